Background: an optimization exercise with open tools, aiming at small area and a short achievable clock period. Do not read the settings as production practice. Function was checked by simulation only, so behaviour that the tests miss may differ from the original. The runs stand in the order in which they began. Some may have run side by side, so a run need not build on the results above it, and the first need not be the original design. Some runs may be left out. An edit can pass the tests and still lose a function that they never use. Power and IR drop assume default switching activity.

File: design/flow/design.v
module audio_regs_gen2 #(
    parameter int NCH = 4,
    parameter int PW  = 256,
    parameter int CW  = 16,
    parameter int AW  = 10
) (
    input  logic              clk,
    input  logic              rst,
    input  logic              val,
    input  logic [AW-1:0]     addr,
    input  logic              write,
    input  logic [31:0]       wdata,
    output logic [31:0]       rdata,
    output logic              ready,
    output logic              rx_en,
    output logic [7:0]        rx_clk_mask,
    output logic [7:0]        rx_clk_patt,
    input  logic              rx_sample,
    input  logic              rx_valid,
    input  logic [PW-1:0]     rx_pdata,
    output logic              tx_en,
    input  logic              tx_retrans_incr,
    input  logic              tx_drop_incr,
    output logic              tx_valid,
    output logic [PW-1:0]     tx_pdata,
    output logic [8*NCH-1:0]  gain,
    output logic [8*NCH-1:0]  bal,
    output logic              sel,
    output logic              irq
);
    localparam int NW = PW / 32;
    localparam logic [CW-1:0] CMAX = '1;
    localparam logic [AW-1:0] A_RX_CTRL = AW'('h000);
    localparam logic [AW-1:0] A_STAT    = AW'('h004);
    localparam logic [AW-1:0] A_RX_SCNT = AW'('h008);
    localparam logic [AW-1:0] A_IRQ_EN  = AW'('h00C);
    localparam logic [AW-1:0] A_RX_PD   = AW'('h010);
    localparam logic [AW-1:0] A_TX_CTRL = AW'('h100);
    localparam logic [AW-1:0] A_TX_CNT  = AW'('h104);
    localparam logic [AW-1:0] A_TX_GO   = AW'('h108);
    localparam logic [AW-1:0] A_TX_PD   = AW'('h110);
    localparam logic [AW-1:0] A_GAIN    = AW'('h200);
    localparam logic [AW-1:0] A_COMMIT  = AW'('h2FC);
    localparam logic [AW-1:0] A_SEL     = AW'('h300);
    logic [AW-1:0]    a;
    logic             unused_addr_lsb;
    logic [3:0]       stat;
    logic [3:0]       irq_en;
    logic [CW-1:0]    scnt;
    logic [CW-1:0]    retr;
    logic [CW-1:0]    drop;
    logic [PW-1:0]    cap;
    logic [8*NCH-1:0] gain_sh;
    logic [8*NCH-1:0] bal_sh;
    logic             dirty;
    logic [31:0]      rd_val;
    assign a = {addr[AW-1:2], 2'b00};
    assign unused_addr_lsb = ^addr[1:0];
    logic wr, wr_rxctrl, wr_stat, wr_scnt, wr_irqen, wr_txctrl, wr_txcnt, wr_txgo;
    logic wr_commit, wr_sel, wr_gsh;
    assign wr        = val & write;
    assign wr_rxctrl = wr && (a == A_RX_CTRL);
    assign wr_stat   = wr && (a == A_STAT);
    assign wr_scnt   = wr && (a == A_RX_SCNT);
    assign wr_irqen  = wr && (a == A_IRQ_EN);
    assign wr_txctrl = wr && (a == A_TX_CTRL);
    assign wr_txcnt  = wr && (a == A_TX_CNT);
    assign wr_txgo   = wr && (a == A_TX_GO);
    assign wr_commit = wr && (a == A_COMMIT);
    assign wr_sel    = wr && (a == A_SEL);
    always_comb begin
        wr_gsh = 1'b0;
        for (int c = 0; c < NCH; c++) begin
            if (wr && (a == A_GAIN + AW'(4 * c))) wr_gsh = 1'b1;
        end
    end
    logic samp_inc, cap_load, cap_ovf, samp_sat, tx_sat;
    logic [3:0] stat_set, stat_clr;
    assign samp_inc = rx_sample & rx_en;
    assign cap_load = rx_valid & rx_en & ~stat[0];
    assign cap_ovf  = rx_valid & rx_en & stat[0];
    assign samp_sat = samp_inc && (scnt == CMAX);
    assign tx_sat   = (tx_retrans_incr && (retr == CMAX)) || (tx_drop_incr && (drop == CMAX));
    assign stat_set = {tx_sat, samp_sat, cap_ovf, cap_load};
    assign stat_clr = wr_stat ? wdata[3:0] : 4'd0;
    always_comb begin
        rd_val = 32'hBADACE55;
        if (a == A_RX_CTRL) rd_val = {rx_en, 15'd0, rx_clk_mask, rx_clk_patt};
        if (a == A_STAT)    rd_val = {28'd0, stat};
        if (a == A_RX_SCNT) rd_val = 32'(scnt);
        if (a == A_IRQ_EN)  rd_val = {28'd0, irq_en};
        if (a == A_TX_CTRL) rd_val = {tx_en, 31'd0};
        if (a == A_TX_CNT)  rd_val = {16'(retr), 16'(drop)};
        if (a == A_TX_GO)   rd_val = 32'd0;
        if (a == A_COMMIT)  rd_val = {31'd0, dirty};
        if (a == A_SEL)     rd_val = {31'd0, sel};
        for (int k = 0; k < NW; k++) begin
            if (a == A_RX_PD + AW'(4 * k)) rd_val = cap[32*k +: 32];
            if (a == A_TX_PD + AW'(4 * k)) rd_val = tx_pdata[32*k +: 32];
        end
        for (int c = 0; c < NCH; c++) begin
            if (a == A_GAIN + AW'(4 * c)) rd_val = {16'd0, bal_sh[8*c +: 8], gain_sh[8*c +: 8]};
        end
    end
    always_ff @(posedge clk) begin
        if (rst) begin
            ready       <= 1'b0;
            rdata       <= 32'd0;
            rx_en       <= 1'b0;
            rx_clk_mask <= 8'd0;
            rx_clk_patt <= 8'd0;
            stat        <= 4'd0;
            irq_en      <= 4'd0;
            scnt        <= '0;
            retr        <= '0;
            drop        <= '0;
            cap         <= '0;
            tx_en       <= 1'b0;
            tx_valid    <= 1'b0;
            tx_pdata    <= '0;
            gain_sh     <= '0;
            bal_sh      <= '0;
            gain        <= '0;
            bal         <= '0;
            dirty       <= 1'b0;
            sel         <= 1'b0;
            irq         <= 1'b0;
        end else begin
            ready <= val;
            rdata <= val ? (write ? wdata : rd_val) : 32'd0;
            if (wr_rxctrl) begin
                rx_en       <= wdata[31];
                rx_clk_mask <= wdata[15:8];
                rx_clk_patt <= wdata[7:0];
            end
            stat <= (stat & ~stat_clr) | stat_set;
            if (wr_irqen) irq_en <= wdata[3:0];
            if (cap_load) cap <= rx_pdata;
            if (wr_scnt) scnt <= wdata[CW-1:0];
            else if (samp_inc && (scnt != CMAX)) scnt <= scnt + CW'(1);
            if (wr_txcnt) begin
                retr <= wdata[16 +: CW];
                drop <= wdata[CW-1:0];
            end else begin
                if (tx_retrans_incr && (retr != CMAX)) retr <= retr + CW'(1);
                if (tx_drop_incr && (drop != CMAX)) drop <= drop + CW'(1);
            end
            if (wr_txctrl) tx_en <= wdata[31];
            tx_valid <= wr_txgo & wdata[0] & tx_en;
            for (int k = 0; k < NW; k++) begin
                if (wr && (a == A_TX_PD + AW'(4 * k))) tx_pdata[32*k +: 32] <= wdata;
            end
            for (int c = 0; c < NCH; c++) begin
                if (wr && (a == A_GAIN + AW'(4 * c))) begin
                    gain_sh[8*c +: 8] <= wdata[7:0];
                    bal_sh[8*c +: 8]  <= wdata[15:8];
                end
            end
            if (wr_gsh) begin
                dirty <= 1'b1;
            end else if (wr_commit && wdata[0]) begin
                gain  <= gain_sh;
                bal   <= bal_sh;
                dirty <= 1'b0;
            end
            if (wr_sel) sel <= wdata[0];
            irq <= |(stat & irq_en);
        end
    end
endmodule
File: design/flow/config.mk
export PLATFORM = sky130hd
export DESIGN_NAME = audio_regs_gen2
export DESIGN_NICKNAME = audio_regs_gen2
export VERILOG_FILES = /design/flow/design.v
export SDC_FILE = /design/flow/constraint.sdc
export NUM_CORES = 4
export LEC_CHECK = 0
export CAP_MARGIN = 20
export CORE_MARGIN = 2
export CORE_UTILIZATION = 40
export SLEW_MARGIN = 20
File: design/flow/constraint.sdc
create_clock -name core_clock -period 5.0 [get_ports {clk}]
set_input_delay 1.0000 -clock core_clock [delete_from_list [all_inputs] [get_ports {clk}]]
set_output_delay 1.0000 -clock core_clock [all_outputs]
set_load 0.01 [all_outputs]
File: design/flow/run.sh
#!/bin/bash
# synth_recipe.tcl (not shown) runs the flow's synth.tcl, then flattens the netlist and writes it again
# the make line also repeats each setting of config.mk as NAME=value (left out here)
make -C /OpenROAD-flow-scripts/flow DESIGN_CONFIG=/design/flow/config.mk WORK_HOME=/design/flow/orfs CLKGATE_MAP_FILE= SYNTH_SCRIPT=/design/flow/synth_recipe.tcl finish
==> results of run 1 <==
## stage by stage
stage               setup slack, ns  hold slack [ns]  std cells  power (mW)  area [um2]
finish                       0.8726           0.4512       6248       13.27       44680
global route                 0.9380           0.4676       6246       13.52       44680
CTS                           1.082           0.4528       6238       13.24       44660
detailed placement           0.4236           0.4444       6090       7.127       41950
global placement             0.4136           0.4409       6090       7.128       41950
floorplan                     2.092           0.4316       4511       6.509       33610
## worst min-delay path: cells and delay by family, from the launching register on
kind	cells	cell delay, ns
AOI/OAI and AO/OA	1	0.05
DFF	1	0.30
and+or+nand+nor	1	0.05
## layer usage
| layer | part of all wire | global-route usage |
|---|---|---|
| met1 | 0.38 | 0.5240 |
| met2 | 0.43 | 0.6188 |
| met3 | 0.12 | 0.1221 |
| met4 | 0.070 | 0.2424 |
| met5 | 0.00039 | 0 |
## logic make-up (layout without fill, tap and decap cells)
family	Yosys count	in the layout	synth area share
buffers and inverters	405	1052	0.05097
and+or+nand+nor	1937	1937	0.2415
muxes	30	30	0.01050
xor gates and xnor gates	38	38	0.009903
AOI/OAI and AO/OA	1347	1347	0.2387
adders and majority gates	3	3	0.001117
DFF	751	751	0.4474
other	0	10	0
## sequential cells by signal (all words and copies together) (netlist names), 4 cells and up
register and count:
bal 32, bal_sh 32, cap 256, drop 16
gain 32, gain_sh 32, irq_en 4, rdata 32
retr 16, rx_clk_mask 8, rx_clk_patt 8, scnt 16
stat 4, tx_pdata 256
## where the power goes
group / leakage (nW) / switching (mW) / total [mW] / internal (mW)
Combinational: 7.43 / 0.630 / 1.01 / 0.383
Clock: 1.33 / 2.72 / 6.23 / 3.51
Sequential: 6.05 / 0.0213 / 6.02 / 6.00
## placed cells by master (no fill, tap or decap), types with 8 or more instances in the layout
master                            instances
sky130_fd_sc_hd__o22ai_1                 76
sky130_fd_sc_hd__clkinv_2                14
sky130_fd_sc_hd__or3_1                   17
sky130_fd_sc_hd__dfxtp_1                751
sky130_fd_sc_hd__nor2_2                  17
sky130_fd_sc_hd__nand4_1                 20
sky130_fd_sc_hd__diode_2                 10
sky130_fd_sc_hd__a22o_1                  11
sky130_fd_sc_hd__a221o_1                 11
sky130_fd_sc_hd__o21ai_1                 13
sky130_fd_sc_hd__o221ai_1                31
sky130_fd_sc_hd__nor2b_1                 12
sky130_fd_sc_hd__buf_4                  200
sky130_fd_sc_hd__xor2_1                  30
sky130_fd_sc_hd__a221oi_1                49
sky130_fd_sc_hd__o211ai_1                29
sky130_fd_sc_hd__buf_12                  19
sky130_fd_sc_hd__o31ai_1                  8
sky130_fd_sc_hd__o2111ai_1               11
sky130_fd_sc_hd__nor3_1                  40
sky130_fd_sc_hd__nand3_1                 48
sky130_fd_sc_hd__o21ai_0                138
sky130_fd_sc_hd__a31oi_1                 14
sky130_fd_sc_hd__a21oi_1                783
sky130_fd_sc_hd__clkbuf_8                15
sky130_fd_sc_hd__clkbuf_16               86
sky130_fd_sc_hd__nand2_1               1489
sky130_fd_sc_hd__xnor2_1                  8
sky130_fd_sc_hd__a22oi_1                 31
sky130_fd_sc_hd__a211oi_1                50
sky130_fd_sc_hd__nand2b_1                11
sky130_fd_sc_hd__a32oi_1                 10
sky130_fd_sc_hd__mux2i_1                 24
sky130_fd_sc_hd__clkbuf_1                23
sky130_fd_sc_hd__and3_1                  12
sky130_fd_sc_hd__clkdlybuf4s50_1        668
sky130_fd_sc_hd__nor2_1                 180
sky130_fd_sc_hd__nor4_1                   9
## layout make-up
cell class	instances	area share
Inverter	9	0.0007561
Sequential cell	751	0.3365
Antenna cell	10	0.0005601
Clock inverter	24	0.005797
Multi-Input combinational cell	3355	0.3785
Timing Repair Buffer	895	0.1929
Tap cell	1080	0.03024
Clock buffer	124	0.05472
## path summary, 6_finish.rpt
check	slack, ns	startpoint	end	cells after the start
max reg2reg	1.80	scnt[3]	rdata[3]	8
min reg2reg	0.45	gain[4]	gain[4]	2
max	0.87	addr[6]	rdata[10]	10
min	0.45	gain[4]	gain[4]	2
==> load_flow_metrics.sql, run 1 <==
INSERT INTO impl_metrics (metric_group, metric, value, unit) VALUES
('final_layout', 'post-route-util', '0.5356', ''),
('yosys', 'ys_async_sr_fraction', '0', ''),
('cts', 'cts.hold.buffers_added', '0', ''),
('yosys', 'synth_unique_cells', '102', ''),
('sta', 'timing_worst_slew_pin_value', '1.316', 'ns'),
('global_routing', 'grt_pass1_vias', '34590', ''),
('cts', 'post-cts-setup-buffers', '0', ''),
('power', 'vdd_ir_drop_max', '268.5', 'uV'),
('placement', 'placer_congestion_estimate', '1.022', ''),
('worst_setup_path', 'cp_top_family', 'simple AND/OR/NAND/NOR gates', ''),
('global_routing', 'grt_usage', '0.4125', ''),
('final_layout', 'fillers', '8160', ''),
('detailed_routing', 'ant_nets', '0', ''),
('sta', 'clock-skew-final', '0.02511', 'ns'),
('yosys', 'post-synth-top-count-cell', 'sky130_fd_sc_hd__nand2_1', ''),
('die', 'die_h', '293.9', 'um'),
('sta', 'period_share', '0.8255', ''),
('detailed_routing', 'routed_wl', '185.7', 'mm'),
('power', 'leakage', '14.81', 'nW'),
('detailed_routing', 'wl_per_cell', '29.72', 'um'),
('yosys', 'synth_largest_type_area_fraction', '0.4474', ''),
('cts', 'clockRootBuffer', 'sky130_fd_sc_hd__clkbuf_16', ''),
('yosys', 'ys_seq_elements', '751', ''),
('worst_setup_path', 'max_stage_delay', '0.73', 'ns'),
('worst_setup_path', 'cp.required', '5.58', 'ns'),
('detailed_routing', 'drt-pass1-iter-count', '8', ''),
('sta', 'finalSetupViolations', '0', ''),
('die', 'row_cnt', '106', ''),
('sta', 'achievable-frequency', '242.3', 'MHz'),
('worst_setup_path', 'path_cells', 'clkdlybuf4s50_1 > or4b_1 > nor2_2 > a211oi_2 > a32oi_1 > nor4_1 > buf_4 > o211ai_1 > buf_4 > a21oi_1', ''),
('cts', 'clk_pin_slew_worst_paths', '0.06', 'ns'),
('cts', 'gates_resized_cts_repair', '0', ''),
('die', 'area_of_the_placeable_core', '0.08342', 'mm2'),
('final_layout', 'multi_input_comb_area', '0.01691', 'mm2'),
('cts', 'clk_latency', '0.67', 'ns'),
('die', 'initial_core_util', '0.4029', ''),
('global_routing', 'grt_residual_overflow', '0', ''),
('worst_setup_path', 'crit_type', 'in -> reg', ''),
('yosys', 'synthesis.instances', '4511', ''),
('worst_setup_path', 'critPathArrivalTime', '4.71', 'ns'),
('yosys', 'synth_edf_count', '0', ''),
('detailed_routing', 'drcViolationCount', '0', ''),
('yosys', 'synthesis.nets', '4820', ''),
('run_status', 'status', 'finished clean', ''),
('final_layout', 'final_layout_size_suffix_gt1_frac', '0.08317', ''),
('final_layout', 'register_area', '0.01503', 'mm2'),
('die', 'die_area', '0.08635', 'mm2'),
('placement', 'portBuffers', '677', ''),
('global_routing', 'number_of_antenna_violations_at_the_first_check_in_global_routing', '19', ''),
('yosys', 'netlist_area', '0.03361', 'mm2'),
('global_routing', 'grt_start_max_net_pins', '191', ''),
('worst_setup_path', 'timing.critical_path.slowest_stage_cell', 'sky130_fd_sc_hd__nor4_1', ''),
('yosys', 'synth.avg_cell_area', '7.450', 'um2'),
('yosys', 'synth.cells.most_frequent', 'sky130_fd_sc_hd__nand2_1, sky130_fd_sc_hd__a21oi_1, sky130_fd_sc_hd__dfxtp_1, sky130_fd_sc_hd__clkbuf_1, sky130_fd_sc_hd__nor2_1', ''),
('detailed_routing', 'via_count', '38370', ''),
('cts', 'cts_tree', 'done', ''),
('sta', 'slew_violations', '0', ''),
('detailed_routing', 'routed_via_density', '6.141', ''),
('detailed_routing', 'drt_first_iter_violations', '5082', ''),
('yosys', 'synth_top_cell_by_area', 'sky130_fd_sc_hd__dfxtp_1', ''),
('job', 'drv_cap', '0', ''),
('yosys', 'yosys-top-cells-area', 'sky130_fd_sc_hd__dfxtp_1, sky130_fd_sc_hd__nand2_1, sky130_fd_sc_hd__a21oi_1', ''),
('placement', 'post_detail_place_hpwl', '135.8', 'mm'),
('worst_setup_path', 'start_kind', 'input port', ''),
('cts', 'cts_made_buffers', '85', ''),
('global_routing', 'grt_first_pass_wirelength', '256.5', 'mm'),
('yosys', 'postSynth.topFlopCell', 'sky130_fd_sc_hd__dfxtp_1', ''),
('worst_setup_path', 'crit_fanout', '9', ''),
('min_path', 'hold_class', 'reg -> reg', ''),
('final_layout', 'finalNetCount', '5406', ''),
('sta', 'setup_tns', '0', 'ns');
==> run 2, diff against run 1 <==
==> design/flow/design.v (replaced) <==
module audio_regs_gen2 #(
    parameter int NCH = 4,
    parameter int PW  = 256,
    parameter int CW  = 16,
    parameter int AW  = 10
) (
    input  logic              clk,
    input  logic              rst,
    input  logic              val,
    input  logic [AW-1:0]     addr,
    input  logic              write,
    input  logic [31:0]       wdata,
    output logic [31:0]       rdata,
    output logic              ready,
    output logic              rx_en,
    output logic [7:0]        rx_clk_mask,
    output logic [7:0]        rx_clk_patt,
    input  logic              rx_sample,
    input  logic              rx_valid,
    input  logic [PW-1:0]     rx_pdata,
    output logic              tx_en,
    input  logic              tx_retrans_incr,
    input  logic              tx_drop_incr,
    output logic              tx_valid,
    output logic [PW-1:0]     tx_pdata,
    output logic [8*NCH-1:0]  gain,
    output logic [8*NCH-1:0]  bal,
    output logic              sel,
    output logic              irq
);
    localparam int NW = PW / 32;
    localparam logic [CW-1:0] CMAX = '1;
    logic [3:0]       stat;
    logic [3:0]       irq_en;
    logic [CW-1:0]    scnt;
    logic [CW-1:0]    retr;
    logic [CW-1:0]    drop;
    logic [PW-1:0]    cap;
    logic [8*NCH-1:0] gain_sh;
    logic [8*NCH-1:0] bal_sh;
    logic             dirty;
    logic [7:0] wa;
    assign wa = addr[AW-1:2];
    logic s_rxctrl, s_stat, s_scnt, s_irqen, s_txctrl, s_txcnt, s_txgo, s_commit, s_sel;
    logic [NW-1:0]  s_cap, s_tx;
    logic [NCH-1:0] s_gain;
    logic           s_bad;
    assign s_rxctrl = (wa == 8'h00);
    assign s_stat   = (wa == 8'h01);
    assign s_scnt   = (wa == 8'h02);
    assign s_irqen  = (wa == 8'h03);
    assign s_txctrl = (wa == 8'h40);
    assign s_txcnt  = (wa == 8'h41);
    assign s_txgo   = (wa == 8'h42);
    assign s_commit = (wa == 8'hBF);
    assign s_sel    = (wa == 8'hC0);
    always_comb begin
        for (int k = 0; k < NW; k++) begin
            s_cap[k] = (wa == 8'(8'h04 + k));
            s_tx[k]  = (wa == 8'(8'h44 + k));
        end
        for (int c = 0; c < NCH; c++) s_gain[c] = (wa == 8'(8'h80 + c));
    end
    assign s_bad = ~(s_rxctrl | s_stat | s_scnt | s_irqen | s_txctrl | s_txcnt | s_txgo |
                     s_commit | s_sel | (|s_cap) | (|s_tx) | (|s_gain));
    logic nr, wr, e_rd, e_wr;
    assign nr   = ~rst;
    assign wr   = val & write;
    assign e_rd = val & ~write & nr;
    assign e_wr = wr & nr;
    logic [7:0] wa_c;
    assign wa_c = ~wa;
    logic erd_n;
    arg_erdn u_erdn (.v(val), .w(write), .r(rst), .y(erd_n));
    logic r_rxctrl, r_stat, r_scnt, r_irqen, r_txctrl, r_txcnt, r_commit, r_sel;
    logic [NW-1:0]  r_cap, r_tx;
    logic [NCH-1:0] r_gain;
    logic hi_n0;
    arg_nand4 u_hi0 (.a(wa_c[4]), .b(wa_c[5]), .c(wa_c[6]), .d(wa_c[7]), .y(hi_n0));
    logic hi_n4;
    arg_nand4 u_hi4 (.a(wa_c[4]), .b(wa_c[5]), .c(wa[6]), .d(wa_c[7]), .y(hi_n4));
    logic hi_n8;
    arg_nand4 u_hi8 (.a(wa_c[4]), .b(wa_c[5]), .c(wa_c[6]), .d(wa[7]), .y(hi_n8));
    logic hi_nB;
    arg_nand4 u_hiB (.a(wa[4]), .b(wa[5]), .c(wa_c[6]), .d(wa[7]), .y(hi_nB));
    logic hi_nC;
    arg_nand4 u_hiC (.a(wa_c[4]), .b(wa_c[5]), .c(wa[6]), .d(wa[7]), .y(hi_nC));
    logic lo_n0;
    arg_nand4 u_lo0 (.a(wa_c[0]), .b(wa_c[1]), .c(wa_c[2]), .d(wa_c[3]), .y(lo_n0));
    logic lo_n1;
    arg_nand4 u_lo1 (.a(wa[0]), .b(wa_c[1]), .c(wa_c[2]), .d(wa_c[3]), .y(lo_n1));
    logic lo_n2;
    arg_nand4 u_lo2 (.a(wa_c[0]), .b(wa[1]), .c(wa_c[2]), .d(wa_c[3]), .y(lo_n2));
    logic lo_n3;
    arg_nand4 u_lo3 (.a(wa[0]), .b(wa[1]), .c(wa_c[2]), .d(wa_c[3]), .y(lo_n3));
    logic lo_n4;
    arg_nand4 u_lo4 (.a(wa_c[0]), .b(wa_c[1]), .c(wa[2]), .d(wa_c[3]), .y(lo_n4));
    logic lo_n5;
    arg_nand4 u_lo5 (.a(wa[0]), .b(wa_c[1]), .c(wa[2]), .d(wa_c[3]), .y(lo_n5));
    logic lo_n6;
    arg_nand4 u_lo6 (.a(wa_c[0]), .b(wa[1]), .c(wa[2]), .d(wa_c[3]), .y(lo_n6));
    logic lo_n7;
    arg_nand4 u_lo7 (.a(wa[0]), .b(wa[1]), .c(wa[2]), .d(wa_c[3]), .y(lo_n7));
    logic lo_n8;
    arg_nand4 u_lo8 (.a(wa_c[0]), .b(wa_c[1]), .c(wa_c[2]), .d(wa[3]), .y(lo_n8));
    logic lo_n9;
    arg_nand4 u_lo9 (.a(wa[0]), .b(wa_c[1]), .c(wa_c[2]), .d(wa[3]), .y(lo_n9));
    logic lo_nA;
    arg_nand4 u_loA (.a(wa_c[0]), .b(wa[1]), .c(wa_c[2]), .d(wa[3]), .y(lo_nA));
    logic lo_nB;
    arg_nand4 u_loB (.a(wa[0]), .b(wa[1]), .c(wa_c[2]), .d(wa[3]), .y(lo_nB));
    logic lo_nF;
    arg_nand4 u_loF (.a(wa[0]), .b(wa[1]), .c(wa[2]), .d(wa[3]), .y(lo_nF));
    arg_nor3 u_r_rxctrl (.a(hi_n0), .b(lo_n0), .c(erd_n), .y(r_rxctrl));
    arg_nor3 u_r_stat (.a(hi_n0), .b(lo_n1), .c(erd_n), .y(r_stat));
    arg_nor3 u_r_scnt (.a(hi_n0), .b(lo_n2), .c(erd_n), .y(r_scnt));
    arg_nor3 u_r_irqen (.a(hi_n0), .b(lo_n3), .c(erd_n), .y(r_irqen));
    arg_nor3 u_r_cap0 (.a(hi_n0), .b(lo_n4), .c(erd_n), .y(r_cap[0]));
    arg_nor3 u_r_cap1 (.a(hi_n0), .b(lo_n5), .c(erd_n), .y(r_cap[1]));
    arg_nor3 u_r_cap2 (.a(hi_n0), .b(lo_n6), .c(erd_n), .y(r_cap[2]));
    arg_nor3 u_r_cap3 (.a(hi_n0), .b(lo_n7), .c(erd_n), .y(r_cap[3]));
    arg_nor3 u_r_cap4 (.a(hi_n0), .b(lo_n8), .c(erd_n), .y(r_cap[4]));
    arg_nor3 u_r_cap5 (.a(hi_n0), .b(lo_n9), .c(erd_n), .y(r_cap[5]));
    arg_nor3 u_r_cap6 (.a(hi_n0), .b(lo_nA), .c(erd_n), .y(r_cap[6]));
    arg_nor3 u_r_cap7 (.a(hi_n0), .b(lo_nB), .c(erd_n), .y(r_cap[7]));
    arg_nor3 u_r_txctrl (.a(hi_n4), .b(lo_n0), .c(erd_n), .y(r_txctrl));
    arg_nor3 u_r_txcnt (.a(hi_n4), .b(lo_n1), .c(erd_n), .y(r_txcnt));
    arg_nor3 u_r_tx0 (.a(hi_n4), .b(lo_n4), .c(erd_n), .y(r_tx[0]));
    arg_nor3 u_r_tx1 (.a(hi_n4), .b(lo_n5), .c(erd_n), .y(r_tx[1]));
    arg_nor3 u_r_tx2 (.a(hi_n4), .b(lo_n6), .c(erd_n), .y(r_tx[2]));
    arg_nor3 u_r_tx3 (.a(hi_n4), .b(lo_n7), .c(erd_n), .y(r_tx[3]));
    arg_nor3 u_r_tx4 (.a(hi_n4), .b(lo_n8), .c(erd_n), .y(r_tx[4]));
    arg_nor3 u_r_tx5 (.a(hi_n4), .b(lo_n9), .c(erd_n), .y(r_tx[5]));
    arg_nor3 u_r_tx6 (.a(hi_n4), .b(lo_nA), .c(erd_n), .y(r_tx[6]));
    arg_nor3 u_r_tx7 (.a(hi_n4), .b(lo_nB), .c(erd_n), .y(r_tx[7]));
    arg_nor3 u_r_gain0 (.a(hi_n8), .b(lo_n0), .c(erd_n), .y(r_gain[0]));
    arg_nor3 u_r_gain1 (.a(hi_n8), .b(lo_n1), .c(erd_n), .y(r_gain[1]));
    arg_nor3 u_r_gain2 (.a(hi_n8), .b(lo_n2), .c(erd_n), .y(r_gain[2]));
    arg_nor3 u_r_gain3 (.a(hi_n8), .b(lo_n3), .c(erd_n), .y(r_gain[3]));
    arg_nor3 u_r_commit (.a(hi_nB), .b(lo_nF), .c(erd_n), .y(r_commit));
    arg_nor3 u_r_sel (.a(hi_nC), .b(lo_n0), .c(erd_n), .y(r_sel));
    logic r_bad;
    assign r_bad = e_rd & s_bad;
    logic samp_inc, cap_load, cap_ovf, samp_sat, retr_sat, drop_sat, tx_sat;
    logic [3:0] stat_set, stat_clr;
    assign samp_inc = rx_sample & rx_en;
    assign cap_load = rx_valid & rx_en & ~stat[0];
    assign cap_ovf  = rx_valid & rx_en & stat[0];
    assign samp_sat = samp_inc & (&scnt);
    assign retr_sat = &retr;
    assign drop_sat = &drop;
    assign tx_sat   = (tx_retrans_incr & retr_sat) | (tx_drop_incr & drop_sat);
    assign stat_set = {tx_sat, samp_sat, cap_ovf, cap_load};
    assign stat_clr = (wr & s_stat) ? wdata[3:0] : 4'd0;
    logic w_rxctrl, w_irqen, w_scnt, w_txcnt, w_txctrl, w_sel, w_commit;
    logic [NW-1:0]  w_tx;
    logic [NCH-1:0] w_gain;
    assign w_rxctrl = wr & s_rxctrl;
    assign w_irqen  = wr & s_irqen;
    assign w_scnt   = wr & s_scnt;
    assign w_txcnt  = wr & s_txcnt;
    assign w_txctrl = wr & s_txctrl;
    assign w_sel    = wr & s_sel;
    assign w_commit = wr & s_commit & wdata[0];
    assign w_tx     = {NW{wr}} & s_tx;
    assign w_gain   = {NCH{wr}} & s_gain;
    logic e_cap, h_cap, e_com, h_com;
    logic [NW-1:0]  e_tx, h_tx;
    logic [NCH-1:0] e_gs, h_gs;
    assign e_cap = cap_load & nr;
    assign h_cap = ~cap_load & nr;
    assign e_com = w_commit & nr;
    assign h_com = ~w_commit & nr;
    assign e_tx  = w_tx & {NW{nr}};
    assign h_tx  = ~w_tx & {NW{nr}};
    assign e_gs  = w_gain & {NCH{nr}};
    assign h_gs  = ~w_gain & {NCH{nr}};
    logic [PW-1:0]    cap_d, tx_d;
    logic [8*NCH-1:0] gsh_d, bsh_d, gain_d, bal_d;
    for (genvar i = 0; i < PW; i++) begin : g_cap
        arg_ao22 u_cap (.a(e_cap), .b(rx_pdata[i]), .c(h_cap), .d(cap[i]), .y(cap_d[i]));
        arg_ao22 u_tx  (.a(e_tx[i/32]), .b(wdata[i%32]), .c(h_tx[i/32]), .d(tx_pdata[i]), .y(tx_d[i]));
    end
    for (genvar i = 0; i < 8*NCH; i++) begin : g_gain
        arg_ao22 u_gsh  (.a(e_gs[i/8]), .b(wdata[i%8]),     .c(h_gs[i/8]), .d(gain_sh[i]), .y(gsh_d[i]));
        arg_ao22 u_bsh  (.a(e_gs[i/8]), .b(wdata[8 + i%8]), .c(h_gs[i/8]), .d(bal_sh[i]),  .y(bsh_d[i]));
        arg_ao22 u_gain (.a(e_com), .b(gain_sh[i]), .c(h_com), .d(gain[i]), .y(gain_d[i]));
        arg_ao22 u_bal  (.a(e_com), .b(bal_sh[i]),  .c(h_com), .d(bal[i]),  .y(bal_d[i]));
    end
    logic [31:0] rdata_d;
    logic rq0_0;
    arg_or4p u_rq0_0 (.s0(e_wr), .d0(wdata[0]), .s1(r_cap[0]), .d1(cap[0]), .s2(r_tx[0]), .d2(tx_pdata[0]), .s3(r_cap[1]), .d3(cap[32]), .y(rq0_0));
    logic rq0_1;
    arg_or4p u_rq0_1 (.s0(r_tx[1]), .d0(tx_pdata[32]), .s1(r_cap[2]), .d1(cap[64]), .s2(r_tx[2]), .d2(tx_pdata[64]), .s3(r_cap[3]), .d3(cap[96]), .y(rq0_1));
    logic rq0_2;
    arg_or4p u_rq0_2 (.s0(r_tx[3]), .d0(tx_pdata[96]), .s1(r_cap[4]), .d1(cap[128]), .s2(r_tx[4]), .d2(tx_pdata[128]), .s3(r_cap[5]), .d3(cap[160]), .y(rq0_2));
    logic rq0_3;
    arg_or4p u_rq0_3 (.s0(r_tx[5]), .d0(tx_pdata[160]), .s1(r_cap[6]), .d1(cap[192]), .s2(r_tx[6]), .d2(tx_pdata[192]), .s3(r_cap[7]), .d3(cap[224]), .y(rq0_3));
    logic rq0_4;
    arg_or4p u_rq0_4 (.s0(r_tx[7]), .d0(tx_pdata[224]), .s1(r_rxctrl), .d1(rx_clk_patt[0]), .s2(r_stat), .d2(stat[0]), .s3(r_irqen), .d3(irq_en[0]), .y(rq0_4));
    logic rq0_5;
    arg_or4p u_rq0_5 (.s0(r_scnt), .d0(scnt[0]), .s1(r_txcnt), .d1(drop[0]), .s2(r_commit), .d2(dirty), .s3(r_sel), .d3(sel), .y(rq0_5));
    logic rq0_6;
    arg_or4p u_rq0_6 (.s0(r_gain[0]), .d0(gain_sh[0]), .s1(r_gain[1]), .d1(gain_sh[8]), .s2(r_gain[2]), .d2(gain_sh[16]), .s3(r_gain[3]), .d3(gain_sh[24]), .y(rq0_6));
    logic rl0_7;
    arg_nor2 u_rl0_7 (.a(r_bad), .b(rq0_0), .y(rl0_7));
    logic rl0_8;
    arg_nor2 u_rl0_8 (.a(rq0_1), .b(rq0_2), .y(rl0_8));
    logic rl0_9;
    arg_nor2 u_rl0_9 (.a(rq0_3), .b(rq0_4), .y(rl0_9));
    logic rl0_10;
    arg_nor2 u_rl0_10 (.a(rq0_5), .b(rq0_6), .y(rl0_10));
    arg_nand4 u_ro0 (.a(rl0_7), .b(rl0_8), .c(rl0_9), .d(rl0_10), .y(rdata_d[0]));
    logic rq1_0;
    arg_or4p u_rq1_0 (.s0(e_wr), .d0(wdata[1]), .s1(r_cap[0]), .d1(cap[1]), .s2(r_tx[0]), .d2(tx_pdata[1]), .s3(r_cap[1]), .d3(cap[33]), .y(rq1_0));
    logic rq1_1;
    arg_or4p u_rq1_1 (.s0(r_tx[1]), .d0(tx_pdata[33]), .s1(r_cap[2]), .d1(cap[65]), .s2(r_tx[2]), .d2(tx_pdata[65]), .s3(r_cap[3]), .d3(cap[97]), .y(rq1_1));
    logic rq1_2;
    arg_or4p u_rq1_2 (.s0(r_tx[3]), .d0(tx_pdata[97]), .s1(r_cap[4]), .d1(cap[129]), .s2(r_tx[4]), .d2(tx_pdata[129]), .s3(r_cap[5]), .d3(cap[161]), .y(rq1_2));
    logic rq1_3;
    arg_or4p u_rq1_3 (.s0(r_tx[5]), .d0(tx_pdata[161]), .s1(r_cap[6]), .d1(cap[193]), .s2(r_tx[6]), .d2(tx_pdata[193]), .s3(r_cap[7]), .d3(cap[225]), .y(rq1_3));
    logic rq1_4;
    arg_or4p u_rq1_4 (.s0(r_tx[7]), .d0(tx_pdata[225]), .s1(r_rxctrl), .d1(rx_clk_patt[1]), .s2(r_stat), .d2(stat[1]), .s3(r_irqen), .d3(irq_en[1]), .y(rq1_4));
    logic rq1_5;
    arg_or4p u_rq1_5 (.s0(r_scnt), .d0(scnt[1]), .s1(r_txcnt), .d1(drop[1]), .s2(r_gain[0]), .d2(gain_sh[1]), .s3(r_gain[1]), .d3(gain_sh[9]), .y(rq1_5));
    logic rq1_6;
    arg_ao22 u_rq1_6 (.a(r_gain[2]), .b(gain_sh[17]), .c(r_gain[3]), .d(gain_sh[25]), .y(rq1_6));
    logic rl1_7;
    arg_nor2 u_rl1_7 (.a(rq1_0), .b(rq1_1), .y(rl1_7));
    logic rl1_8;
    arg_nor2 u_rl1_8 (.a(rq1_2), .b(rq1_3), .y(rl1_8));
    logic rl1_9;
    arg_nor3 u_rl1_9 (.a(rq1_4), .b(rq1_5), .c(rq1_6), .y(rl1_9));
    arg_nand3 u_ro1 (.a(rl1_7), .b(rl1_8), .c(rl1_9), .y(rdata_d[1]));
    logic rq2_0;
    arg_or4p u_rq2_0 (.s0(e_wr), .d0(wdata[2]), .s1(r_cap[0]), .d1(cap[2]), .s2(r_tx[0]), .d2(tx_pdata[2]), .s3(r_cap[1]), .d3(cap[34]), .y(rq2_0));
    logic rq2_1;
    arg_or4p u_rq2_1 (.s0(r_tx[1]), .d0(tx_pdata[34]), .s1(r_cap[2]), .d1(cap[66]), .s2(r_tx[2]), .d2(tx_pdata[66]), .s3(r_cap[3]), .d3(cap[98]), .y(rq2_1));
    logic rq2_2;
    arg_or4p u_rq2_2 (.s0(r_tx[3]), .d0(tx_pdata[98]), .s1(r_cap[4]), .d1(cap[130]), .s2(r_tx[4]), .d2(tx_pdata[130]), .s3(r_cap[5]), .d3(cap[162]), .y(rq2_2));
    logic rq2_3;
    arg_or4p u_rq2_3 (.s0(r_tx[5]), .d0(tx_pdata[162]), .s1(r_cap[6]), .d1(cap[194]), .s2(r_tx[6]), .d2(tx_pdata[194]), .s3(r_cap[7]), .d3(cap[226]), .y(rq2_3));
    logic rq2_4;
    arg_or4p u_rq2_4 (.s0(r_tx[7]), .d0(tx_pdata[226]), .s1(r_rxctrl), .d1(rx_clk_patt[2]), .s2(r_stat), .d2(stat[2]), .s3(r_irqen), .d3(irq_en[2]), .y(rq2_4));
    logic rq2_5;
    arg_or4p u_rq2_5 (.s0(r_scnt), .d0(scnt[2]), .s1(r_txcnt), .d1(drop[2]), .s2(r_gain[0]), .d2(gain_sh[2]), .s3(r_gain[1]), .d3(gain_sh[10]), .y(rq2_5));
    logic rq2_6;
    arg_ao22 u_rq2_6 (.a(r_gain[2]), .b(gain_sh[18]), .c(r_gain[3]), .d(gain_sh[26]), .y(rq2_6));
    logic rl2_7;
    arg_nor2 u_rl2_7 (.a(r_bad), .b(rq2_0), .y(rl2_7));
    logic rl2_8;
    arg_nor2 u_rl2_8 (.a(rq2_1), .b(rq2_2), .y(rl2_8));
    logic rl2_9;
    arg_nor2 u_rl2_9 (.a(rq2_3), .b(rq2_4), .y(rl2_9));
    logic rl2_10;
    arg_nor2 u_rl2_10 (.a(rq2_5), .b(rq2_6), .y(rl2_10));
    arg_nand4 u_ro2 (.a(rl2_7), .b(rl2_8), .c(rl2_9), .d(rl2_10), .y(rdata_d[2]));
    logic rq3_0;
    arg_or4p u_rq3_0 (.s0(e_wr), .d0(wdata[3]), .s1(r_cap[0]), .d1(cap[3]), .s2(r_tx[0]), .d2(tx_pdata[3]), .s3(r_cap[1]), .d3(cap[35]), .y(rq3_0));
    logic rq3_1;
    arg_or4p u_rq3_1 (.s0(r_tx[1]), .d0(tx_pdata[35]), .s1(r_cap[2]), .d1(cap[67]), .s2(r_tx[2]), .d2(tx_pdata[67]), .s3(r_cap[3]), .d3(cap[99]), .y(rq3_1));
    logic rq3_2;
    arg_or4p u_rq3_2 (.s0(r_tx[3]), .d0(tx_pdata[99]), .s1(r_cap[4]), .d1(cap[131]), .s2(r_tx[4]), .d2(tx_pdata[131]), .s3(r_cap[5]), .d3(cap[163]), .y(rq3_2));
    logic rq3_3;
    arg_or4p u_rq3_3 (.s0(r_tx[5]), .d0(tx_pdata[163]), .s1(r_cap[6]), .d1(cap[195]), .s2(r_tx[6]), .d2(tx_pdata[195]), .s3(r_cap[7]), .d3(cap[227]), .y(rq3_3));
    logic rq3_4;
    arg_or4p u_rq3_4 (.s0(r_tx[7]), .d0(tx_pdata[227]), .s1(r_rxctrl), .d1(rx_clk_patt[3]), .s2(r_stat), .d2(stat[3]), .s3(r_irqen), .d3(irq_en[3]), .y(rq3_4));
    logic rq3_5;
    arg_or4p u_rq3_5 (.s0(r_scnt), .d0(scnt[3]), .s1(r_txcnt), .d1(drop[3]), .s2(r_gain[0]), .d2(gain_sh[3]), .s3(r_gain[1]), .d3(gain_sh[11]), .y(rq3_5));
    logic rq3_6;
    arg_ao22 u_rq3_6 (.a(r_gain[2]), .b(gain_sh[19]), .c(r_gain[3]), .d(gain_sh[27]), .y(rq3_6));
    logic rl3_7;
    arg_nor2 u_rl3_7 (.a(rq3_0), .b(rq3_1), .y(rl3_7));
    logic rl3_8;
    arg_nor2 u_rl3_8 (.a(rq3_2), .b(rq3_3), .y(rl3_8));
    logic rl3_9;
    arg_nor3 u_rl3_9 (.a(rq3_4), .b(rq3_5), .c(rq3_6), .y(rl3_9));
    arg_nand3 u_ro3 (.a(rl3_7), .b(rl3_8), .c(rl3_9), .y(rdata_d[3]));
    logic rq4_0;
    arg_or4p u_rq4_0 (.s0(e_wr), .d0(wdata[4]), .s1(r_cap[0]), .d1(cap[4]), .s2(r_tx[0]), .d2(tx_pdata[4]), .s3(r_cap[1]), .d3(cap[36]), .y(rq4_0));
    logic rq4_1;
    arg_or4p u_rq4_1 (.s0(r_tx[1]), .d0(tx_pdata[36]), .s1(r_cap[2]), .d1(cap[68]), .s2(r_tx[2]), .d2(tx_pdata[68]), .s3(r_cap[3]), .d3(cap[100]), .y(rq4_1));
    logic rq4_2;
    arg_or4p u_rq4_2 (.s0(r_tx[3]), .d0(tx_pdata[100]), .s1(r_cap[4]), .d1(cap[132]), .s2(r_tx[4]), .d2(tx_pdata[132]), .s3(r_cap[5]), .d3(cap[164]), .y(rq4_2));
    logic rq4_3;
    arg_or4p u_rq4_3 (.s0(r_tx[5]), .d0(tx_pdata[164]), .s1(r_cap[6]), .d1(cap[196]), .s2(r_tx[6]), .d2(tx_pdata[196]), .s3(r_cap[7]), .d3(cap[228]), .y(rq4_3));
    logic rq4_4;
    arg_or4p u_rq4_4 (.s0(r_tx[7]), .d0(tx_pdata[228]), .s1(r_rxctrl), .d1(rx_clk_patt[4]), .s2(r_scnt), .d2(scnt[4]), .s3(r_txcnt), .d3(drop[4]), .y(rq4_4));
    logic rq4_5;
    arg_or4p u_rq4_5 (.s0(r_gain[0]), .d0(gain_sh[4]), .s1(r_gain[1]), .d1(gain_sh[12]), .s2(r_gain[2]), .d2(gain_sh[20]), .s3(r_gain[3]), .d3(gain_sh[28]), .y(rq4_5));
    logic rl4_6;
    arg_nor2 u_rl4_6 (.a(r_bad), .b(rq4_0), .y(rl4_6));
    logic rl4_7;
    arg_nor2 u_rl4_7 (.a(rq4_1), .b(rq4_2), .y(rl4_7));
    logic rl4_8;
    arg_nor3 u_rl4_8 (.a(rq4_3), .b(rq4_4), .c(rq4_5), .y(rl4_8));
    arg_nand3 u_ro4 (.a(rl4_6), .b(rl4_7), .c(rl4_8), .y(rdata_d[4]));
    logic rq5_0;
    arg_or4p u_rq5_0 (.s0(e_wr), .d0(wdata[5]), .s1(r_cap[0]), .d1(cap[5]), .s2(r_tx[0]), .d2(tx_pdata[5]), .s3(r_cap[1]), .d3(cap[37]), .y(rq5_0));
    logic rq5_1;
    arg_or4p u_rq5_1 (.s0(r_tx[1]), .d0(tx_pdata[37]), .s1(r_cap[2]), .d1(cap[69]), .s2(r_tx[2]), .d2(tx_pdata[69]), .s3(r_cap[3]), .d3(cap[101]), .y(rq5_1));
    logic rq5_2;
    arg_or4p u_rq5_2 (.s0(r_tx[3]), .d0(tx_pdata[101]), .s1(r_cap[4]), .d1(cap[133]), .s2(r_tx[4]), .d2(tx_pdata[133]), .s3(r_cap[5]), .d3(cap[165]), .y(rq5_2));
    logic rq5_3;
    arg_or4p u_rq5_3 (.s0(r_tx[5]), .d0(tx_pdata[165]), .s1(r_cap[6]), .d1(cap[197]), .s2(r_tx[6]), .d2(tx_pdata[197]), .s3(r_cap[7]), .d3(cap[229]), .y(rq5_3));
    logic rq5_4;
    arg_or4p u_rq5_4 (.s0(r_tx[7]), .d0(tx_pdata[229]), .s1(r_rxctrl), .d1(rx_clk_patt[5]), .s2(r_scnt), .d2(scnt[5]), .s3(r_txcnt), .d3(drop[5]), .y(rq5_4));
    logic rq5_5;
    arg_or4p u_rq5_5 (.s0(r_gain[0]), .d0(gain_sh[5]), .s1(r_gain[1]), .d1(gain_sh[13]), .s2(r_gain[2]), .d2(gain_sh[21]), .s3(r_gain[3]), .d3(gain_sh[29]), .y(rq5_5));
    logic rl5_6;
    arg_nor2 u_rl5_6 (.a(rq5_0), .b(rq5_1), .y(rl5_6));
    logic rl5_7;
    arg_nor2 u_rl5_7 (.a(rq5_2), .b(rq5_3), .y(rl5_7));
    logic rl5_8;
    arg_nor2 u_rl5_8 (.a(rq5_4), .b(rq5_5), .y(rl5_8));
    arg_nand3 u_ro5 (.a(rl5_6), .b(rl5_7), .c(rl5_8), .y(rdata_d[5]));
    logic rq6_0;
    arg_or4p u_rq6_0 (.s0(e_wr), .d0(wdata[6]), .s1(r_cap[0]), .d1(cap[6]), .s2(r_tx[0]), .d2(tx_pdata[6]), .s3(r_cap[1]), .d3(cap[38]), .y(rq6_0));
    logic rq6_1;
    arg_or4p u_rq6_1 (.s0(r_tx[1]), .d0(tx_pdata[38]), .s1(r_cap[2]), .d1(cap[70]), .s2(r_tx[2]), .d2(tx_pdata[70]), .s3(r_cap[3]), .d3(cap[102]), .y(rq6_1));
    logic rq6_2;
    arg_or4p u_rq6_2 (.s0(r_tx[3]), .d0(tx_pdata[102]), .s1(r_cap[4]), .d1(cap[134]), .s2(r_tx[4]), .d2(tx_pdata[134]), .s3(r_cap[5]), .d3(cap[166]), .y(rq6_2));
    logic rq6_3;
    arg_or4p u_rq6_3 (.s0(r_tx[5]), .d0(tx_pdata[166]), .s1(r_cap[6]), .d1(cap[198]), .s2(r_tx[6]), .d2(tx_pdata[198]), .s3(r_cap[7]), .d3(cap[230]), .y(rq6_3));
    logic rq6_4;
    arg_or4p u_rq6_4 (.s0(r_tx[7]), .d0(tx_pdata[230]), .s1(r_rxctrl), .d1(rx_clk_patt[6]), .s2(r_scnt), .d2(scnt[6]), .s3(r_txcnt), .d3(drop[6]), .y(rq6_4));
    logic rq6_5;
    arg_or4p u_rq6_5 (.s0(r_gain[0]), .d0(gain_sh[6]), .s1(r_gain[1]), .d1(gain_sh[14]), .s2(r_gain[2]), .d2(gain_sh[22]), .s3(r_gain[3]), .d3(gain_sh[30]), .y(rq6_5));
    logic rl6_6;
    arg_nor2 u_rl6_6 (.a(r_bad), .b(rq6_0), .y(rl6_6));
    logic rl6_7;
    arg_nor2 u_rl6_7 (.a(rq6_1), .b(rq6_2), .y(rl6_7));
    logic rl6_8;
    arg_nor3 u_rl6_8 (.a(rq6_3), .b(rq6_4), .c(rq6_5), .y(rl6_8));
    arg_nand3 u_ro6 (.a(rl6_6), .b(rl6_7), .c(rl6_8), .y(rdata_d[6]));
    logic rq7_0;
    arg_or4p u_rq7_0 (.s0(e_wr), .d0(wdata[7]), .s1(r_cap[0]), .d1(cap[7]), .s2(r_tx[0]), .d2(tx_pdata[7]), .s3(r_cap[1]), .d3(cap[39]), .y(rq7_0));
    logic rq7_1;
    arg_or4p u_rq7_1 (.s0(r_tx[1]), .d0(tx_pdata[39]), .s1(r_cap[2]), .d1(cap[71]), .s2(r_tx[2]), .d2(tx_pdata[71]), .s3(r_cap[3]), .d3(cap[103]), .y(rq7_1));
    logic rq7_2;
    arg_or4p u_rq7_2 (.s0(r_tx[3]), .d0(tx_pdata[103]), .s1(r_cap[4]), .d1(cap[135]), .s2(r_tx[4]), .d2(tx_pdata[135]), .s3(r_cap[5]), .d3(cap[167]), .y(rq7_2));
    logic rq7_3;
    arg_or4p u_rq7_3 (.s0(r_tx[5]), .d0(tx_pdata[167]), .s1(r_cap[6]), .d1(cap[199]), .s2(r_tx[6]), .d2(tx_pdata[199]), .s3(r_cap[7]), .d3(cap[231]), .y(rq7_3));
    logic rq7_4;
    arg_or4p u_rq7_4 (.s0(r_tx[7]), .d0(tx_pdata[231]), .s1(r_rxctrl), .d1(rx_clk_patt[7]), .s2(r_scnt), .d2(scnt[7]), .s3(r_txcnt), .d3(drop[7]), .y(rq7_4));
    logic rq7_5;
    arg_or4p u_rq7_5 (.s0(r_gain[0]), .d0(gain_sh[7]), .s1(r_gain[1]), .d1(gain_sh[15]), .s2(r_gain[2]), .d2(gain_sh[23]), .s3(r_gain[3]), .d3(gain_sh[31]), .y(rq7_5));
    logic rl7_6;
    arg_nor2 u_rl7_6 (.a(rq7_0), .b(rq7_1), .y(rl7_6));
    logic rl7_7;
    arg_nor2 u_rl7_7 (.a(rq7_2), .b(rq7_3), .y(rl7_7));
    logic rl7_8;
    arg_nor2 u_rl7_8 (.a(rq7_4), .b(rq7_5), .y(rl7_8));
    arg_nand3 u_ro7 (.a(rl7_6), .b(rl7_7), .c(rl7_8), .y(rdata_d[7]));
    logic rq8_0;
    arg_or4p u_rq8_0 (.s0(e_wr), .d0(wdata[8]), .s1(r_cap[0]), .d1(cap[8]), .s2(r_tx[0]), .d2(tx_pdata[8]), .s3(r_cap[1]), .d3(cap[40]), .y(rq8_0));
    logic rq8_1;
    arg_or4p u_rq8_1 (.s0(r_tx[1]), .d0(tx_pdata[40]), .s1(r_cap[2]), .d1(cap[72]), .s2(r_tx[2]), .d2(tx_pdata[72]), .s3(r_cap[3]), .d3(cap[104]), .y(rq8_1));
    logic rq8_2;
    arg_or4p u_rq8_2 (.s0(r_tx[3]), .d0(tx_pdata[104]), .s1(r_cap[4]), .d1(cap[136]), .s2(r_tx[4]), .d2(tx_pdata[136]), .s3(r_cap[5]), .d3(cap[168]), .y(rq8_2));
    logic rq8_3;
    arg_or4p u_rq8_3 (.s0(r_tx[5]), .d0(tx_pdata[168]), .s1(r_cap[6]), .d1(cap[200]), .s2(r_tx[6]), .d2(tx_pdata[200]), .s3(r_cap[7]), .d3(cap[232]), .y(rq8_3));
    logic rq8_4;
    arg_or4p u_rq8_4 (.s0(r_tx[7]), .d0(tx_pdata[232]), .s1(r_rxctrl), .d1(rx_clk_mask[0]), .s2(r_scnt), .d2(scnt[8]), .s3(r_txcnt), .d3(drop[8]), .y(rq8_4));
    logic rq8_5;
    arg_or4p u_rq8_5 (.s0(r_gain[0]), .d0(bal_sh[0]), .s1(r_gain[1]), .d1(bal_sh[8]), .s2(r_gain[2]), .d2(bal_sh[16]), .s3(r_gain[3]), .d3(bal_sh[24]), .y(rq8_5));
    logic rl8_6;
    arg_nor2 u_rl8_6 (.a(rq8_0), .b(rq8_1), .y(rl8_6));
    logic rl8_7;
    arg_nor2 u_rl8_7 (.a(rq8_2), .b(rq8_3), .y(rl8_7));
    logic rl8_8;
    arg_nor2 u_rl8_8 (.a(rq8_4), .b(rq8_5), .y(rl8_8));
    arg_nand3 u_ro8 (.a(rl8_6), .b(rl8_7), .c(rl8_8), .y(rdata_d[8]));
    logic rq9_0;
    arg_or4p u_rq9_0 (.s0(e_wr), .d0(wdata[9]), .s1(r_cap[0]), .d1(cap[9]), .s2(r_tx[0]), .d2(tx_pdata[9]), .s3(r_cap[1]), .d3(cap[41]), .y(rq9_0));
    logic rq9_1;
    arg_or4p u_rq9_1 (.s0(r_tx[1]), .d0(tx_pdata[41]), .s1(r_cap[2]), .d1(cap[73]), .s2(r_tx[2]), .d2(tx_pdata[73]), .s3(r_cap[3]), .d3(cap[105]), .y(rq9_1));
    logic rq9_2;
    arg_or4p u_rq9_2 (.s0(r_tx[3]), .d0(tx_pdata[105]), .s1(r_cap[4]), .d1(cap[137]), .s2(r_tx[4]), .d2(tx_pdata[137]), .s3(r_cap[5]), .d3(cap[169]), .y(rq9_2));
    logic rq9_3;
    arg_or4p u_rq9_3 (.s0(r_tx[5]), .d0(tx_pdata[169]), .s1(r_cap[6]), .d1(cap[201]), .s2(r_tx[6]), .d2(tx_pdata[201]), .s3(r_cap[7]), .d3(cap[233]), .y(rq9_3));
    logic rq9_4;
    arg_or4p u_rq9_4 (.s0(r_tx[7]), .d0(tx_pdata[233]), .s1(r_rxctrl), .d1(rx_clk_mask[1]), .s2(r_scnt), .d2(scnt[9]), .s3(r_txcnt), .d3(drop[9]), .y(rq9_4));
    logic rq9_5;
    arg_or4p u_rq9_5 (.s0(r_gain[0]), .d0(bal_sh[1]), .s1(r_gain[1]), .d1(bal_sh[9]), .s2(r_gain[2]), .d2(bal_sh[17]), .s3(r_gain[3]), .d3(bal_sh[25]), .y(rq9_5));
    logic rl9_6;
    arg_nor2 u_rl9_6 (.a(r_bad), .b(rq9_0), .y(rl9_6));
    logic rl9_7;
    arg_nor2 u_rl9_7 (.a(rq9_1), .b(rq9_2), .y(rl9_7));
    logic rl9_8;
    arg_nor3 u_rl9_8 (.a(rq9_3), .b(rq9_4), .c(rq9_5), .y(rl9_8));
    arg_nand3 u_ro9 (.a(rl9_6), .b(rl9_7), .c(rl9_8), .y(rdata_d[9]));
    logic rq10_0;
    arg_or4p u_rq10_0 (.s0(e_wr), .d0(wdata[10]), .s1(r_cap[0]), .d1(cap[10]), .s2(r_tx[0]), .d2(tx_pdata[10]), .s3(r_cap[1]), .d3(cap[42]), .y(rq10_0));
    logic rq10_1;
    arg_or4p u_rq10_1 (.s0(r_tx[1]), .d0(tx_pdata[42]), .s1(r_cap[2]), .d1(cap[74]), .s2(r_tx[2]), .d2(tx_pdata[74]), .s3(r_cap[3]), .d3(cap[106]), .y(rq10_1));
    logic rq10_2;
    arg_or4p u_rq10_2 (.s0(r_tx[3]), .d0(tx_pdata[106]), .s1(r_cap[4]), .d1(cap[138]), .s2(r_tx[4]), .d2(tx_pdata[138]), .s3(r_cap[5]), .d3(cap[170]), .y(rq10_2));
    logic rq10_3;
    arg_or4p u_rq10_3 (.s0(r_tx[5]), .d0(tx_pdata[170]), .s1(r_cap[6]), .d1(cap[202]), .s2(r_tx[6]), .d2(tx_pdata[202]), .s3(r_cap[7]), .d3(cap[234]), .y(rq10_3));
    logic rq10_4;
    arg_or4p u_rq10_4 (.s0(r_tx[7]), .d0(tx_pdata[234]), .s1(r_rxctrl), .d1(rx_clk_mask[2]), .s2(r_scnt), .d2(scnt[10]), .s3(r_txcnt), .d3(drop[10]), .y(rq10_4));
    logic rq10_5;
    arg_or4p u_rq10_5 (.s0(r_gain[0]), .d0(bal_sh[2]), .s1(r_gain[1]), .d1(bal_sh[10]), .s2(r_gain[2]), .d2(bal_sh[18]), .s3(r_gain[3]), .d3(bal_sh[26]), .y(rq10_5));
    logic rl10_6;
    arg_nor2 u_rl10_6 (.a(r_bad), .b(rq10_0), .y(rl10_6));
    logic rl10_7;
    arg_nor2 u_rl10_7 (.a(rq10_1), .b(rq10_2), .y(rl10_7));
    logic rl10_8;
    arg_nor3 u_rl10_8 (.a(rq10_3), .b(rq10_4), .c(rq10_5), .y(rl10_8));
    arg_nand3 u_ro10 (.a(rl10_6), .b(rl10_7), .c(rl10_8), .y(rdata_d[10]));
    logic rq11_0;
    arg_or4p u_rq11_0 (.s0(e_wr), .d0(wdata[11]), .s1(r_cap[0]), .d1(cap[11]), .s2(r_tx[0]), .d2(tx_pdata[11]), .s3(r_cap[1]), .d3(cap[43]), .y(rq11_0));
    logic rq11_1;
    arg_or4p u_rq11_1 (.s0(r_tx[1]), .d0(tx_pdata[43]), .s1(r_cap[2]), .d1(cap[75]), .s2(r_tx[2]), .d2(tx_pdata[75]), .s3(r_cap[3]), .d3(cap[107]), .y(rq11_1));
    logic rq11_2;
    arg_or4p u_rq11_2 (.s0(r_tx[3]), .d0(tx_pdata[107]), .s1(r_cap[4]), .d1(cap[139]), .s2(r_tx[4]), .d2(tx_pdata[139]), .s3(r_cap[5]), .d3(cap[171]), .y(rq11_2));
    logic rq11_3;
    arg_or4p u_rq11_3 (.s0(r_tx[5]), .d0(tx_pdata[171]), .s1(r_cap[6]), .d1(cap[203]), .s2(r_tx[6]), .d2(tx_pdata[203]), .s3(r_cap[7]), .d3(cap[235]), .y(rq11_3));
    logic rq11_4;
    arg_or4p u_rq11_4 (.s0(r_tx[7]), .d0(tx_pdata[235]), .s1(r_rxctrl), .d1(rx_clk_mask[3]), .s2(r_scnt), .d2(scnt[11]), .s3(r_txcnt), .d3(drop[11]), .y(rq11_4));
    logic rq11_5;
    arg_or4p u_rq11_5 (.s0(r_gain[0]), .d0(bal_sh[3]), .s1(r_gain[1]), .d1(bal_sh[11]), .s2(r_gain[2]), .d2(bal_sh[19]), .s3(r_gain[3]), .d3(bal_sh[27]), .y(rq11_5));
    logic rl11_6;
    arg_nor2 u_rl11_6 (.a(r_bad), .b(rq11_0), .y(rl11_6));
    logic rl11_7;
    arg_nor2 u_rl11_7 (.a(rq11_1), .b(rq11_2), .y(rl11_7));
    logic rl11_8;
    arg_nor3 u_rl11_8 (.a(rq11_3), .b(rq11_4), .c(rq11_5), .y(rl11_8));
    arg_nand3 u_ro11 (.a(rl11_6), .b(rl11_7), .c(rl11_8), .y(rdata_d[11]));
    logic rq12_0;
    arg_or4p u_rq12_0 (.s0(e_wr), .d0(wdata[12]), .s1(r_cap[0]), .d1(cap[12]), .s2(r_tx[0]), .d2(tx_pdata[12]), .s3(r_cap[1]), .d3(cap[44]), .y(rq12_0));
    logic rq12_1;
    arg_or4p u_rq12_1 (.s0(r_tx[1]), .d0(tx_pdata[44]), .s1(r_cap[2]), .d1(cap[76]), .s2(r_tx[2]), .d2(tx_pdata[76]), .s3(r_cap[3]), .d3(cap[108]), .y(rq12_1));
    logic rq12_2;
    arg_or4p u_rq12_2 (.s0(r_tx[3]), .d0(tx_pdata[108]), .s1(r_cap[4]), .d1(cap[140]), .s2(r_tx[4]), .d2(tx_pdata[140]), .s3(r_cap[5]), .d3(cap[172]), .y(rq12_2));
    logic rq12_3;
    arg_or4p u_rq12_3 (.s0(r_tx[5]), .d0(tx_pdata[172]), .s1(r_cap[6]), .d1(cap[204]), .s2(r_tx[6]), .d2(tx_pdata[204]), .s3(r_cap[7]), .d3(cap[236]), .y(rq12_3));
    logic rq12_4;
    arg_or4p u_rq12_4 (.s0(r_tx[7]), .d0(tx_pdata[236]), .s1(r_rxctrl), .d1(rx_clk_mask[4]), .s2(r_scnt), .d2(scnt[12]), .s3(r_txcnt), .d3(drop[12]), .y(rq12_4));
    logic rq12_5;
    arg_or4p u_rq12_5 (.s0(r_gain[0]), .d0(bal_sh[4]), .s1(r_gain[1]), .d1(bal_sh[12]), .s2(r_gain[2]), .d2(bal_sh[20]), .s3(r_gain[3]), .d3(bal_sh[28]), .y(rq12_5));
    logic rl12_6;
    arg_nor2 u_rl12_6 (.a(rq12_0), .b(rq12_1), .y(rl12_6));
    logic rl12_7;
    arg_nor2 u_rl12_7 (.a(rq12_2), .b(rq12_3), .y(rl12_7));
    logic rl12_8;
    arg_nor2 u_rl12_8 (.a(rq12_4), .b(rq12_5), .y(rl12_8));
    arg_nand3 u_ro12 (.a(rl12_6), .b(rl12_7), .c(rl12_8), .y(rdata_d[12]));
    logic rq13_0;
    arg_or4p u_rq13_0 (.s0(e_wr), .d0(wdata[13]), .s1(r_cap[0]), .d1(cap[13]), .s2(r_tx[0]), .d2(tx_pdata[13]), .s3(r_cap[1]), .d3(cap[45]), .y(rq13_0));
    logic rq13_1;
    arg_or4p u_rq13_1 (.s0(r_tx[1]), .d0(tx_pdata[45]), .s1(r_cap[2]), .d1(cap[77]), .s2(r_tx[2]), .d2(tx_pdata[77]), .s3(r_cap[3]), .d3(cap[109]), .y(rq13_1));
    logic rq13_2;
    arg_or4p u_rq13_2 (.s0(r_tx[3]), .d0(tx_pdata[109]), .s1(r_cap[4]), .d1(cap[141]), .s2(r_tx[4]), .d2(tx_pdata[141]), .s3(r_cap[5]), .d3(cap[173]), .y(rq13_2));
    logic rq13_3;
    arg_or4p u_rq13_3 (.s0(r_tx[5]), .d0(tx_pdata[173]), .s1(r_cap[6]), .d1(cap[205]), .s2(r_tx[6]), .d2(tx_pdata[205]), .s3(r_cap[7]), .d3(cap[237]), .y(rq13_3));
    logic rq13_4;
    arg_or4p u_rq13_4 (.s0(r_tx[7]), .d0(tx_pdata[237]), .s1(r_rxctrl), .d1(rx_clk_mask[5]), .s2(r_scnt), .d2(scnt[13]), .s3(r_txcnt), .d3(drop[13]), .y(rq13_4));
    logic rq13_5;
    arg_or4p u_rq13_5 (.s0(r_gain[0]), .d0(bal_sh[5]), .s1(r_gain[1]), .d1(bal_sh[13]), .s2(r_gain[2]), .d2(bal_sh[21]), .s3(r_gain[3]), .d3(bal_sh[29]), .y(rq13_5));
    logic rl13_6;
    arg_nor2 u_rl13_6 (.a(rq13_0), .b(rq13_1), .y(rl13_6));
    logic rl13_7;
    arg_nor2 u_rl13_7 (.a(rq13_2), .b(rq13_3), .y(rl13_7));
    logic rl13_8;
    arg_nor2 u_rl13_8 (.a(rq13_4), .b(rq13_5), .y(rl13_8));
    arg_nand3 u_ro13 (.a(rl13_6), .b(rl13_7), .c(rl13_8), .y(rdata_d[13]));
    logic rq14_0;
    arg_or4p u_rq14_0 (.s0(e_wr), .d0(wdata[14]), .s1(r_cap[0]), .d1(cap[14]), .s2(r_tx[0]), .d2(tx_pdata[14]), .s3(r_cap[1]), .d3(cap[46]), .y(rq14_0));
    logic rq14_1;
    arg_or4p u_rq14_1 (.s0(r_tx[1]), .d0(tx_pdata[46]), .s1(r_cap[2]), .d1(cap[78]), .s2(r_tx[2]), .d2(tx_pdata[78]), .s3(r_cap[3]), .d3(cap[110]), .y(rq14_1));
    logic rq14_2;
    arg_or4p u_rq14_2 (.s0(r_tx[3]), .d0(tx_pdata[110]), .s1(r_cap[4]), .d1(cap[142]), .s2(r_tx[4]), .d2(tx_pdata[142]), .s3(r_cap[5]), .d3(cap[174]), .y(rq14_2));
    logic rq14_3;
    arg_or4p u_rq14_3 (.s0(r_tx[5]), .d0(tx_pdata[174]), .s1(r_cap[6]), .d1(cap[206]), .s2(r_tx[6]), .d2(tx_pdata[206]), .s3(r_cap[7]), .d3(cap[238]), .y(rq14_3));
    logic rq14_4;
    arg_or4p u_rq14_4 (.s0(r_tx[7]), .d0(tx_pdata[238]), .s1(r_rxctrl), .d1(rx_clk_mask[6]), .s2(r_scnt), .d2(scnt[14]), .s3(r_txcnt), .d3(drop[14]), .y(rq14_4));
    logic rq14_5;
    arg_or4p u_rq14_5 (.s0(r_gain[0]), .d0(bal_sh[6]), .s1(r_gain[1]), .d1(bal_sh[14]), .s2(r_gain[2]), .d2(bal_sh[22]), .s3(r_gain[3]), .d3(bal_sh[30]), .y(rq14_5));
    logic rl14_6;
    arg_nor2 u_rl14_6 (.a(r_bad), .b(rq14_0), .y(rl14_6));
    logic rl14_7;
    arg_nor2 u_rl14_7 (.a(rq14_1), .b(rq14_2), .y(rl14_7));
    logic rl14_8;
    arg_nor3 u_rl14_8 (.a(rq14_3), .b(rq14_4), .c(rq14_5), .y(rl14_8));
    arg_nand3 u_ro14 (.a(rl14_6), .b(rl14_7), .c(rl14_8), .y(rdata_d[14]));
    logic rq15_0;
    arg_or4p u_rq15_0 (.s0(e_wr), .d0(wdata[15]), .s1(r_cap[0]), .d1(cap[15]), .s2(r_tx[0]), .d2(tx_pdata[15]), .s3(r_cap[1]), .d3(cap[47]), .y(rq15_0));
    logic rq15_1;
    arg_or4p u_rq15_1 (.s0(r_tx[1]), .d0(tx_pdata[47]), .s1(r_cap[2]), .d1(cap[79]), .s2(r_tx[2]), .d2(tx_pdata[79]), .s3(r_cap[3]), .d3(cap[111]), .y(rq15_1));
    logic rq15_2;
    arg_or4p u_rq15_2 (.s0(r_tx[3]), .d0(tx_pdata[111]), .s1(r_cap[4]), .d1(cap[143]), .s2(r_tx[4]), .d2(tx_pdata[143]), .s3(r_cap[5]), .d3(cap[175]), .y(rq15_2));
    logic rq15_3;
    arg_or4p u_rq15_3 (.s0(r_tx[5]), .d0(tx_pdata[175]), .s1(r_cap[6]), .d1(cap[207]), .s2(r_tx[6]), .d2(tx_pdata[207]), .s3(r_cap[7]), .d3(cap[239]), .y(rq15_3));
    logic rq15_4;
    arg_or4p u_rq15_4 (.s0(r_tx[7]), .d0(tx_pdata[239]), .s1(r_rxctrl), .d1(rx_clk_mask[7]), .s2(r_scnt), .d2(scnt[15]), .s3(r_txcnt), .d3(drop[15]), .y(rq15_4));
    logic rq15_5;
    arg_or4p u_rq15_5 (.s0(r_gain[0]), .d0(bal_sh[7]), .s1(r_gain[1]), .d1(bal_sh[15]), .s2(r_gain[2]), .d2(bal_sh[23]), .s3(r_gain[3]), .d3(bal_sh[31]), .y(rq15_5));
    logic rl15_6;
    arg_nor2 u_rl15_6 (.a(r_bad), .b(rq15_0), .y(rl15_6));
    logic rl15_7;
    arg_nor2 u_rl15_7 (.a(rq15_1), .b(rq15_2), .y(rl15_7));
    logic rl15_8;
    arg_nor3 u_rl15_8 (.a(rq15_3), .b(rq15_4), .c(rq15_5), .y(rl15_8));
    arg_nand3 u_ro15 (.a(rl15_6), .b(rl15_7), .c(rl15_8), .y(rdata_d[15]));
    logic rq16_0;
    arg_or4p u_rq16_0 (.s0(e_wr), .d0(wdata[16]), .s1(r_cap[0]), .d1(cap[16]), .s2(r_tx[0]), .d2(tx_pdata[16]), .s3(r_cap[1]), .d3(cap[48]), .y(rq16_0));
    logic rq16_1;
    arg_or4p u_rq16_1 (.s0(r_tx[1]), .d0(tx_pdata[48]), .s1(r_cap[2]), .d1(cap[80]), .s2(r_tx[2]), .d2(tx_pdata[80]), .s3(r_cap[3]), .d3(cap[112]), .y(rq16_1));
    logic rq16_2;
    arg_or4p u_rq16_2 (.s0(r_tx[3]), .d0(tx_pdata[112]), .s1(r_cap[4]), .d1(cap[144]), .s2(r_tx[4]), .d2(tx_pdata[144]), .s3(r_cap[5]), .d3(cap[176]), .y(rq16_2));
    logic rq16_3;
    arg_or4p u_rq16_3 (.s0(r_tx[5]), .d0(tx_pdata[176]), .s1(r_cap[6]), .d1(cap[208]), .s2(r_tx[6]), .d2(tx_pdata[208]), .s3(r_cap[7]), .d3(cap[240]), .y(rq16_3));
    logic rq16_4;
    arg_ao22 u_rq16_4 (.a(r_tx[7]), .b(tx_pdata[240]), .c(r_txcnt), .d(retr[0]), .y(rq16_4));
    logic rl16_5;
    arg_nor2 u_rl16_5 (.a(rq16_0), .b(rq16_1), .y(rl16_5));
    logic rl16_6;
    arg_nor3 u_rl16_6 (.a(rq16_2), .b(rq16_3), .c(rq16_4), .y(rl16_6));
    arg_nand2 u_ro16 (.a(rl16_5), .b(rl16_6), .y(rdata_d[16]));
    logic rq17_0;
    arg_or4p u_rq17_0 (.s0(e_wr), .d0(wdata[17]), .s1(r_cap[0]), .d1(cap[17]), .s2(r_tx[0]), .d2(tx_pdata[17]), .s3(r_cap[1]), .d3(cap[49]), .y(rq17_0));
    logic rq17_1;
    arg_or4p u_rq17_1 (.s0(r_tx[1]), .d0(tx_pdata[49]), .s1(r_cap[2]), .d1(cap[81]), .s2(r_tx[2]), .d2(tx_pdata[81]), .s3(r_cap[3]), .d3(cap[113]), .y(rq17_1));
    logic rq17_2;
    arg_or4p u_rq17_2 (.s0(r_tx[3]), .d0(tx_pdata[113]), .s1(r_cap[4]), .d1(cap[145]), .s2(r_tx[4]), .d2(tx_pdata[145]), .s3(r_cap[5]), .d3(cap[177]), .y(rq17_2));
    logic rq17_3;
    arg_or4p u_rq17_3 (.s0(r_tx[5]), .d0(tx_pdata[177]), .s1(r_cap[6]), .d1(cap[209]), .s2(r_tx[6]), .d2(tx_pdata[209]), .s3(r_cap[7]), .d3(cap[241]), .y(rq17_3));
    logic rq17_4;
    arg_ao22 u_rq17_4 (.a(r_tx[7]), .b(tx_pdata[241]), .c(r_txcnt), .d(retr[1]), .y(rq17_4));
    logic rl17_5;
    arg_nor2 u_rl17_5 (.a(r_bad), .b(rq17_0), .y(rl17_5));
    logic rl17_6;
    arg_nor2 u_rl17_6 (.a(rq17_1), .b(rq17_2), .y(rl17_6));
    logic rl17_7;
    arg_nor2 u_rl17_7 (.a(rq17_3), .b(rq17_4), .y(rl17_7));
    arg_nand3 u_ro17 (.a(rl17_5), .b(rl17_6), .c(rl17_7), .y(rdata_d[17]));
    logic rq18_0;
    arg_or4p u_rq18_0 (.s0(e_wr), .d0(wdata[18]), .s1(r_cap[0]), .d1(cap[18]), .s2(r_tx[0]), .d2(tx_pdata[18]), .s3(r_cap[1]), .d3(cap[50]), .y(rq18_0));
    logic rq18_1;
    arg_or4p u_rq18_1 (.s0(r_tx[1]), .d0(tx_pdata[50]), .s1(r_cap[2]), .d1(cap[82]), .s2(r_tx[2]), .d2(tx_pdata[82]), .s3(r_cap[3]), .d3(cap[114]), .y(rq18_1));
    logic rq18_2;
    arg_or4p u_rq18_2 (.s0(r_tx[3]), .d0(tx_pdata[114]), .s1(r_cap[4]), .d1(cap[146]), .s2(r_tx[4]), .d2(tx_pdata[146]), .s3(r_cap[5]), .d3(cap[178]), .y(rq18_2));
    logic rq18_3;
    arg_or4p u_rq18_3 (.s0(r_tx[5]), .d0(tx_pdata[178]), .s1(r_cap[6]), .d1(cap[210]), .s2(r_tx[6]), .d2(tx_pdata[210]), .s3(r_cap[7]), .d3(cap[242]), .y(rq18_3));
    logic rq18_4;
    arg_ao22 u_rq18_4 (.a(r_tx[7]), .b(tx_pdata[242]), .c(r_txcnt), .d(retr[2]), .y(rq18_4));
    logic rl18_5;
    arg_nor2 u_rl18_5 (.a(rq18_0), .b(rq18_1), .y(rl18_5));
    logic rl18_6;
    arg_nor3 u_rl18_6 (.a(rq18_2), .b(rq18_3), .c(rq18_4), .y(rl18_6));
    arg_nand2 u_ro18 (.a(rl18_5), .b(rl18_6), .y(rdata_d[18]));
    logic rq19_0;
    arg_or4p u_rq19_0 (.s0(e_wr), .d0(wdata[19]), .s1(r_cap[0]), .d1(cap[19]), .s2(r_tx[0]), .d2(tx_pdata[19]), .s3(r_cap[1]), .d3(cap[51]), .y(rq19_0));
    logic rq19_1;
    arg_or4p u_rq19_1 (.s0(r_tx[1]), .d0(tx_pdata[51]), .s1(r_cap[2]), .d1(cap[83]), .s2(r_tx[2]), .d2(tx_pdata[83]), .s3(r_cap[3]), .d3(cap[115]), .y(rq19_1));
    logic rq19_2;
    arg_or4p u_rq19_2 (.s0(r_tx[3]), .d0(tx_pdata[115]), .s1(r_cap[4]), .d1(cap[147]), .s2(r_tx[4]), .d2(tx_pdata[147]), .s3(r_cap[5]), .d3(cap[179]), .y(rq19_2));
    logic rq19_3;
    arg_or4p u_rq19_3 (.s0(r_tx[5]), .d0(tx_pdata[179]), .s1(r_cap[6]), .d1(cap[211]), .s2(r_tx[6]), .d2(tx_pdata[211]), .s3(r_cap[7]), .d3(cap[243]), .y(rq19_3));
    logic rq19_4;
    arg_ao22 u_rq19_4 (.a(r_tx[7]), .b(tx_pdata[243]), .c(r_txcnt), .d(retr[3]), .y(rq19_4));
    logic rl19_5;
    arg_nor2 u_rl19_5 (.a(r_bad), .b(rq19_0), .y(rl19_5));
    logic rl19_6;
    arg_nor2 u_rl19_6 (.a(rq19_1), .b(rq19_2), .y(rl19_6));
    logic rl19_7;
    arg_nor2 u_rl19_7 (.a(rq19_3), .b(rq19_4), .y(rl19_7));
    arg_nand3 u_ro19 (.a(rl19_5), .b(rl19_6), .c(rl19_7), .y(rdata_d[19]));
    logic rq20_0;
    arg_or4p u_rq20_0 (.s0(e_wr), .d0(wdata[20]), .s1(r_cap[0]), .d1(cap[20]), .s2(r_tx[0]), .d2(tx_pdata[20]), .s3(r_cap[1]), .d3(cap[52]), .y(rq20_0));
    logic rq20_1;
    arg_or4p u_rq20_1 (.s0(r_tx[1]), .d0(tx_pdata[52]), .s1(r_cap[2]), .d1(cap[84]), .s2(r_tx[2]), .d2(tx_pdata[84]), .s3(r_cap[3]), .d3(cap[116]), .y(rq20_1));
    logic rq20_2;
    arg_or4p u_rq20_2 (.s0(r_tx[3]), .d0(tx_pdata[116]), .s1(r_cap[4]), .d1(cap[148]), .s2(r_tx[4]), .d2(tx_pdata[148]), .s3(r_cap[5]), .d3(cap[180]), .y(rq20_2));
    logic rq20_3;
    arg_or4p u_rq20_3 (.s0(r_tx[5]), .d0(tx_pdata[180]), .s1(r_cap[6]), .d1(cap[212]), .s2(r_tx[6]), .d2(tx_pdata[212]), .s3(r_cap[7]), .d3(cap[244]), .y(rq20_3));
    logic rq20_4;
    arg_ao22 u_rq20_4 (.a(r_tx[7]), .b(tx_pdata[244]), .c(r_txcnt), .d(retr[4]), .y(rq20_4));
    logic rl20_5;
    arg_nor2 u_rl20_5 (.a(r_bad), .b(rq20_0), .y(rl20_5));
    logic rl20_6;
    arg_nor2 u_rl20_6 (.a(rq20_1), .b(rq20_2), .y(rl20_6));
    logic rl20_7;
    arg_nor2 u_rl20_7 (.a(rq20_3), .b(rq20_4), .y(rl20_7));
    arg_nand3 u_ro20 (.a(rl20_5), .b(rl20_6), .c(rl20_7), .y(rdata_d[20]));
    logic rq21_0;
    arg_or4p u_rq21_0 (.s0(e_wr), .d0(wdata[21]), .s1(r_cap[0]), .d1(cap[21]), .s2(r_tx[0]), .d2(tx_pdata[21]), .s3(r_cap[1]), .d3(cap[53]), .y(rq21_0));
    logic rq21_1;
    arg_or4p u_rq21_1 (.s0(r_tx[1]), .d0(tx_pdata[53]), .s1(r_cap[2]), .d1(cap[85]), .s2(r_tx[2]), .d2(tx_pdata[85]), .s3(r_cap[3]), .d3(cap[117]), .y(rq21_1));
    logic rq21_2;
    arg_or4p u_rq21_2 (.s0(r_tx[3]), .d0(tx_pdata[117]), .s1(r_cap[4]), .d1(cap[149]), .s2(r_tx[4]), .d2(tx_pdata[149]), .s3(r_cap[5]), .d3(cap[181]), .y(rq21_2));
    logic rq21_3;
    arg_or4p u_rq21_3 (.s0(r_tx[5]), .d0(tx_pdata[181]), .s1(r_cap[6]), .d1(cap[213]), .s2(r_tx[6]), .d2(tx_pdata[213]), .s3(r_cap[7]), .d3(cap[245]), .y(rq21_3));
    logic rq21_4;
    arg_ao22 u_rq21_4 (.a(r_tx[7]), .b(tx_pdata[245]), .c(r_txcnt), .d(retr[5]), .y(rq21_4));
    logic rl21_5;
    arg_nor2 u_rl21_5 (.a(rq21_0), .b(rq21_1), .y(rl21_5));
    logic rl21_6;
    arg_nor3 u_rl21_6 (.a(rq21_2), .b(rq21_3), .c(rq21_4), .y(rl21_6));
    arg_nand2 u_ro21 (.a(rl21_5), .b(rl21_6), .y(rdata_d[21]));
    logic rq22_0;
    arg_or4p u_rq22_0 (.s0(e_wr), .d0(wdata[22]), .s1(r_cap[0]), .d1(cap[22]), .s2(r_tx[0]), .d2(tx_pdata[22]), .s3(r_cap[1]), .d3(cap[54]), .y(rq22_0));
    logic rq22_1;
    arg_or4p u_rq22_1 (.s0(r_tx[1]), .d0(tx_pdata[54]), .s1(r_cap[2]), .d1(cap[86]), .s2(r_tx[2]), .d2(tx_pdata[86]), .s3(r_cap[3]), .d3(cap[118]), .y(rq22_1));
    logic rq22_2;
    arg_or4p u_rq22_2 (.s0(r_tx[3]), .d0(tx_pdata[118]), .s1(r_cap[4]), .d1(cap[150]), .s2(r_tx[4]), .d2(tx_pdata[150]), .s3(r_cap[5]), .d3(cap[182]), .y(rq22_2));
    logic rq22_3;
    arg_or4p u_rq22_3 (.s0(r_tx[5]), .d0(tx_pdata[182]), .s1(r_cap[6]), .d1(cap[214]), .s2(r_tx[6]), .d2(tx_pdata[214]), .s3(r_cap[7]), .d3(cap[246]), .y(rq22_3));
    logic rq22_4;
    arg_ao22 u_rq22_4 (.a(r_tx[7]), .b(tx_pdata[246]), .c(r_txcnt), .d(retr[6]), .y(rq22_4));
    logic rl22_5;
    arg_nor2 u_rl22_5 (.a(r_bad), .b(rq22_0), .y(rl22_5));
    logic rl22_6;
    arg_nor2 u_rl22_6 (.a(rq22_1), .b(rq22_2), .y(rl22_6));
    logic rl22_7;
    arg_nor2 u_rl22_7 (.a(rq22_3), .b(rq22_4), .y(rl22_7));
    arg_nand3 u_ro22 (.a(rl22_5), .b(rl22_6), .c(rl22_7), .y(rdata_d[22]));
    logic rq23_0;
    arg_or4p u_rq23_0 (.s0(e_wr), .d0(wdata[23]), .s1(r_cap[0]), .d1(cap[23]), .s2(r_tx[0]), .d2(tx_pdata[23]), .s3(r_cap[1]), .d3(cap[55]), .y(rq23_0));
    logic rq23_1;
    arg_or4p u_rq23_1 (.s0(r_tx[1]), .d0(tx_pdata[55]), .s1(r_cap[2]), .d1(cap[87]), .s2(r_tx[2]), .d2(tx_pdata[87]), .s3(r_cap[3]), .d3(cap[119]), .y(rq23_1));
    logic rq23_2;
    arg_or4p u_rq23_2 (.s0(r_tx[3]), .d0(tx_pdata[119]), .s1(r_cap[4]), .d1(cap[151]), .s2(r_tx[4]), .d2(tx_pdata[151]), .s3(r_cap[5]), .d3(cap[183]), .y(rq23_2));
    logic rq23_3;
    arg_or4p u_rq23_3 (.s0(r_tx[5]), .d0(tx_pdata[183]), .s1(r_cap[6]), .d1(cap[215]), .s2(r_tx[6]), .d2(tx_pdata[215]), .s3(r_cap[7]), .d3(cap[247]), .y(rq23_3));
    logic rq23_4;
    arg_ao22 u_rq23_4 (.a(r_tx[7]), .b(tx_pdata[247]), .c(r_txcnt), .d(retr[7]), .y(rq23_4));
    logic rl23_5;
    arg_nor2 u_rl23_5 (.a(r_bad), .b(rq23_0), .y(rl23_5));
    logic rl23_6;
    arg_nor2 u_rl23_6 (.a(rq23_1), .b(rq23_2), .y(rl23_6));
    logic rl23_7;
    arg_nor2 u_rl23_7 (.a(rq23_3), .b(rq23_4), .y(rl23_7));
    arg_nand3 u_ro23 (.a(rl23_5), .b(rl23_6), .c(rl23_7), .y(rdata_d[23]));
    logic rq24_0;
    arg_or4p u_rq24_0 (.s0(e_wr), .d0(wdata[24]), .s1(r_cap[0]), .d1(cap[24]), .s2(r_tx[0]), .d2(tx_pdata[24]), .s3(r_cap[1]), .d3(cap[56]), .y(rq24_0));
    logic rq24_1;
    arg_or4p u_rq24_1 (.s0(r_tx[1]), .d0(tx_pdata[56]), .s1(r_cap[2]), .d1(cap[88]), .s2(r_tx[2]), .d2(tx_pdata[88]), .s3(r_cap[3]), .d3(cap[120]), .y(rq24_1));
    logic rq24_2;
    arg_or4p u_rq24_2 (.s0(r_tx[3]), .d0(tx_pdata[120]), .s1(r_cap[4]), .d1(cap[152]), .s2(r_tx[4]), .d2(tx_pdata[152]), .s3(r_cap[5]), .d3(cap[184]), .y(rq24_2));
    logic rq24_3;
    arg_or4p u_rq24_3 (.s0(r_tx[5]), .d0(tx_pdata[184]), .s1(r_cap[6]), .d1(cap[216]), .s2(r_tx[6]), .d2(tx_pdata[216]), .s3(r_cap[7]), .d3(cap[248]), .y(rq24_3));
    logic rq24_4;
    arg_ao22 u_rq24_4 (.a(r_tx[7]), .b(tx_pdata[248]), .c(r_txcnt), .d(retr[8]), .y(rq24_4));
    logic rl24_5;
    arg_nor2 u_rl24_5 (.a(rq24_0), .b(rq24_1), .y(rl24_5));
    logic rl24_6;
    arg_nor3 u_rl24_6 (.a(rq24_2), .b(rq24_3), .c(rq24_4), .y(rl24_6));
    arg_nand2 u_ro24 (.a(rl24_5), .b(rl24_6), .y(rdata_d[24]));
    logic rq25_0;
    arg_or4p u_rq25_0 (.s0(e_wr), .d0(wdata[25]), .s1(r_cap[0]), .d1(cap[25]), .s2(r_tx[0]), .d2(tx_pdata[25]), .s3(r_cap[1]), .d3(cap[57]), .y(rq25_0));
    logic rq25_1;
    arg_or4p u_rq25_1 (.s0(r_tx[1]), .d0(tx_pdata[57]), .s1(r_cap[2]), .d1(cap[89]), .s2(r_tx[2]), .d2(tx_pdata[89]), .s3(r_cap[3]), .d3(cap[121]), .y(rq25_1));
    logic rq25_2;
    arg_or4p u_rq25_2 (.s0(r_tx[3]), .d0(tx_pdata[121]), .s1(r_cap[4]), .d1(cap[153]), .s2(r_tx[4]), .d2(tx_pdata[153]), .s3(r_cap[5]), .d3(cap[185]), .y(rq25_2));
    logic rq25_3;
    arg_or4p u_rq25_3 (.s0(r_tx[5]), .d0(tx_pdata[185]), .s1(r_cap[6]), .d1(cap[217]), .s2(r_tx[6]), .d2(tx_pdata[217]), .s3(r_cap[7]), .d3(cap[249]), .y(rq25_3));
    logic rq25_4;
    arg_ao22 u_rq25_4 (.a(r_tx[7]), .b(tx_pdata[249]), .c(r_txcnt), .d(retr[9]), .y(rq25_4));
    logic rl25_5;
    arg_nor2 u_rl25_5 (.a(r_bad), .b(rq25_0), .y(rl25_5));
    logic rl25_6;
    arg_nor2 u_rl25_6 (.a(rq25_1), .b(rq25_2), .y(rl25_6));
    logic rl25_7;
    arg_nor2 u_rl25_7 (.a(rq25_3), .b(rq25_4), .y(rl25_7));
    arg_nand3 u_ro25 (.a(rl25_5), .b(rl25_6), .c(rl25_7), .y(rdata_d[25]));
    logic rq26_0;
    arg_or4p u_rq26_0 (.s0(e_wr), .d0(wdata[26]), .s1(r_cap[0]), .d1(cap[26]), .s2(r_tx[0]), .d2(tx_pdata[26]), .s3(r_cap[1]), .d3(cap[58]), .y(rq26_0));
    logic rq26_1;
    arg_or4p u_rq26_1 (.s0(r_tx[1]), .d0(tx_pdata[58]), .s1(r_cap[2]), .d1(cap[90]), .s2(r_tx[2]), .d2(tx_pdata[90]), .s3(r_cap[3]), .d3(cap[122]), .y(rq26_1));
    logic rq26_2;
    arg_or4p u_rq26_2 (.s0(r_tx[3]), .d0(tx_pdata[122]), .s1(r_cap[4]), .d1(cap[154]), .s2(r_tx[4]), .d2(tx_pdata[154]), .s3(r_cap[5]), .d3(cap[186]), .y(rq26_2));
    logic rq26_3;
    arg_or4p u_rq26_3 (.s0(r_tx[5]), .d0(tx_pdata[186]), .s1(r_cap[6]), .d1(cap[218]), .s2(r_tx[6]), .d2(tx_pdata[218]), .s3(r_cap[7]), .d3(cap[250]), .y(rq26_3));
    logic rq26_4;
    arg_ao22 u_rq26_4 (.a(r_tx[7]), .b(tx_pdata[250]), .c(r_txcnt), .d(retr[10]), .y(rq26_4));
    logic rl26_5;
    arg_nor2 u_rl26_5 (.a(rq26_0), .b(rq26_1), .y(rl26_5));
    logic rl26_6;
    arg_nor3 u_rl26_6 (.a(rq26_2), .b(rq26_3), .c(rq26_4), .y(rl26_6));
    arg_nand2 u_ro26 (.a(rl26_5), .b(rl26_6), .y(rdata_d[26]));
    logic rq27_0;
    arg_or4p u_rq27_0 (.s0(e_wr), .d0(wdata[27]), .s1(r_cap[0]), .d1(cap[27]), .s2(r_tx[0]), .d2(tx_pdata[27]), .s3(r_cap[1]), .d3(cap[59]), .y(rq27_0));
    logic rq27_1;
    arg_or4p u_rq27_1 (.s0(r_tx[1]), .d0(tx_pdata[59]), .s1(r_cap[2]), .d1(cap[91]), .s2(r_tx[2]), .d2(tx_pdata[91]), .s3(r_cap[3]), .d3(cap[123]), .y(rq27_1));
    logic rq27_2;
    arg_or4p u_rq27_2 (.s0(r_tx[3]), .d0(tx_pdata[123]), .s1(r_cap[4]), .d1(cap[155]), .s2(r_tx[4]), .d2(tx_pdata[155]), .s3(r_cap[5]), .d3(cap[187]), .y(rq27_2));
    logic rq27_3;
    arg_or4p u_rq27_3 (.s0(r_tx[5]), .d0(tx_pdata[187]), .s1(r_cap[6]), .d1(cap[219]), .s2(r_tx[6]), .d2(tx_pdata[219]), .s3(r_cap[7]), .d3(cap[251]), .y(rq27_3));
    logic rq27_4;
    arg_ao22 u_rq27_4 (.a(r_tx[7]), .b(tx_pdata[251]), .c(r_txcnt), .d(retr[11]), .y(rq27_4));
    logic rl27_5;
    arg_nor2 u_rl27_5 (.a(r_bad), .b(rq27_0), .y(rl27_5));
    logic rl27_6;
    arg_nor2 u_rl27_6 (.a(rq27_1), .b(rq27_2), .y(rl27_6));
    logic rl27_7;
    arg_nor2 u_rl27_7 (.a(rq27_3), .b(rq27_4), .y(rl27_7));
    arg_nand3 u_ro27 (.a(rl27_5), .b(rl27_6), .c(rl27_7), .y(rdata_d[27]));
    logic rq28_0;
    arg_or4p u_rq28_0 (.s0(e_wr), .d0(wdata[28]), .s1(r_cap[0]), .d1(cap[28]), .s2(r_tx[0]), .d2(tx_pdata[28]), .s3(r_cap[1]), .d3(cap[60]), .y(rq28_0));
    logic rq28_1;
    arg_or4p u_rq28_1 (.s0(r_tx[1]), .d0(tx_pdata[60]), .s1(r_cap[2]), .d1(cap[92]), .s2(r_tx[2]), .d2(tx_pdata[92]), .s3(r_cap[3]), .d3(cap[124]), .y(rq28_1));
    logic rq28_2;
    arg_or4p u_rq28_2 (.s0(r_tx[3]), .d0(tx_pdata[124]), .s1(r_cap[4]), .d1(cap[156]), .s2(r_tx[4]), .d2(tx_pdata[156]), .s3(r_cap[5]), .d3(cap[188]), .y(rq28_2));
    logic rq28_3;
    arg_or4p u_rq28_3 (.s0(r_tx[5]), .d0(tx_pdata[188]), .s1(r_cap[6]), .d1(cap[220]), .s2(r_tx[6]), .d2(tx_pdata[220]), .s3(r_cap[7]), .d3(cap[252]), .y(rq28_3));
    logic rq28_4;
    arg_ao22 u_rq28_4 (.a(r_tx[7]), .b(tx_pdata[252]), .c(r_txcnt), .d(retr[12]), .y(rq28_4));
    logic rl28_5;
    arg_nor2 u_rl28_5 (.a(r_bad), .b(rq28_0), .y(rl28_5));
    logic rl28_6;
    arg_nor2 u_rl28_6 (.a(rq28_1), .b(rq28_2), .y(rl28_6));
    logic rl28_7;
    arg_nor2 u_rl28_7 (.a(rq28_3), .b(rq28_4), .y(rl28_7));
    arg_nand3 u_ro28 (.a(rl28_5), .b(rl28_6), .c(rl28_7), .y(rdata_d[28]));
    logic rq29_0;
    arg_or4p u_rq29_0 (.s0(e_wr), .d0(wdata[29]), .s1(r_cap[0]), .d1(cap[29]), .s2(r_tx[0]), .d2(tx_pdata[29]), .s3(r_cap[1]), .d3(cap[61]), .y(rq29_0));
    logic rq29_1;
    arg_or4p u_rq29_1 (.s0(r_tx[1]), .d0(tx_pdata[61]), .s1(r_cap[2]), .d1(cap[93]), .s2(r_tx[2]), .d2(tx_pdata[93]), .s3(r_cap[3]), .d3(cap[125]), .y(rq29_1));
    logic rq29_2;
    arg_or4p u_rq29_2 (.s0(r_tx[3]), .d0(tx_pdata[125]), .s1(r_cap[4]), .d1(cap[157]), .s2(r_tx[4]), .d2(tx_pdata[157]), .s3(r_cap[5]), .d3(cap[189]), .y(rq29_2));
    logic rq29_3;
    arg_or4p u_rq29_3 (.s0(r_tx[5]), .d0(tx_pdata[189]), .s1(r_cap[6]), .d1(cap[221]), .s2(r_tx[6]), .d2(tx_pdata[221]), .s3(r_cap[7]), .d3(cap[253]), .y(rq29_3));
    logic rq29_4;
    arg_ao22 u_rq29_4 (.a(r_tx[7]), .b(tx_pdata[253]), .c(r_txcnt), .d(retr[13]), .y(rq29_4));
    logic rl29_5;
    arg_nor2 u_rl29_5 (.a(r_bad), .b(rq29_0), .y(rl29_5));
    logic rl29_6;
    arg_nor2 u_rl29_6 (.a(rq29_1), .b(rq29_2), .y(rl29_6));
    logic rl29_7;
    arg_nor2 u_rl29_7 (.a(rq29_3), .b(rq29_4), .y(rl29_7));
    arg_nand3 u_ro29 (.a(rl29_5), .b(rl29_6), .c(rl29_7), .y(rdata_d[29]));
    logic rq30_0;
    arg_or4p u_rq30_0 (.s0(e_wr), .d0(wdata[30]), .s1(r_cap[0]), .d1(cap[30]), .s2(r_tx[0]), .d2(tx_pdata[30]), .s3(r_cap[1]), .d3(cap[62]), .y(rq30_0));
    logic rq30_1;
    arg_or4p u_rq30_1 (.s0(r_tx[1]), .d0(tx_pdata[62]), .s1(r_cap[2]), .d1(cap[94]), .s2(r_tx[2]), .d2(tx_pdata[94]), .s3(r_cap[3]), .d3(cap[126]), .y(rq30_1));
    logic rq30_2;
    arg_or4p u_rq30_2 (.s0(r_tx[3]), .d0(tx_pdata[126]), .s1(r_cap[4]), .d1(cap[158]), .s2(r_tx[4]), .d2(tx_pdata[158]), .s3(r_cap[5]), .d3(cap[190]), .y(rq30_2));
    logic rq30_3;
    arg_or4p u_rq30_3 (.s0(r_tx[5]), .d0(tx_pdata[190]), .s1(r_cap[6]), .d1(cap[222]), .s2(r_tx[6]), .d2(tx_pdata[222]), .s3(r_cap[7]), .d3(cap[254]), .y(rq30_3));
    logic rq30_4;
    arg_ao22 u_rq30_4 (.a(r_tx[7]), .b(tx_pdata[254]), .c(r_txcnt), .d(retr[14]), .y(rq30_4));
    logic rl30_5;
    arg_nor2 u_rl30_5 (.a(rq30_0), .b(rq30_1), .y(rl30_5));
    logic rl30_6;
    arg_nor3 u_rl30_6 (.a(rq30_2), .b(rq30_3), .c(rq30_4), .y(rl30_6));
    arg_nand2 u_ro30 (.a(rl30_5), .b(rl30_6), .y(rdata_d[30]));
    logic rq31_0;
    arg_or4p u_rq31_0 (.s0(e_wr), .d0(wdata[31]), .s1(r_cap[0]), .d1(cap[31]), .s2(r_tx[0]), .d2(tx_pdata[31]), .s3(r_cap[1]), .d3(cap[63]), .y(rq31_0));
    logic rq31_1;
    arg_or4p u_rq31_1 (.s0(r_tx[1]), .d0(tx_pdata[63]), .s1(r_cap[2]), .d1(cap[95]), .s2(r_tx[2]), .d2(tx_pdata[95]), .s3(r_cap[3]), .d3(cap[127]), .y(rq31_1));
    logic rq31_2;
    arg_or4p u_rq31_2 (.s0(r_tx[3]), .d0(tx_pdata[127]), .s1(r_cap[4]), .d1(cap[159]), .s2(r_tx[4]), .d2(tx_pdata[159]), .s3(r_cap[5]), .d3(cap[191]), .y(rq31_2));
    logic rq31_3;
    arg_or4p u_rq31_3 (.s0(r_tx[5]), .d0(tx_pdata[191]), .s1(r_cap[6]), .d1(cap[223]), .s2(r_tx[6]), .d2(tx_pdata[223]), .s3(r_cap[7]), .d3(cap[255]), .y(rq31_3));
    logic rq31_4;
    arg_or4p u_rq31_4 (.s0(r_tx[7]), .d0(tx_pdata[255]), .s1(r_rxctrl), .d1(rx_en), .s2(r_txctrl), .d2(tx_en), .s3(r_txcnt), .d3(retr[15]), .y(rq31_4));
    logic rl31_5;
    arg_nor2 u_rl31_5 (.a(r_bad), .b(rq31_0), .y(rl31_5));
    logic rl31_6;
    arg_nor2 u_rl31_6 (.a(rq31_1), .b(rq31_2), .y(rl31_6));
    logic rl31_7;
    arg_nor2 u_rl31_7 (.a(rq31_3), .b(rq31_4), .y(rl31_7));
    arg_nand3 u_ro31 (.a(rl31_5), .b(rl31_6), .c(rl31_7), .y(rdata_d[31]));
    logic [CW-1:0] scnt_n, retr_n, drop_n;
    always_comb begin
        scnt_n = scnt;
        if (w_scnt) scnt_n = wdata[CW-1:0];
        else if (samp_inc && !(&scnt)) scnt_n = scnt + CW'(1);
        retr_n = retr;
        drop_n = drop;
        if (w_txcnt) begin
            retr_n = wdata[16 +: CW];
            drop_n = wdata[CW-1:0];
        end else begin
            if (tx_retrans_incr && !retr_sat) retr_n = retr + CW'(1);
            if (tx_drop_incr && !drop_sat) drop_n = drop + CW'(1);
        end
    end
    always_ff @(posedge clk) begin
        ready <= val & nr;
        rdata <= rdata_d;
        {rx_en, rx_clk_mask, rx_clk_patt} <=
            ({17{w_rxctrl & nr}} & {wdata[31], wdata[15:8], wdata[7:0]}) |
            ({17{~w_rxctrl & nr}} & {rx_en, rx_clk_mask, rx_clk_patt});
        stat   <= {4{nr}} & ((stat & ~stat_clr) | stat_set);
        irq_en <= ({4{w_irqen & nr}} & wdata[3:0]) | ({4{~w_irqen & nr}} & irq_en);
        cap    <= cap_d;
        scnt <= {CW{nr}} & scnt_n;
        retr <= {CW{nr}} & retr_n;
        drop <= {CW{nr}} & drop_n;
        tx_en    <= (w_txctrl & nr & wdata[31]) | (~w_txctrl & nr & tx_en);
        tx_valid <= nr & wr & s_txgo & wdata[0] & tx_en;
        tx_pdata <= tx_d;
        gain_sh <= gsh_d;
        bal_sh  <= bsh_d;
        gain  <= gain_d;
        bal   <= bal_d;
        dirty <= nr & ((|w_gain) | (~w_commit & dirty));
        sel <= (w_sel & nr & wdata[0]) | (~w_sel & nr & sel);
        irq <= nr & (|(stat & irq_en));
    end
endmodule
module arg_ao22 (input logic a, b, c, d, output logic y);
    assign y = (a & b) | (c & d);
endmodule
module arg_inv (input logic a, output logic y);
    assign y = ~a;
endmodule
module arg_nand2 (input logic a, b, output logic y);
    assign y = ~(a & b);
endmodule
module arg_nand3 (input logic a, b, c, output logic y);
    assign y = ~(a & b & c);
endmodule
module arg_nand4 (input logic a, b, c, d, output logic y);
    assign y = ~(a & b & c & d);
endmodule
module arg_nor2 (input logic a, b, output logic y);
    assign y = ~(a | b);
endmodule
module arg_nor3 (input logic a, b, c, output logic y);
    assign y = ~(a | b | c);
endmodule
module arg_or4p (input logic s0, d0, s1, d1, s2, d2, s3, d3, output logic y);
    assign y = (s0 & d0) | (s1 & d1) | (s2 & d2) | (s3 & d3);
endmodule
module arg_erdn (input logic v, w, r, output logic y);
    assign y = ~(v & ~w & ~r);
endmodule
--- a/design/flow/config.mk
+++ b/design/flow/config.mk
@@ -10,2 +10,4 @@
 export CORE_UTILIZATION = 40
+export SETUP_SLACK_MARGIN = 2.8
 export SLEW_MARGIN = 20
+export SYNTH_HIERARCHICAL = 1
==> load_flow_metrics.sql, run 2 <==
INSERT INTO impl_metrics (metric_group, metric, value, unit) VALUES
('run_status', 'status', 'finished clean', ''),
('yosys', 'synth.avg_cell_area', '10.94', 'um2'),
('yosys', 'synth_edf_count', '0', ''),
('final_layout', 'mostFrequentLayoutCells', 'sky130_fd_sc_hd__a22o_1, sky130_fd_sc_hd__dfxtp_1, sky130_fd_sc_hd__clkdlybuf4s50_1', ''),
('cts', 'clk_latency', '0.64', 'ns'),
('final_layout', 'finalNonFillerCells', '4649', ''),
('detailed_routing', 'routed_via_density', '6.536', ''),
('yosys', 'synth.yosys.seq_area_share', '0.5402', ''),
('sta', 'timing_worst_slew_pin_value', '1.044', 'ns'),
('die', 'io_pins', '680', ''),
('placement', 'number_of_instances_in_the_placed_design', '4220', ''),
('yosys', 'post-synth-top-count-cell', 'sky130_fd_sc_hd__dfxtp_1', ''),
('final_layout', 'register_area', '0.01543', 'mm2'),
('detailed_routing', 'drt-pass1-iter-count', '8', ''),
('detailed_routing', 'drt_first_iter_violations', '4114', ''),
('yosys', 'synthesis.nets', '2852', ''),
('worst_setup_path', 'crit_type', 'in -> reg', ''),
('detailed_routing', 'wl_per_cell', '34.36', 'um'),
('global_routing', 'grt_pass1_vias', '27990', ''),
('sta', 'final-hold-violation-count', '0', ''),
('yosys', 'postSynth.topFlopCell', 'sky130_fd_sc_hd__dfxtp_1', ''),
('power', 'post-layout-total-power', '12.95', 'mW'),
('job', 'drv_cap', '0', ''),
('die', 'die_area', '0.07170', 'mm2'),
('min_path', 'hold_class', 'reg -> reg', ''),
('detailed_routing', 'routed_wl', '159.7', 'mm'),
('sta', 'hold_ws', '0.4597', 'ns'),
('global_routing', 'number_of_antenna_violations_at_the_first_check_in_global_routing', '31', ''),
('placement', 'portBuffers', '677', ''),
('yosys', 'netlist_area', '0.02783', 'mm2'),
('final_layout', 'multi_input_comb_area', '0.01387', 'mm2'),
('worst_setup_path', 'critPathArrivalTime', '2.96', 'ns'),
('cts', 'cts_buffer_depth', '3', ''),
('sta', 'fin_crit', '2.445', 'ns'),
('placement', 'post_detail_place_hpwl', '97.54', 'mm'),
('yosys', 'yosys-top-cells-area', 'sky130_fd_sc_hd__dfxtp_1, sky130_fd_sc_hd__a22o_1, sky130_fd_sc_hd__a22oi_1', ''),
('global_routing', 'grt_usage', '0.4036', ''),
('final_layout', 'mostFrequentLayoutCell', 'sky130_fd_sc_hd__a22o_1', ''),
('global_routing', 'grt_start_max_net_pins', '102', ''),
('sta', 'clock-skew-final', '0.02854', 'ns'),
('yosys', 'synthesis.instances', '2543', ''),
('detailed_routing', 'ant_nets', '0', ''),
('final_layout', 'final_cell_area', '0.04332', 'mm2'),
('worst_setup_path', 'cp.required', '5.51', 'ns'),
('yosys', 'synth_top_cell_by_area', 'sky130_fd_sc_hd__dfxtp_1', ''),
('cts', 'clock_sinks', '751', ''),
('sta', 'slew_violations', '0', ''),
('final_layout', 'post-route-util', '0.6305', ''),
('sta', 'period_share', '0.4889', ''),
('global_routing', 'grt_first_pass_wirelength', '209.0', 'mm'),
('power', 'power_density', '298.9', 'mW/mm2'),
('die', 'die_width', '267.8', 'um'),
('cts', 'cts.hold.buffers_added', '0', ''),
('cts', 'cts_made_buffers', '80', ''),
('final_layout', 'reg.largest.list', 'cap x256, tx_pdata x256', ''),
('sta', 'achievable-frequency', '409.1', 'MHz'),
('yosys', 'ys_async_sr_fraction', '0', ''),
('cts', 'cts_tree', 'done', ''),
('final_layout', 'finalNetCount', '3947', ''),
('power', 'leakage', '18.42', 'nW'),
('worst_setup_path', 'crit_path_end_kind', 'register', ''),
('sta', 'rsz0062_at_grt', 'true', ''),
('global_routing', 'grt_residual_overflow', '0', ''),
('sta', 'maxSlewHeadroom', '0.3020', ''),
('die', 'initial_core_util', '0.4050', ''),
('placement', 'placer_congestion_estimate', '0.9193', ''),
('cts', 'clockRootBuffer', 'sky130_fd_sc_hd__clkbuf_16', ''),
('yosys', 'synth_unique_cells', '64', ''),
('final_layout', 'final_layout_size_suffix_gt1_frac', '0.3764', ''),
('cts', 'clk_pin_slew_worst_paths', '0.06', 'ns'),
('final_layout', 'fillers', '5639', ''),
('die', 'die_h', '267.8', 'um'),
('sta', 'finalSetupViolations', '0', ''),
('worst_setup_path', 'crit_fanout', '8', ''),
('placement', 'post_dp_cell_area', '0.03682', 'mm2'),
('yosys', 'synth_largest_type_area_fraction', '0.5402', ''),
('power', 'vdd_ir_drop_max', '225.5', 'uV'),
('cts', 'htree_levels', '3', ''),
('yosys', 'synth.cells.most_frequent', 'sky130_fd_sc_hd__dfxtp_1, sky130_fd_sc_hd__a22o_1, sky130_fd_sc_hd__a22oi_1, sky130_fd_sc_hd__nand2_1, sky130_fd_sc_hd__nor2_1', ''),
('detailed_routing', 'drcViolationCount', '0', ''),
('detailed_routing', 'via_count', '30390', ''),
('die', 'row_cnt', '96', ''),
('yosys', 'ys.warnings.count', '7', ''),
('yosys', 'ys_seq_elements', '751', ''),
('worst_setup_path', 'start_kind', 'input port', ''),
('final_layout', 'syn_to_final_growth', '55.66', '%'),
('die', 'area_of_the_placeable_core', '0.06871', 'mm2');
[run 2: path summary, 6_finish.rpt]
path | from | end | slack [ns] | cells after the start
worst max-delay path | addr[6] | rdata[15] | 2.56 | 14
worst min-delay path | bal[22] | bal[22] | 0.46 | 1
worst max register to register | drop[0] | drop[10] | 2.89 | 5
worst min register to register | bal[22] | bal[22] | 0.46 | 1
[run 2: through the flow]
| stage | TNS (ns) | setup WS, ns |
|---|---|---|
| global placement | 0 | 0.6983 |
| finish | 0 | 2.555 |
| detailed placement | 0 | 0.6369 |
| floorplan | -282.08 | -1.102 |
| CTS | 0 | 2.661 |
| global route | 0 | 2.514 |
[run 2: power by group]
part           internal (mW)  leakage (nW)  total [mW]  switching (mW)
clock                   3.54          1.29        6.11            2.57
sequential              5.98          6.19        6.00          0.0131
combinational          0.376          10.9       0.838           0.462
total                   9.90          18.4        12.9            3.05
[run 2: layer usage]
layer	vias to the layer above	global-route usage	share of wire
met1	15090	0.5082	0.37
met5	-	0	0.00088
met2	2207	0.6301	0.44
met4	22	0.1975	0.062
met3	484	0.1220	0.12
li1	12580	-	-
[run 2: critical path, stage by stage]
cell and delay [ns]:
sky130_fd_sc_hd__buf_6 0.07, sky130_fd_sc_hd__buf_6 0.11, sky130_fd_sc_hd__buf_4 0.13, sky130_fd_sc_hd__inv_4 0.05, sky130_fd_sc_hd__nand4_1 0.11, sky130_fd_sc_hd__buf_4 0.14, sky130_fd_sc_hd__buf_6 0.12, sky130_fd_sc_hd__nor3_4 0.06
sky130_fd_sc_hd__clkbuf_16 0.19, sky130_fd_sc_hd__buf_4 0.14, sky130_fd_sc_hd__a22oi_2 0.26, sky130_fd_sc_hd__nand2_2 0.12, sky130_fd_sc_hd__nor3_4 0.35, sky130_fd_sc_hd__nand3_1 0.12
[run 2: logic make-up (layout without fill, tap and decap cells)]
| group | Yosys count | count (layout) | share of synthesized area |
|---|---|---|---|
| adder cells (fa/ha/maj) | 3 | 3 | 0.001349 |
| other | 0 | 22 | 0 |
| XOR/XNOR | 7 | 7 | 0.002203 |
| flip-flops | 751 | 751 | 0.5402 |
| buffers and inverters | 47 | 1195 | 0.007643 |
| multiplexers | 26 | 26 | 0.009352 |
| AO/OA/AOI/OAI | 1112 | 1115 | 0.3296 |
| AND/OR/NAND/NOR | 597 | 599 | 0.1096 |
[run 2: cell type report]
class,count,area share
antenna,22,0.001271
clock buffer,117,0.05363
clock inverter,23,0.007567
inverter,14,0.001473
multi-input combinational,1750,0.3202
sequential,751,0.3563
tap,931,0.02689
timing repair buffer,1041,0.2327
[run 2: modules after synthesis (local to each module, per instance), a selection]
module	times used	flops+latches	cell area, um2	cells inside
arg_erdn	1	0	8.758	1
arg_nand4	20	0	6.256	1
arg_nor3	43	0	10.01	1
arg_ao22	658	0	8.758	1
arg_nand3	24	0	5.005	1
arg_nand2	6	0	3.754	1
[run 2: timing repair]
| action | CTS | global route |
|---|---|---|
| setup buffers | 159 | 49 |
| endpoints found under the setup margin | 1123 | 626 |
| pin swaps | 119 | 177 |
| cloned | 32 | 27 |
| resized for setup | 2099 | 303 |
| hold endpoints to repair | 0 | 0 |

==> afterwards: timing with drivers on the ports <==
How much do the figures lean on ideal ports? The routed layouts below were timed once more, with nothing changed but the port constraints. Step 1, drivers: a clkbuf_16 drives clk and a buf_2 each remaining input, both assumed. Step 2 adds t to the input delays and takes it off the output delays; t is the mean of the earliest and latest rising clock arrival at the registers after step 1. Input paths then give back, and output paths get back, about the clock's delay inside the block. Slacks: no drivers / after step 1 / after step 2; pairs: no drivers / after step 1.
run	t, ns	setup WS [ns]	worst setup path at the end	clock arrival spread, ns	cell pins on the clock port's net
run 1	0.726	0.873 / 0.894 / 0.168	input to register	0.029 / 0.029	1
run 2	0.697	2.555 / 2.474 / 1.777	input to register	0.031 / 0.031	1
After both steps setup and hold are still met in every run listed. The setup slack of run 2, which loses most, moves by -0.081 ns with the drivers and by -0.778 ns with both steps.
